This is an optimization exercise on Yosys and OpenROAD, whose aim is a short achievable clock period and few clock cycles, not a production implementation. The RTL was checked by simulation tests, not by an equivalence proof against the original design. Order is by start time. A run may have started before the one above it ended, and the first run may already hold edits. The series may have gaps, and a smaller design here may also do less where the tests do not look. In runs 3 to 5 the design's own scripts or RTL, not TritonCTS, make the clock network. No driver is modelled on the clock port, so clock power and skew are understated where the tree is cut down; a real chip needs a root buffer or a tree.

### design/flow/config.mk
export PLATFORM = sky130hd
export DESIGN_NAME = simt_core
export DESIGN_NICKNAME = simt_core
export VERILOG_FILES = /design/flow/design.v
export SDC_FILE = /design/flow/constraint.sdc
export NUM_CORES = 4
export LEC_CHECK = 0
export CAP_MARGIN = 20
export CORE_MARGIN = 2
export CORE_UTILIZATION = 40
export SLEW_MARGIN = 20
### design/flow/constraint.sdc
create_clock -name core_clock -period 10.0 [get_ports {clk}]
set_input_delay 2.0000 -clock core_clock [delete_from_list [all_inputs] [get_ports {clk}]]
set_output_delay 2.0000 -clock core_clock [all_outputs]
set_load 0.01 [all_outputs]
### design/flow/design.v
localparam int LANES = 4;
localparam int REGS  = 8;
localparam int DW    = 16;
localparam int AW    = 8;
localparam int IW    = 16;
localparam logic [3:0] NOP     = 4'h0;
localparam logic [3:0] ADD     = 4'h1;
localparam logic [3:0] SUB     = 4'h2;
localparam logic [3:0] MUL     = 4'h3;
localparam logic [3:0] AND     = 4'h4;
localparam logic [3:0] SLT     = 4'h5;
localparam logic [3:0] ADDI    = 4'h6;
localparam logic [3:0] STORE   = 4'h7;
localparam logic [3:0] SETMASK = 4'h8;
localparam logic [3:0] JMP     = 4'h9;
localparam logic [3:0] HALT    = 4'hf;
localparam logic [2:0] IDLE    = 3'd0;
localparam logic [2:0] FETCH   = 3'd1;
localparam logic [2:0] DECODE  = 3'd2;
localparam logic [2:0] EXECUTE = 3'd3;
localparam logic [2:0] WAIT    = 3'd4;
localparam logic [2:0] UPDATE  = 3'd5;
localparam logic [2:0] DONE    = 3'd6;
module warp_controller (
    input  logic       clk,
    input  logic       reset,
    input  logic       start_i,
    output logic       done_o,
    input  logic       fetch_done_i,
    input  logic       store_busy_i,
    input  logic [3:0] dec_opcode_i,
    output logic       fetch_req_o,
    output logic       exec_en_o,
    output logic       store_go_o,
    output logic       pc_load_o,
    output logic       pc_update_o
);
localparam int LANES = 4;
localparam int REGS  = 8;
localparam int DW    = 16;
localparam int AW    = 8;
localparam int IW    = 16;
localparam logic [3:0] NOP     = 4'h0;
localparam logic [3:0] ADD     = 4'h1;
localparam logic [3:0] SUB     = 4'h2;
localparam logic [3:0] MUL     = 4'h3;
localparam logic [3:0] AND     = 4'h4;
localparam logic [3:0] SLT     = 4'h5;
localparam logic [3:0] ADDI    = 4'h6;
localparam logic [3:0] STORE   = 4'h7;
localparam logic [3:0] SETMASK = 4'h8;
localparam logic [3:0] JMP     = 4'h9;
localparam logic [3:0] HALT    = 4'hf;
localparam logic [2:0] IDLE    = 3'd0;
localparam logic [2:0] FETCH   = 3'd1;
localparam logic [2:0] DECODE  = 3'd2;
localparam logic [2:0] EXECUTE = 3'd3;
localparam logic [2:0] WAIT    = 3'd4;
localparam logic [2:0] UPDATE  = 3'd5;
localparam logic [2:0] DONE    = 3'd6;
    logic [2:0] state_q;
    logic [2:0] state_d;
    always_comb begin
        state_d = state_q;
        case (state_q)
            IDLE, DONE: begin
                if (start_i) begin
                    state_d = FETCH;
                end
            end
            FETCH: begin
                if (fetch_done_i) begin
                    state_d = DECODE;
                end
            end
            DECODE: begin
                state_d = EXECUTE;
            end
            EXECUTE: begin
                state_d = (dec_opcode_i == STORE) ? WAIT : UPDATE;
            end
            WAIT: begin
                if (!store_busy_i) begin
                    state_d = UPDATE;
                end
            end
            UPDATE: begin
                state_d = (dec_opcode_i == HALT) ? DONE : FETCH;
            end
            default: begin
                state_d = IDLE;
            end
        endcase
    end
    always_ff @(posedge clk) begin
        if (reset) begin
            state_q <= IDLE;
        end else begin
            state_q <= state_d;
        end
    end
    assign pc_load_o   = start_i && (state_q == IDLE || state_q == DONE);
    assign fetch_req_o = (state_q == FETCH);
    assign exec_en_o   = (state_q == EXECUTE);
    assign store_go_o  = (state_q == EXECUTE) && (dec_opcode_i == STORE);
    assign pc_update_o = (state_q == UPDATE);
    assign done_o      = (state_q == DONE);
endmodule
module pc_counter (
    input  logic                        clk,
    input  logic                        reset,
    input  logic [8-1:0] start_pc_i,
    input  logic                        pc_load_i,
    input  logic                        pc_update_i,
    input  logic [3:0]                  dec_opcode_i,
    input  logic [16-1:0] dec_imm_i,
    output logic [8-1:0] pc_o
);
localparam int LANES = 4;
localparam int REGS  = 8;
localparam int DW    = 16;
localparam int AW    = 8;
localparam int IW    = 16;
localparam logic [3:0] NOP     = 4'h0;
localparam logic [3:0] ADD     = 4'h1;
localparam logic [3:0] SUB     = 4'h2;
localparam logic [3:0] MUL     = 4'h3;
localparam logic [3:0] AND     = 4'h4;
localparam logic [3:0] SLT     = 4'h5;
localparam logic [3:0] ADDI    = 4'h6;
localparam logic [3:0] STORE   = 4'h7;
localparam logic [3:0] SETMASK = 4'h8;
localparam logic [3:0] JMP     = 4'h9;
localparam logic [3:0] HALT    = 4'hf;
localparam logic [2:0] IDLE    = 3'd0;
localparam logic [2:0] FETCH   = 3'd1;
localparam logic [2:0] DECODE  = 3'd2;
localparam logic [2:0] EXECUTE = 3'd3;
localparam logic [2:0] WAIT    = 3'd4;
localparam logic [2:0] UPDATE  = 3'd5;
localparam logic [2:0] DONE    = 3'd6;
    logic [AW-1:0] pc_q;
    always_ff @(posedge clk) begin
        if (reset) begin
            pc_q <= '0;
        end else if (pc_load_i) begin
            pc_q <= start_pc_i;
        end else if (pc_update_i) begin
            if (dec_opcode_i == JMP) begin
                pc_q <= pc_q + dec_imm_i[AW-1:0];
            end else begin
                pc_q <= pc_q + 1'b1;
            end
        end
    end
    assign pc_o = pc_q;
endmodule
module fetch_decode (
    input  logic                         clk,
    input  logic                         reset,
    input  logic                         fetch_req_i,
    input  logic [8-1:0]  pc_i,
    output logic                         imem_valid_o,
    output logic [8-1:0]  imem_addr_o,
    input  logic                         imem_ready_i,
    input  logic [16-1:0] imem_data_i,
    output logic                         fetch_done_o,
    output logic [3:0]                   dec_opcode_o,
    output logic [2:0]                   dec_rd_o,
    output logic [2:0]                   dec_rs1_o,
    output logic [2:0]                   dec_rs2_o,
    output logic [16-1:0]  dec_imm_o,
    output logic                         dec_reg_write_o
);
localparam int LANES = 4;
localparam int REGS  = 8;
localparam int DW    = 16;
localparam int AW    = 8;
localparam int IW    = 16;
localparam logic [3:0] NOP     = 4'h0;
localparam logic [3:0] ADD     = 4'h1;
localparam logic [3:0] SUB     = 4'h2;
localparam logic [3:0] MUL     = 4'h3;
localparam logic [3:0] AND     = 4'h4;
localparam logic [3:0] SLT     = 4'h5;
localparam logic [3:0] ADDI    = 4'h6;
localparam logic [3:0] STORE   = 4'h7;
localparam logic [3:0] SETMASK = 4'h8;
localparam logic [3:0] JMP     = 4'h9;
localparam logic [3:0] HALT    = 4'hf;
localparam logic [2:0] IDLE    = 3'd0;
localparam logic [2:0] FETCH   = 3'd1;
localparam logic [2:0] DECODE  = 3'd2;
localparam logic [2:0] EXECUTE = 3'd3;
localparam logic [2:0] WAIT    = 3'd4;
localparam logic [2:0] UPDATE  = 3'd5;
localparam logic [2:0] DONE    = 3'd6;
    logic [IW-1:0] ir_q;
    assign imem_valid_o = fetch_req_i;
    assign imem_addr_o  = pc_i;
    assign fetch_done_o = fetch_req_i && imem_ready_i;
    always_ff @(posedge clk) begin
        if (reset) begin
            ir_q <= '0;
        end else if (fetch_done_o) begin
            ir_q <= imem_data_i;
        end
    end
    always_comb begin
        case (ir_q[15:12])
            ADD, SUB, MUL, AND, SLT, ADDI, STORE, SETMASK, JMP, HALT: begin
                dec_opcode_o = ir_q[15:12];
            end
            default: begin
                dec_opcode_o = NOP;
            end
        endcase
    end
    assign dec_rd_o  = ir_q[11:9];
    assign dec_rs1_o = ir_q[8:6];
    assign dec_rs2_o = ir_q[5:3];
    assign dec_imm_o = {{(DW - 6){ir_q[5]}}, ir_q[5:0]};
    assign dec_reg_write_o = (dec_opcode_o == ADD) || (dec_opcode_o == SUB) ||
                             (dec_opcode_o == MUL) || (dec_opcode_o == AND) ||
                             (dec_opcode_o == SLT) || (dec_opcode_o == ADDI);
endmodule
module vector_reg_file (
    input  logic                                     clk,
    input  logic                                     reset,
    input  logic [2:0]                               dec_rd_i,
    input  logic [2:0]                               dec_rs1_i,
    input  logic [2:0]                               dec_rs2_i,
    input  logic                                     dec_reg_write_i,
    input  logic                                     exec_en_i,
    input  logic [4-1:0]                   mask_i,
    input  logic [4*16-1:0]  wdata_i,
    output logic [4*16-1:0]  rs1_data_o,
    output logic [4*16-1:0]  rs2_data_o,
    output logic [4*16-1:0]  rd_data_o
);
localparam int LANES = 4;
localparam int REGS  = 8;
localparam int DW    = 16;
localparam int AW    = 8;
localparam int IW    = 16;
localparam logic [3:0] NOP     = 4'h0;
localparam logic [3:0] ADD     = 4'h1;
localparam logic [3:0] SUB     = 4'h2;
localparam logic [3:0] MUL     = 4'h3;
localparam logic [3:0] AND     = 4'h4;
localparam logic [3:0] SLT     = 4'h5;
localparam logic [3:0] ADDI    = 4'h6;
localparam logic [3:0] STORE   = 4'h7;
localparam logic [3:0] SETMASK = 4'h8;
localparam logic [3:0] JMP     = 4'h9;
localparam logic [3:0] HALT    = 4'hf;
localparam logic [2:0] IDLE    = 3'd0;
localparam logic [2:0] FETCH   = 3'd1;
localparam logic [2:0] DECODE  = 3'd2;
localparam logic [2:0] EXECUTE = 3'd3;
localparam logic [2:0] WAIT    = 3'd4;
localparam logic [2:0] UPDATE  = 3'd5;
localparam logic [2:0] DONE    = 3'd6;
    localparam int LANE_REG = REGS - 1;
    logic [DW-1:0] regs_q [LANES*LANE_REG];
    always_ff @(posedge clk) begin
        if (reset) begin
            for (int i = 0; i < LANES * LANE_REG; i++) begin
                regs_q[i] <= '0;
            end
        end else if (exec_en_i && dec_reg_write_i && dec_rd_i != 3'(LANE_REG)) begin
            for (int l = 0; l < LANES; l++) begin
                if (mask_i[l]) begin
                    regs_q[l * LANE_REG + int'(dec_rd_i)] <= wdata_i[l*DW +: DW];
                end
            end
        end
    end
    always_comb begin
        for (int l = 0; l < LANES; l++) begin
            rs1_data_o[l*DW +: DW] = (dec_rs1_i == 3'(LANE_REG)) ? DW'(l) :
                                     regs_q[l * LANE_REG + int'(dec_rs1_i)];
            rs2_data_o[l*DW +: DW] = (dec_rs2_i == 3'(LANE_REG)) ? DW'(l) :
                                     regs_q[l * LANE_REG + int'(dec_rs2_i)];
            rd_data_o[l*DW +: DW]  = (dec_rd_i == 3'(LANE_REG)) ? DW'(l) :
                                     regs_q[l * LANE_REG + int'(dec_rd_i)];
        end
    end
endmodule
module lane_execute (
    input  logic                                     clk,
    input  logic                                     reset,
    input  logic [3:0]                               dec_opcode_i,
    input  logic [16-1:0]              dec_imm_i,
    input  logic                                     exec_en_i,
    input  logic                                     pc_load_i,
    input  logic [4*16-1:0]  rs1_data_i,
    input  logic [4*16-1:0]  rs2_data_i,
    output logic [4*16-1:0]  result_o,
    output logic [4-1:0]                   mask_o
);
localparam int LANES = 4;
localparam int REGS  = 8;
localparam int DW    = 16;
localparam int AW    = 8;
localparam int IW    = 16;
localparam logic [3:0] NOP     = 4'h0;
localparam logic [3:0] ADD     = 4'h1;
localparam logic [3:0] SUB     = 4'h2;
localparam logic [3:0] MUL     = 4'h3;
localparam logic [3:0] AND     = 4'h4;
localparam logic [3:0] SLT     = 4'h5;
localparam logic [3:0] ADDI    = 4'h6;
localparam logic [3:0] STORE   = 4'h7;
localparam logic [3:0] SETMASK = 4'h8;
localparam logic [3:0] JMP     = 4'h9;
localparam logic [3:0] HALT    = 4'hf;
localparam logic [2:0] IDLE    = 3'd0;
localparam logic [2:0] FETCH   = 3'd1;
localparam logic [2:0] DECODE  = 3'd2;
localparam logic [2:0] EXECUTE = 3'd3;
localparam logic [2:0] WAIT    = 3'd4;
localparam logic [2:0] UPDATE  = 3'd5;
localparam logic [2:0] DONE    = 3'd6;
    logic [LANES-1:0] mask_q;
    always_comb begin
        for (int l = 0; l < LANES; l++) begin
            case (dec_opcode_i)
                ADD:         result_o[l*DW +: DW] = rs1_data_i[l*DW +: DW] + rs2_data_i[l*DW +: DW];
                SUB:         result_o[l*DW +: DW] = rs1_data_i[l*DW +: DW] - rs2_data_i[l*DW +: DW];
                MUL:         result_o[l*DW +: DW] = rs1_data_i[l*DW +: DW] * rs2_data_i[l*DW +: DW];
                AND:         result_o[l*DW +: DW] = rs1_data_i[l*DW +: DW] & rs2_data_i[l*DW +: DW];
                SLT: begin
                    result_o[l*DW +: DW] = ($signed(rs1_data_i[l*DW +: DW]) <
                                            $signed(rs2_data_i[l*DW +: DW])) ? DW'(1) : DW'(0);
                end
                ADDI, STORE: result_o[l*DW +: DW] = rs1_data_i[l*DW +: DW] + dec_imm_i;
                default:     result_o[l*DW +: DW] = '0;
            endcase
        end
    end
    always_ff @(posedge clk) begin
        if (reset || pc_load_i) begin
            mask_q <= '1;
        end else if (exec_en_i && dec_opcode_i == SETMASK) begin
            for (int l = 0; l < LANES; l++) begin
                mask_q[l] <= rs1_data_i[l*DW];
            end
        end
    end
    assign mask_o = mask_q;
endmodule
module store_unit (
    input  logic                                     clk,
    input  logic                                     reset,
    input  logic                                     store_go_i,
    input  logic [4-1:0]                   mask_i,
    input  logic [4*16-1:0]  addr_i,
    input  logic [4*16-1:0]  data_i,
    output logic                                     store_busy_o,
    output logic [4-1:0]                   dmem_wvalid_o,
    output logic [4*8-1:0]  dmem_waddr_o,
    output logic [4*16-1:0]  dmem_wdata_o,
    input  logic [4-1:0]                   dmem_wready_i
);
localparam int LANES = 4;
localparam int REGS  = 8;
localparam int DW    = 16;
localparam int AW    = 8;
localparam int IW    = 16;
localparam logic [3:0] NOP     = 4'h0;
localparam logic [3:0] ADD     = 4'h1;
localparam logic [3:0] SUB     = 4'h2;
localparam logic [3:0] MUL     = 4'h3;
localparam logic [3:0] AND     = 4'h4;
localparam logic [3:0] SLT     = 4'h5;
localparam logic [3:0] ADDI    = 4'h6;
localparam logic [3:0] STORE   = 4'h7;
localparam logic [3:0] SETMASK = 4'h8;
localparam logic [3:0] JMP     = 4'h9;
localparam logic [3:0] HALT    = 4'hf;
localparam logic [2:0] IDLE    = 3'd0;
localparam logic [2:0] FETCH   = 3'd1;
localparam logic [2:0] DECODE  = 3'd2;
localparam logic [2:0] EXECUTE = 3'd3;
localparam logic [2:0] WAIT    = 3'd4;
localparam logic [2:0] UPDATE  = 3'd5;
localparam logic [2:0] DONE    = 3'd6;
    logic [LANES-1:0]    pending_q;
    logic [LANES*AW-1:0] addr_q;
    logic [LANES*DW-1:0] data_q;
    always_ff @(posedge clk) begin
        if (reset) begin
            pending_q <= '0;
        end else if (store_go_i) begin
            pending_q <= mask_i;
        end else begin
            pending_q <= pending_q & ~dmem_wready_i;
        end
    end
    always_ff @(posedge clk) begin
        for (int l = 0; l < LANES; l++) begin
            if (store_go_i && mask_i[l]) begin
                addr_q[l*AW +: AW] <= addr_i[l*DW +: AW];
                data_q[l*DW +: DW] <= data_i[l*DW +: DW];
            end
        end
    end
    assign dmem_wvalid_o = pending_q;
    assign dmem_waddr_o  = addr_q;
    assign dmem_wdata_o  = data_q;
    assign store_busy_o  = |pending_q;
endmodule
module simt_core (
    input  logic                                     clk,
    input  logic                                     reset,
    input  logic                                     start_i,
    input  logic [8-1:0]              start_pc_i,
    output logic                                     done_o,
    output logic                                     imem_valid_o,
    output logic [8-1:0]              imem_addr_o,
    input  logic                                     imem_ready_i,
    input  logic [16-1:0]             imem_data_i,
    output logic [4-1:0]                   dmem_wvalid_o,
    output logic [4*8-1:0]  dmem_waddr_o,
    output logic [4*16-1:0]  dmem_wdata_o,
    input  logic [4-1:0]                   dmem_wready_i
);
localparam int LANES = 4;
localparam int REGS  = 8;
localparam int DW    = 16;
localparam int AW    = 8;
localparam int IW    = 16;
localparam logic [3:0] NOP     = 4'h0;
localparam logic [3:0] ADD     = 4'h1;
localparam logic [3:0] SUB     = 4'h2;
localparam logic [3:0] MUL     = 4'h3;
localparam logic [3:0] AND     = 4'h4;
localparam logic [3:0] SLT     = 4'h5;
localparam logic [3:0] ADDI    = 4'h6;
localparam logic [3:0] STORE   = 4'h7;
localparam logic [3:0] SETMASK = 4'h8;
localparam logic [3:0] JMP     = 4'h9;
localparam logic [3:0] HALT    = 4'hf;
localparam logic [2:0] IDLE    = 3'd0;
localparam logic [2:0] FETCH   = 3'd1;
localparam logic [2:0] DECODE  = 3'd2;
localparam logic [2:0] EXECUTE = 3'd3;
localparam logic [2:0] WAIT    = 3'd4;
localparam logic [2:0] UPDATE  = 3'd5;
localparam logic [2:0] DONE    = 3'd6;
    logic             fetch_req;
    logic             fetch_done;
    logic             exec_en;
    logic             store_go;
    logic             store_busy;
    logic             pc_load;
    logic             pc_update;
    logic [AW-1:0]    pc;
    logic [LANES-1:0] mask;
    logic [LANES*DW-1:0] rs1_data;
    logic [LANES*DW-1:0] rs2_data;
    logic [LANES*DW-1:0] rd_data;
    logic [LANES*DW-1:0] result;
    logic [3:0]    dec_opcode;
    logic [2:0]    dec_rd;
    logic [2:0]    dec_rs1;
    logic [2:0]    dec_rs2;
    logic [DW-1:0] dec_imm;
    logic          dec_reg_write;
    warp_controller u_ctrl (
        .clk          (clk),
        .reset        (reset),
        .start_i      (start_i),
        .done_o       (done_o),
        .fetch_done_i (fetch_done),
        .store_busy_i (store_busy),
        .dec_opcode_i (dec_opcode),
        .fetch_req_o  (fetch_req),
        .exec_en_o    (exec_en),
        .store_go_o   (store_go),
        .pc_load_o    (pc_load),
        .pc_update_o  (pc_update)
    );
    pc_counter u_pc (
        .clk          (clk),
        .reset        (reset),
        .start_pc_i   (start_pc_i),
        .pc_load_i    (pc_load),
        .pc_update_i  (pc_update),
        .dec_opcode_i (dec_opcode),
        .dec_imm_i    (dec_imm),
        .pc_o         (pc)
    );
    fetch_decode u_fetch (
        .clk             (clk),
        .reset           (reset),
        .fetch_req_i     (fetch_req),
        .pc_i            (pc),
        .imem_valid_o    (imem_valid_o),
        .imem_addr_o     (imem_addr_o),
        .imem_ready_i    (imem_ready_i),
        .imem_data_i     (imem_data_i),
        .fetch_done_o    (fetch_done),
        .dec_opcode_o    (dec_opcode),
        .dec_rd_o        (dec_rd),
        .dec_rs1_o       (dec_rs1),
        .dec_rs2_o       (dec_rs2),
        .dec_imm_o       (dec_imm),
        .dec_reg_write_o (dec_reg_write)
    );
    vector_reg_file u_regs (
        .clk             (clk),
        .reset           (reset),
        .dec_rd_i        (dec_rd),
        .dec_rs1_i       (dec_rs1),
        .dec_rs2_i       (dec_rs2),
        .dec_reg_write_i (dec_reg_write),
        .exec_en_i       (exec_en),
        .mask_i          (mask),
        .wdata_i         (result),
        .rs1_data_o      (rs1_data),
        .rs2_data_o      (rs2_data),
        .rd_data_o       (rd_data)
    );
    lane_execute u_exec (
        .clk          (clk),
        .reset        (reset),
        .dec_opcode_i (dec_opcode),
        .dec_imm_i    (dec_imm),
        .exec_en_i    (exec_en),
        .pc_load_i    (pc_load),
        .rs1_data_i   (rs1_data),
        .rs2_data_i   (rs2_data),
        .result_o     (result),
        .mask_o       (mask)
    );
    store_unit u_store (
        .clk           (clk),
        .reset         (reset),
        .store_go_i    (store_go),
        .mask_i        (mask),
        .addr_i        (result),
        .data_i        (rd_data),
        .store_busy_o  (store_busy),
        .dmem_wvalid_o (dmem_wvalid_o),
        .dmem_waddr_o  (dmem_waddr_o),
        .dmem_wdata_o  (dmem_wdata_o),
        .dmem_wready_i (dmem_wready_i)
    );
endmodule
### design/flow/run.sh
#!/bin/bash
# synth_recipe.tcl (not shown) runs the flow's synth.tcl, then flattens the netlist and writes it again
# the make line also repeats each setting of config.mk as NAME=value (left out here)
make -C /OpenROAD-flow-scripts/flow DESIGN_CONFIG=/design/flow/config.mk WORK_HOME=/design/flow/orfs CLKGATE_MAP_FILE= SYNTH_SCRIPT=/design/flow/synth_recipe.tcl finish
==> run_summary.xml, run 1 <==
<?xml version="1.0" encoding="UTF-8"?>
<metrics>
  <group name="timing">
    <metric name="hold_violations" unit="">0</metric>
    <metric name="worst_slew_margin_rel" unit="">0.120</metric>
    <metric name="final.setup.worst_slack" unit="ns">0.664</metric>
    <metric name="final.setup.tns" unit="ns">0</metric>
    <metric name="achievable-frequency" unit="MHz">107</metric>
    <metric name="worst_pin_slew" unit="ns">1.32</metric>
    <metric name="slew_viol_final" unit="">0</metric>
    <metric name="min_period" unit="ns">9.34</metric>
    <metric name="rsz0062_at_grt" unit="">false</metric>
    <metric name="period_share" unit="">0.934</metric>
    <metric name="setup-violations-final" unit="">0</metric>
    <metric name="setup_skew" unit="ns">0.0435</metric>
  </group>
  <group name="logic_synthesis">
    <metric name="postSynthAreaPerCell" unit="um2">11.4</metric>
    <metric name="synth_top_cell_by_area" unit="">edfxtp_1</metric>
    <metric name="synthesis.instances" unit="">6136</metric>
    <metric name="yosys.area.top_type_share" unit="">0.262</metric>
    <metric name="post_synth_num_cell_types" unit="">88</metric>
    <metric name="synth_seq_cells" unit="">649</metric>
    <metric name="synth_top_flop_cell" unit="">edfxtp_1</metric>
    <metric name="synthesis.area" unit="um2">69800</metric>
    <metric name="synth.yosys.warnings" unit="">6</metric>
    <metric name="ys_seq_area_frac" unit="">0.273</metric>
    <metric name="edff_count_synth" unit="">608</metric>
    <metric name="synth.net_count" unit="">6912</metric>
    <metric name="synthTopCellsByArea" unit="">edfxtp_1 (26%), mux4_2 (23%), fa_1 (9.4%), ha_1 (7.4%), inv_1 (3.6%)</metric>
    <metric name="async_flop_share" unit="">0</metric>
  </group>
  <group name="drt">
    <metric name="drtIter0Drc" unit="">8681</metric>
    <metric name="detailroute.via_count" unit="">56500</metric>
    <metric name="route.antenna.remaining_nets" unit="">0</metric>
    <metric name="first_pass_iters" unit="">7</metric>
    <metric name="route.detailed.drc" unit="">0</metric>
    <metric name="dr_wl_cell" unit="um">32.8</metric>
    <metric name="route.final.wire_length" unit="mm">279</metric>
    <metric name="vias_per_cell" unit="">6.65</metric>
  </group>
  <group name="cts">
    <metric name="ctsHtreeMaxLevel" unit="">3</metric>
    <metric name="clock_insertion_delay_worst_skew" unit="ns">0.71</metric>
    <metric name="clock_path_buffers" unit="">3</metric>
    <metric name="post_cts_buffers" unit="">0</metric>
    <metric name="numCtsBuffers" unit="">74</metric>
    <metric name="clock-sinks" unit="">649</metric>
    <metric name="root_buffer" unit="">clkbuf_16</metric>
    <metric name="clkTransAtPathRegs" unit="ns">0.07</metric>
    <metric name="tritoncts" unit="">built</metric>
  </group>
  <group name="setup_path">
    <metric name="critPathLaunchType" unit="">flip-flop</metric>
    <metric name="ff2ff_path_depth" unit="">26</metric>
    <metric name="worstSetupPathType" unit="">reg -&gt; reg</metric>
    <metric name="timing.reg2reg.setup_slack" unit="ns">0.66</metric>
    <metric name="worstPathMaxFanout" unit="">20</metric>
    <metric name="timing.rr.end" unit="">u_regs.regs_q[21][15]$_DFFE_PP_</metric>
    <metric name="worstPathRequired" unit="ns">10.49</metric>
    <metric name="reg2reg_from" unit="">u_fetch.ir_q[5]$_SDFFE_PP0P_</metric>
    <metric name="timing.critical_path.to" unit="">u_regs.regs_q[21][15]$_DFFE_PP_</metric>
    <metric name="worst-endpoint-arrival" unit="ns">9.82</metric>
    <metric name="worstSetupStartpoint" unit="">u_fetch.ir_q[5]$_SDFFE_PP0P_</metric>
    <metric name="worst_setup_path_end_kind" unit="">flip-flop</metric>
  </group>
  <group name="place">
    <metric name="place_hpwl" unit="mm">205</metric>
    <metric name="finalWeightedCongestion" unit="">0.991</metric>
    <metric name="placed_cell_area" unit="um2">74000</metric>
    <metric name="place.detailed.instances" unit="">8361</metric>
    <metric name="port_buffers" unit="">141</metric>
    <metric name="detailedPlace.worstSlack" unit="ns">0.683</metric>
  </group>
  <group name="global_routing">
    <metric name="grt.overflow.total" unit="">0</metric>
    <metric name="grt_antenna_before_repair" unit="">10</metric>
    <metric name="grt_pass1_wl" unit="mm">398</metric>
    <metric name="first_global_vias" unit="">55600</metric>
    <metric name="grt_util_all_layers" unit="">0.307</metric>
    <metric name="grt_start_max_net_pins" unit="">108</metric>
  </group>
  <group name="floorplanning">
    <metric name="top_level_ports" unit="">142</metric>
    <metric name="dieHeight" unit="um">422</metric>
    <metric name="rows" unit="">153</metric>
    <metric name="start_util" unit="">0.402</metric>
    <metric name="dieArea" unit="um2">178000</metric>
    <metric name="core_area" unit="um2">174000</metric>
    <metric name="die_w" unit="um">422</metric>
  </group>
  <group name="layout">
    <metric name="drive_gt1_frac" unit="">0.198</metric>
    <metric name="layout.cell_area.non_filler" unit="um2">76800</metric>
    <metric name="layout.nets" unit="">6892</metric>
    <metric name="multi_input_gate_area_in_the_final_layout" unit="um2">46300</metric>
    <metric name="layout.filler_cells" unit="">16200</metric>
    <metric name="layoutNonFillerInstCount" unit="">8504</metric>
    <metric name="area_growth_syn_to_layout" unit="%">10.0</metric>
    <metric name="seq_area" unit="um2">19100</metric>
  </group>
  <group name="worst_hold_path">
    <metric name="path_class_of_the_lowest_slack_min_delay_path" unit="">reg -&gt; reg</metric>
  </group>
  <group name="run">
    <metric name="maxCapViolations" unit="">0</metric>
  </group>
  <group name="outcome">
    <metric name="run_status" unit="">complete, no violations</metric>
  </group>
</metrics>
## layout make-up
cell class,instances,area share
Antenna cell,2,0.0000652
Clock buffer,84,0.0254
Clock inverter,53,0.00817
Inverter,672,0.0329
Multi-Input combinational cell,4347,0.604
Sequential cell,649,0.249
Tap cell,2325,0.0379
Timing Repair Buffer,372,0.0430
## cell families after synthesis
kind of cell,synth area share
AND/OR/NAND/NOR,0.0890
XOR/XNOR,0.0339
adder cells (fa/ha/maj),0.169
buffers and inverters,0.0688
multiplexers,0.270
flip-flops,0.273
AO/OA/AOI/OAI,0.0957
## synth_stat cells, drive strengths merged (11+ instances only)
master / n
clkbuf: 320
nand2: 509
o22ai: 360
buf: 148
o21ai: 185
a21o: 34
inv: 664
and2: 52
and3: 23
or3: 23
mux2i: 157
o21bai: 38
nor3: 39
nor2: 424
mux4: 756
a22oi: 17
dfxtp: 41
a31oi: 11
xnor2: 202
a21boi: 19
o31ai: 12
xor2: 52
a21oi: 208
or2: 27
nor2b: 127
nand3: 71
a211oi: 30
edfxtp: 608
nand2b: 62
o211ai: 13
ha: 415
a222oi: 18
fa: 329
a221oi: 23
## layer usage
layer  global-route usage  routed length, um  vias up
met5                    0                 70        -
met4                0.172              19200        6
met3                0.117              40200      883
met2                0.451             120000     4430
met1                0.389             100000    28500
li1                     -                  -    22700
## cells in the final DEF, fill, tap and decap left out, types with 31 or more instances in the layout
master | synthesis | routed
nand3_1 | 71 | 65
dfxtp_1 | 41 | 31
buf_4 | 25 | 218
nor3_1 | 38 | 36
clkbuf_16 | 0 | 78
fa_1 | 329 | 329
clkdlybuf4s50_1 | 0 | 140
nor2b_1 | 127 | 127
o21bai_1 | 38 | 38
nor2_1 | 423 | 421
o21ai_0 | 185 | 185
edfxtp_1 | 608 | 608
xor2_1 | 51 | 49
nand2_1 | 508 | 496
mux2i_1 | 157 | 157
mux4_2 | 713 | 713
nand2b_1 | 61 | 58
mux4_1 | 43 | 43
xnor2_1 | 202 | 202
ha_1 | 415 | 407
and2_1 | 52 | 49
a21o_1 | 34 | 34
inv_1 | 661 | 661
o22ai_1 | 345 | 345
a21oi_1 | 206 | 195
## registers in the layout (all words and copies together) (netlist names), named ones only
name / cells
u_pc.pc_q: 8
u_store.pending_q: 4
u_exec.mask_q: 4
u_fetch.ir_q: 16
u_store.data_q: 64
u_ctrl.state_q: 3
u_store.addr_q: 32
u_regs.regs_q: 512
## critical path, stage by stage, from the launching register on
cell	delay [ns]
dfxtp_1	0.77
inv_1	0.19
ha_2	0.65
mux4_2	0.28
mux4_2	0.36
nor2b_1	0.73
clkinv_1	0.52
nor2_1	0.24
fa_1	0.47
fa_1	0.51
ha_1	0.21
fa_1	0.48
inv_1	0.05
fa_1	0.48
fa_1	0.49
inv_1	0.04
ha_1	0.30
o21ai_0	0.13
a21boi_0	0.15
o21ai_0	0.27
a21oi_1	0.14
o41a_1	0.47
or3_1	0.41
a21oi_1	0.24
nor3_4	0.09
buf_4	0.24
o22ai_1	0.17
## how the worst min path moves through the flow
stage	startpoint	end	cells past startpoint
2_1_floorplan	u_fetch.ir_q[2]$_SDFFE_PP0P_	u_fetch.ir_q[2]$_SDFFE_PP0P_	2
3_3_place_gp	u_fetch.ir_q[2]$_SDFFE_PP0P_	u_fetch.ir_q[2]$_SDFFE_PP0P_	2
3_5_place_dp	u_fetch.ir_q[2]$_SDFFE_PP0P_	u_fetch.ir_q[2]$_SDFFE_PP0P_	2
4_1_cts	u_fetch.ir_q[2]$_SDFFE_PP0P_	u_fetch.ir_q[2]$_SDFFE_PP0P_	2
5_1_grt	u_fetch.ir_q[2]$_SDFFE_PP0P_	u_fetch.ir_q[2]$_SDFFE_PP0P_	2
6_report	u_fetch.ir_q[2]$_SDFFE_PP0P_	u_fetch.ir_q[2]$_SDFFE_PP0P_	2
## what timing repair did
action,4_1_cts,5_1_grt
resized for setup,0,1
hold buffers,0,0
setup endpoints to repair,0,17
hold endpoints to repair,0,0
## metrics by stage
step	utilization	hold slack (ns)
2_1_floorplan	-	0.445
3_3_place_gp	0.426	0.457
3_5_place_dp	0.426	0.473
4_1_cts	0.441	0.482
5_1_grt	0.442	0.491
6_report	0.442	0.482
Testbench counts, summed over its fixed seeds: cycles 187,057.
Power of run 1 is not shown: the default activity estimate is doubtful for this run.
==> run 2: changes to the inputs <==
==> design/flow/design.v (replaced) <==
localparam int LANES = 4;
localparam int REGS  = 8;
localparam int DW    = 16;
localparam int AW    = 8;
localparam int IW    = 16;
localparam logic [3:0] NOP     = 4'h0;
localparam logic [3:0] ADD     = 4'h1;
localparam logic [3:0] SUB     = 4'h2;
localparam logic [3:0] MUL     = 4'h3;
localparam logic [3:0] AND     = 4'h4;
localparam logic [3:0] SLT     = 4'h5;
localparam logic [3:0] ADDI    = 4'h6;
localparam logic [3:0] STORE   = 4'h7;
localparam logic [3:0] SETMASK = 4'h8;
localparam logic [3:0] JMP     = 4'h9;
localparam logic [3:0] HALT    = 4'hf;
localparam logic [2:0] IDLE    = 3'd0;
localparam logic [2:0] FETCH   = 3'd1;
localparam logic [2:0] DECODE  = 3'd2;
localparam logic [2:0] EXECUTE = 3'd3;
localparam logic [2:0] WAIT    = 3'd4;
localparam logic [2:0] UPDATE  = 3'd5;
localparam logic [2:0] DONE    = 3'd6;
module simt_core (
    input  logic                                     clk,
    input  logic                                     reset,
    input  logic                                     start_i,
    input  logic [8-1:0]              start_pc_i,
    output logic                                     done_o,
    output logic                                     imem_valid_o,
    output logic [8-1:0]              imem_addr_o,
    input  logic                                     imem_ready_i,
    input  logic [16-1:0]             imem_data_i,
    output logic [4-1:0]                   dmem_wvalid_o,
    output logic [4*8-1:0]  dmem_waddr_o,
    output logic [4*16-1:0]  dmem_wdata_o,
    input  logic [4-1:0]                   dmem_wready_i
);
localparam int LANES = 4;
localparam int REGS  = 8;
localparam int DW    = 16;
localparam int AW    = 8;
localparam int IW    = 16;
localparam logic [3:0] NOP     = 4'h0;
localparam logic [3:0] ADD     = 4'h1;
localparam logic [3:0] SUB     = 4'h2;
localparam logic [3:0] MUL     = 4'h3;
localparam logic [3:0] AND     = 4'h4;
localparam logic [3:0] SLT     = 4'h5;
localparam logic [3:0] ADDI    = 4'h6;
localparam logic [3:0] STORE   = 4'h7;
localparam logic [3:0] SETMASK = 4'h8;
localparam logic [3:0] JMP     = 4'h9;
localparam logic [3:0] HALT    = 4'hf;
localparam logic [2:0] IDLE    = 3'd0;
localparam logic [2:0] FETCH   = 3'd1;
localparam logic [2:0] DECODE  = 3'd2;
localparam logic [2:0] EXECUTE = 3'd3;
localparam logic [2:0] WAIT    = 3'd4;
localparam logic [2:0] UPDATE  = 3'd5;
localparam logic [2:0] DONE    = 3'd6;
    localparam int NR = REGS - 1;    
    logic          run_q;     
    logic          fv_q;      
    logic [AW-1:0] fpc_q;     
    logic          halt_q;    
    logic          done_q;
    logic [LANES-1:0] mask_q;
    logic [3:0] f_op;
    logic [2:0] f_rd, f_rs1, f_rs2;
    logic [7:0] f_rd_oh, f_rs1_oh, f_rs2_oh;
    logic       f_add, f_sub, f_mul, f_and, f_slt, f_addi, f_st, f_sm, f_jmp, f_halt;
    logic       f_wr, f_use1, f_use2, f_exec;
    logic [NR-1:0] f_reads;
    logic [AW-1:0] f_tgt;
    always_comb begin
        f_op  = imem_data_i[15:12];
        f_rd  = imem_data_i[11:9];
        f_rs1 = imem_data_i[8:6];
        f_rs2 = imem_data_i[5:3];
        f_rd_oh  = 8'b1 << f_rd;
        f_rs1_oh = 8'b1 << f_rs1;
        f_rs2_oh = 8'b1 << f_rs2;
        f_add  = (f_op == ADD);
        f_sub  = (f_op == SUB);
        f_mul  = (f_op == MUL) && (f_rd != 3'd7);
        f_and  = (f_op == AND);
        f_slt  = (f_op == SLT);
        f_addi = (f_op == ADDI);
        f_st   = (f_op == STORE);
        f_sm   = (f_op == SETMASK);
        f_jmp  = (f_op == JMP);
        f_halt = (f_op == HALT);
        f_wr   = (f_add || f_sub || f_and || f_slt || f_addi) && (f_rd != 3'd7);
        f_use1 = f_add || f_sub || (f_op == MUL) || f_and || f_slt || f_addi || f_st || f_sm;
        f_use2 = f_add || f_sub || (f_op == MUL) || f_and || f_slt;
        f_exec = f_wr || f_mul || f_st || f_sm;
        f_reads = (f_use1 ? f_rs1_oh[NR-1:0] : '0) |
                  (f_use2 ? f_rs2_oh[NR-1:0] : '0) |
                  (f_st   ? f_rd_oh[NR-1:0]  : '0);
        f_tgt  = fpc_q + {{(AW-6){imem_data_i[5]}}, imem_data_i[5:0]};
    end
    logic          irv_q;
    logic          ir_add, ir_sub, ir_mul, ir_and, ir_slt, ir_addi, ir_st, ir_sm, ir_wr;
    logic [7:0]    ir_rs1, ir_rs2, ir_rd;
    logic [NR-1:0] ir_reads;
    logic [5:0]    ir_imm;
    logic             m2_v_q;
    logic [NR-1:0]    m2_rd_q;
    logic [LANES-1:0] m2_mask_q;
    logic [LANES-1:0]    out_v_q, skid_v_q;
    logic [AW-1:0]       out_a_q [LANES];
    logic [DW-1:0]       out_d_q [LANES];
    logic [AW-1:0]       skid_a_q [LANES];
    logic [DW-1:0]       skid_d_q [LANES];
    logic stall, go, acc;
    assign stall = irv_q && ((m2_v_q && |(ir_reads & m2_rd_q)) || (ir_st && |skid_v_q));
    assign go    = irv_q && !stall;
    assign acc   = fv_q && imem_ready_i && !stall;
    always_ff @(posedge clk) begin
        if (!stall) begin
            ir_add  <= f_add;
            ir_sub  <= f_sub;
            ir_mul  <= f_mul;
            ir_and  <= f_and;
            ir_slt  <= f_slt;
            ir_addi <= f_addi;
            ir_st   <= f_st;
            ir_sm   <= f_sm;
            ir_wr   <= f_wr;
            ir_rs1  <= f_rs1_oh;
            ir_rs2  <= f_rs2_oh;
            ir_rd   <= f_rd_oh;
            ir_reads <= f_reads;
            ir_imm  <= imem_data_i[5:0];
        end
    end
    always_ff @(posedge clk) begin
        if (reset) begin
            irv_q <= 1'b0;
        end else if (!stall) begin
            irv_q <= acc && f_exec;
        end
    end
    logic [DW-1:0] regs_q [LANES][NR];
    logic [DW-1:0] a_l [LANES];
    logic [DW-1:0] b_l [LANES];
    logic [DW-1:0] d_l [LANES];
    logic [DW-1:0] res_l [LANES];
    logic [AW-1:0] sta_l [LANES];
    logic [DW-1:0] mres_l [LANES];
    logic [DW-1:0] g0_q [LANES];
    logic [DW-1:0] g1_q [LANES];
    logic [DW-1:0] g2_q [LANES];
    logic [DW-1:0] g3_q [LANES];
    logic [DW-1:0] imm16;
    assign imm16 = {{(DW-6){ir_imm[5]}}, ir_imm};
    always_comb begin
        for (int l = 0; l < LANES; l++) begin
            a_l[l] = ir_rs1[7] ? DW'(l) : '0;
            b_l[l] = ir_rs2[7] ? DW'(l) : '0;
            d_l[l] = ir_rd[7]  ? DW'(l) : '0;
            for (int r = 0; r < NR; r++) begin
                a_l[l] = a_l[l] | (ir_rs1[r] ? regs_q[l][r] : '0);
                b_l[l] = b_l[l] | (ir_rs2[r] ? regs_q[l][r] : '0);
                d_l[l] = d_l[l] | (ir_rd[r]  ? regs_q[l][r] : '0);
            end
        end
    end
    always_comb begin
        for (int l = 0; l < LANES; l++) begin
            logic [DW-1:0] s_add, s_sub, s_addi;
            logic          lt;
            s_add  = a_l[l] + b_l[l];
            s_sub  = a_l[l] - b_l[l];
            s_addi = a_l[l] + imm16;
            lt     = $signed(a_l[l]) < $signed(b_l[l]);
            res_l[l] = (ir_add  ? s_add  : '0) |
                       (ir_sub  ? s_sub  : '0) |
                       (ir_and  ? (a_l[l] & b_l[l]) : '0) |
                       (ir_slt  ? DW'(lt) : '0) |
                       (ir_addi ? s_addi : '0);
            sta_l[l] = a_l[l][AW-1:0] + imm16[AW-1:0];
            mres_l[l] = g0_q[l] + g1_q[l] + g2_q[l] + g3_q[l];
        end
    end
    always_ff @(posedge clk) begin
        for (int l = 0; l < LANES; l++) begin
            logic [DW-1:0] g [4];
            for (int k = 0; k < 4; k++) begin
                g[k] = '0;
                for (int i = 4 * k; i < 4 * k + 4; i++) begin
                    g[k] = g[k] + (b_l[l][i] ? (a_l[l] << i) : '0);
                end
            end
            g0_q[l] <= g[0];
            g1_q[l] <= g[1];
            g2_q[l] <= g[2];
            g3_q[l] <= g[3];
        end
    end
    always_ff @(posedge clk) begin
        if (reset) begin
            m2_v_q <= 1'b0;
        end else begin
            m2_v_q <= go && ir_mul;
        end
        m2_rd_q   <= ir_rd[NR-1:0];
        m2_mask_q <= mask_q;
    end
    always_ff @(posedge clk) begin
        for (int l = 0; l < LANES; l++) begin
            for (int r = 0; r < NR; r++) begin
                if (reset) begin
                    regs_q[l][r] <= '0;
                end else if (go && ir_wr && ir_rd[r] && mask_q[l]) begin
                    regs_q[l][r] <= res_l[l];
                end else if (m2_v_q && m2_rd_q[r] && m2_mask_q[l]) begin
                    regs_q[l][r] <= mres_l[l];
                end
            end
        end
    end
    logic [LANES-1:0] push, pop;
    always_comb begin
        for (int l = 0; l < LANES; l++) begin
            push[l] = go && ir_st && mask_q[l];
            pop[l]  = out_v_q[l] && dmem_wready_i[l];
        end
    end
    always_ff @(posedge clk) begin
        for (int l = 0; l < LANES; l++) begin
            if (reset) begin
                out_v_q[l]  <= 1'b0;
                skid_v_q[l] <= 1'b0;
            end else begin
                if (!out_v_q[l] || pop[l]) begin
                    out_v_q[l]  <= skid_v_q[l] || push[l];
                    skid_v_q[l] <= skid_v_q[l] && push[l];
                end else begin
                    skid_v_q[l] <= skid_v_q[l] || push[l];
                end
            end
            if (!out_v_q[l] || pop[l]) begin
                if (skid_v_q[l]) begin
                    out_a_q[l] <= skid_a_q[l];
                    out_d_q[l] <= skid_d_q[l];
                end else begin
                    out_a_q[l] <= sta_l[l];
                    out_d_q[l] <= d_l[l];
                end
            end
            if (push[l]) begin
                skid_a_q[l] <= sta_l[l];
                skid_d_q[l] <= d_l[l];
            end
        end
    end
    logic halt_now, drained;
    assign halt_now = acc && f_halt;
    assign drained  = !(|(skid_v_q | (out_v_q & ~dmem_wready_i) | push));
    always_ff @(posedge clk) begin
        if (reset) begin
            run_q  <= 1'b0;
            fv_q   <= 1'b0;
            halt_q <= 1'b0;
            done_q <= 1'b0;
            fpc_q  <= '0;
            mask_q <= '1;
        end else if (start_i && !run_q) begin
            run_q  <= 1'b1;
            fv_q   <= 1'b1;
            halt_q <= 1'b0;
            done_q <= 1'b0;
            fpc_q  <= start_pc_i;
            mask_q <= '1;
        end else begin
            if (acc) begin
                fpc_q <= f_jmp ? f_tgt : fpc_q + 1'b1;
                if (f_halt) begin
                    fv_q <= 1'b0;
                end
            end
            if (go && ir_sm) begin
                for (int l = 0; l < LANES; l++) begin
                    mask_q[l] <= a_l[l][0];
                end
            end
            if ((halt_now || halt_q) && drained) begin
                done_q <= 1'b1;
                run_q  <= 1'b0;
                halt_q <= 1'b0;
            end else if (halt_now) begin
                halt_q <= 1'b1;
            end
        end
    end
    assign done_o       = done_q;
    assign imem_valid_o = fv_q;
    assign imem_addr_o  = fpc_q;
    always_comb begin
        for (int l = 0; l < LANES; l++) begin
            dmem_wvalid_o[l]          = out_v_q[l];
            dmem_waddr_o[l*AW +: AW]  = out_a_q[l];
            dmem_wdata_o[l*DW +: DW]  = out_d_q[l];
        end
    end
endmodule
==> run_summary.xml, run 2 <==
<?xml version="1.0" encoding="UTF-8"?>
<metrics>
  <group name="logic_synthesis">
    <metric name="synth_seq_cells" unit="">883</metric>
    <metric name="yosysMostFrequentCell" unit="">nor2_1</metric>
    <metric name="postSynthAreaPerCell" unit="um2">8.98</metric>
    <metric name="edff_count_synth" unit="">238</metric>
    <metric name="synth.net_count" unit="">7958</metric>
    <metric name="synthTopCellsByArea" unit="">dfxtp_1 (20%), edfxtp_1 (11%), fa_1 (8.5%), ha_1 (7.8%), a211oi_1 (5.8%)</metric>
    <metric name="synthesis.area" unit="um2">65000</metric>
    <metric name="synthesis.instances" unit="">7246</metric>
    <metric name="leading_post_synthesis_cells_by_instance_count" unit="">nor2_1 (894), dfxtp_1 (645), inv_1 (515)</metric>
    <metric name="synth.yosys.warnings" unit="">20</metric>
    <metric name="yosys.area.top_type_share" unit="">0.199</metric>
    <metric name="ys_seq_area_frac" unit="">0.308</metric>
    <metric name="synth_top_cell_by_area" unit="">dfxtp_1</metric>
    <metric name="async_flop_share" unit="">0</metric>
    <metric name="synth_top_flop_cell" unit="">dfxtp_1</metric>
    <metric name="post_synth_num_cell_types" unit="">102</metric>
  </group>
  <group name="global_routing">
    <metric name="grt_util_all_layers" unit="">0.293</metric>
    <metric name="first_global_vias" unit="">57200</metric>
    <metric name="grt_antenna_before_repair" unit="">5</metric>
    <metric name="grt_start_max_net_pins" unit="">169</metric>
    <metric name="grt_pass1_wl" unit="mm">372</metric>
    <metric name="grt.overflow.total" unit="">0</metric>
  </group>
  <group name="layout">
    <metric name="largest_register" unit="">regs_q</metric>
    <metric name="flip_flop_count_of_the_largest_register_after_layout" unit="">448</metric>
    <metric name="layout.nets" unit="">7840</metric>
    <metric name="layout.cell_area.non_filler" unit="um2">71500</metric>
    <metric name="area_growth_syn_to_layout" unit="%">9.96</metric>
    <metric name="mostFrequentLayoutCells" unit="">nor2_1 (894), dfxtp_1 (644), inv_1 (513), a211oi_1 (505), nand2_1 (427)</metric>
    <metric name="layoutNonFillerInstCount" unit="">9374</metric>
    <metric name="layout_commonest_cell" unit="">nor2_1</metric>
    <metric name="drive_gt1_frac" unit="">0.0851</metric>
  </group>
  <group name="timing">
    <metric name="achievable-frequency" unit="MHz">156</metric>
    <metric name="worst_slew_margin_rel" unit="">0.193</metric>
    <metric name="setup-violations-final" unit="">0</metric>
    <metric name="min_period" unit="ns">6.40</metric>
    <metric name="worst_pin_slew" unit="ns">1.20</metric>
    <metric name="period_share" unit="">0.640</metric>
    <metric name="slew_viol_final" unit="">0</metric>
    <metric name="setup_skew" unit="ns">0.0707</metric>
    <metric name="rsz0062_at_grt" unit="">false</metric>
    <metric name="hold_violations" unit="">0</metric>
    <metric name="final.setup.tns" unit="ns">0</metric>
  </group>
  <group name="setup_path">
    <metric name="worstPathMaxFanout" unit="">32</metric>
    <metric name="cpMaxStageDelayCell" unit="">nand4_1</metric>
    <metric name="slowest_delay" unit="ns">0.79</metric>
    <metric name="worst_setup_path_end_kind" unit="">flip-flop</metric>
    <metric name="worstPathCellList" unit="">buf_4 -&gt; a221oi_1 -&gt; nand4_1 -&gt; inv_1 -&gt; nor2_1 -&gt; fa_1 -&gt; fa_1 -&gt; ha_1 -&gt; fa_1 -&gt; a21o_1 -&gt; a21oi_1 -&gt; nor2b_1 -&gt; o21a_1 -&gt; o311a_1 -&gt; o21a_1 -&gt; o21a_1 -&gt; o21ba_2 -&gt; xnor2_1</metric>
    <metric name="worst-endpoint-arrival" unit="ns">6.96</metric>
    <metric name="worstSetupPathType" unit="">reg -&gt; reg</metric>
    <metric name="timing.reg2reg.setup_slack" unit="ns">3.60</metric>
    <metric name="reg2reg_from" unit="">ir_rs1[6]$_DFFE_PN_</metric>
    <metric name="timing.rr.end" unit="">g0_q[3][15]$_DFF_P_</metric>
    <metric name="worstPathRequired" unit="ns">10.55</metric>
    <metric name="ff2ff_path_depth" unit="">18</metric>
    <metric name="critPathLaunchType" unit="">flip-flop</metric>
  </group>
  <group name="drt">
    <metric name="route.final.wire_length" unit="mm">253</metric>
    <metric name="route.detailed.drc" unit="">0</metric>
    <metric name="route.met2.wl" unit="mm">110</metric>
    <metric name="vias_per_cell" unit="">6.32</metric>
    <metric name="wl_met3" unit="mm">27.4</metric>
    <metric name="route.antenna.remaining_nets" unit="">0</metric>
    <metric name="first_pass_iters" unit="">11</metric>
    <metric name="dr_wl_cell" unit="um">27.0</metric>
    <metric name="drtIter0Drc" unit="">10100</metric>
    <metric name="detailroute.via_count" unit="">59300</metric>
    <metric name="uppermost_metal_layer_occupied_by_signal_nets" unit="">met5</metric>
    <metric name="m1WireLength" unit="mm">98.8</metric>
  </group>
  <group name="outcome">
    <metric name="run_status" unit="">complete, no violations</metric>
  </group>
  <group name="worst_hold_path">
    <metric name="path_class_of_the_lowest_slack_min_delay_path" unit="">reg -&gt; reg</metric>
    <metric name="worst_hold_path.num_cells" unit="">0</metric>
    <metric name="hold_path_end" unit="">m2_mask_q[3]$_DFF_P_</metric>
    <metric name="min-delay-start" unit="">mask_q[3]$_SDFFE_PP1P_</metric>
  </group>
  <group name="floorplanning">
    <metric name="dieHeight" unit="um">407</metric>
    <metric name="top_level_ports" unit="">142</metric>
    <metric name="rows" unit="">147</metric>
    <metric name="start_util" unit="">0.404</metric>
    <metric name="die_w" unit="um">407</metric>
    <metric name="core_area" unit="um2">161000</metric>
    <metric name="dieArea" unit="um2">166000</metric>
  </group>
  <group name="cts">
    <metric name="ctsHtreeMaxLevel" unit="">3</metric>
    <metric name="clock-sinks" unit="">883</metric>
    <metric name="clock_path_buffers" unit="">3</metric>
    <metric name="numCtsBuffers" unit="">100</metric>
    <metric name="ctsHoldBuffers" unit="">0</metric>
    <metric name="post_cts_buffers" unit="">0</metric>
    <metric name="postCtsResizedCells" unit="">0</metric>
    <metric name="clock_insertion_delay_worst_skew" unit="ns">0.75</metric>
    <metric name="root_buffer" unit="">clkbuf_16</metric>
    <metric name="tritoncts" unit="">built</metric>
    <metric name="clkTransAtPathRegs" unit="ns">0.07</metric>
  </group>
  <group name="place">
    <metric name="placed_cell_area" unit="um2">68100</metric>
    <metric name="place.detailed.instances" unit="">9183</metric>
    <metric name="place_hpwl" unit="mm">173</metric>
    <metric name="finalWeightedCongestion" unit="">0.944</metric>
    <metric name="port_buffers" unit="">141</metric>
  </group>
  <group name="run">
    <metric name="maxCapViolations" unit="">0</metric>
  </group>
</metrics>
run 2: changes by cell type after synthesis, moves of 81 or more:
cell      previous run  this run
a211oi_1            29       505
a21oi_1            206       287
a222oi_1            18       195
a22oi_1             16       387
dfxtp_1             41       645
edfxtp_1           608       238
inv_1              661       515
mux2_2               9       228
mux4_2             713         0
nand2_1            508       427
nand3_1             71       204
nor2_1             423       894
o22ai_1            345        13
run 2: final cells by class:
type / count / area [um2]
fillers: 15500 / 89400
flip-flops and latches: 883 / 20100
multi-input cells: 5338 / 40900
clock buffers: 131 / 2760
inverters: 530 / 1990
diodes: 1 / 2.50
well taps: 2160 / 2700
repair buffers: 275 / 2470
clock inverters: 56 / 661
run 2: cell families (layout without fill, tap and decap cells):
logic type                 count (synthesis)  in the layout  synth area share
AOI/OAI and AO/OA                       2067           2067             0.235
xor gates and xnor gates                 308            308            0.0415
adders and majority gates                680            680             0.163
buffers and inverters                   1025            992            0.0634
DFF                                      883            883             0.308
muxes                                    341            341            0.0569
other                                      0              1                 0
and+or+nand+nor                         1942           1942             0.132
run 2: per-stage QoR:
stage                     setup slack, ns   util  hold WS [ns]
after floorplan                      4.45      -         0.346
after detailed placement             3.78  0.423         0.376
final                                3.60  0.444         0.386
after global placement               3.85  0.423         0.368
after CTS                            3.70  0.444         0.384
after global routing                 3.42  0.444         0.396
run 2: worst max-delay path by stage:
| stage | to | from |
|---|---|---|
| after global routing | g0_q[3][15]$_DFF_P_ | ir_rs1[6]$_DFFE_PN_ |
| after floorplan | g0_q[2][15]$_DFF_P_ | ir_rs1[5]$_DFFE_PN_ |
| final | g0_q[3][15]$_DFF_P_ | ir_rs1[6]$_DFFE_PN_ |
| after CTS | g0_q[3][15]$_DFF_P_ | ir_rs1[6]$_DFFE_PN_ |
| after global placement | g0_q[3][15]$_DFF_P_ | ir_rs1[6]$_DFFE_PN_ |
| after detailed placement | g0_q[3][15]$_DFF_P_ | ir_rs1[6]$_DFFE_PN_ |
run 2: critical path, delay by kind of cell (launching register included):
kind / cells / cell delay (ns)
adders and majority gates: 4 / 1.70
DFF: 1 / 0.55
buffers and inverters: 2 / 0.94
and+or+nand+nor: 3 / 1.00
AOI/OAI and AO/OA: 8 / 1.86
xor gates and xnor gates: 1 / 0.12
run 2: metal layers:
layer	global-route usage	up-vias
met5	0	-
met4	0.174	2
met3	0.0619	821
met2	0.455	3820
met1	0.376	28500
li1	-	26200
Testbench counts for the RTL of run 2, summed over its fixed seeds: cycles 44,526.
Power of run 2 is not shown: the default activity estimate is doubtful for this run.
==> run 3: changes to the inputs <==
==> design/flow/design.v (replaced) <==
localparam int LANES = 4;
localparam int REGS  = 8;
localparam int DW    = 16;
localparam int AW    = 8;
localparam int IW    = 16;
localparam logic [3:0] NOP     = 4'h0;
localparam logic [3:0] ADD     = 4'h1;
localparam logic [3:0] SUB     = 4'h2;
localparam logic [3:0] MUL     = 4'h3;
localparam logic [3:0] AND     = 4'h4;
localparam logic [3:0] SLT     = 4'h5;
localparam logic [3:0] ADDI    = 4'h6;
localparam logic [3:0] STORE   = 4'h7;
localparam logic [3:0] SETMASK = 4'h8;
localparam logic [3:0] JMP     = 4'h9;
localparam logic [3:0] HALT    = 4'hf;
localparam logic [2:0] IDLE    = 3'd0;
localparam logic [2:0] FETCH   = 3'd1;
localparam logic [2:0] DECODE  = 3'd2;
localparam logic [2:0] EXECUTE = 3'd3;
localparam logic [2:0] WAIT    = 3'd4;
localparam logic [2:0] UPDATE  = 3'd5;
localparam logic [2:0] DONE    = 3'd6;
module fetch_decode (
    input  logic                         reset,
    input  logic                         start_i,
    input  logic [8-1:0]  start_pc_i,
    input  logic                         imem_ready_i,
    input  logic [16-1:0] imem_data_i,
    input  logic [4-1:0]       dmem_wready_i,
    input  logic                         stall_i,
    input  logic                         irv_i,
    input  logic                         fv_i,
    input  logic                         run_i,
    input  logic                         halt_i,
    input  logic                         done_i,
    input  logic [8-1:0]  pc_i,
    input  logic [8-1:0]  pc1_i,
    input  logic [8-1:0]  addr_i,
    input  logic                         st_busy_i,    
    input  logic [4-1:0]       st_head_i,    
    output logic                         start_go_o,
    output logic                         irv_d_o,
    output logic                         fv_d_o,
    output logic                         run_d_o,
    output logic                         halt_d_o,
    output logic                         done_d_o,
    output logic [8-1:0]  pc_d_o,
    output logic [8-1:0]  pc1_d_o,
    output logic [8-1:0]  addr_d_o,
    output logic                         f_add, f_sub, f_mul, f_and, f_slt, f_addi, f_st, f_sm, f_wr,
    output logic [7:0]                   f_rd_oh, f_rs1_oh, f_rs2_oh,
    output logic [8-2:0]        f_reads
);
localparam int LANES = 4;
localparam int REGS  = 8;
localparam int DW    = 16;
localparam int AW    = 8;
localparam int IW    = 16;
localparam logic [3:0] NOP     = 4'h0;
localparam logic [3:0] ADD     = 4'h1;
localparam logic [3:0] SUB     = 4'h2;
localparam logic [3:0] MUL     = 4'h3;
localparam logic [3:0] AND     = 4'h4;
localparam logic [3:0] SLT     = 4'h5;
localparam logic [3:0] ADDI    = 4'h6;
localparam logic [3:0] STORE   = 4'h7;
localparam logic [3:0] SETMASK = 4'h8;
localparam logic [3:0] JMP     = 4'h9;
localparam logic [3:0] HALT    = 4'hf;
localparam logic [2:0] IDLE    = 3'd0;
localparam logic [2:0] FETCH   = 3'd1;
localparam logic [2:0] DECODE  = 3'd2;
localparam logic [2:0] EXECUTE = 3'd3;
localparam logic [2:0] WAIT    = 3'd4;
localparam logic [2:0] UPDATE  = 3'd5;
localparam logic [2:0] DONE    = 3'd6;
    localparam int NR = REGS - 1;
    logic [3:0] f_op;
    logic [2:0] f_rd, f_rs1, f_rs2;
    logic       f_jmp, f_halt, f_use1, f_use2, f_exec;
    logic [4:0] lo0, lo1;
    logic [3:0] h00, h01, h10, h11;
    jump_lo u_lo0 (.pc_i (pc_i[3:0]),  .off_i (imem_data_i[3:0]), .sum_o (lo0));
    jump_lo u_lo1 (.pc_i (pc1_i[3:0]), .off_i (imem_data_i[3:0]), .sum_o (lo1));
    jump_hi u_hi0 (.pc_i (pc_i[7:4]),  .off_i (imem_data_i[5:4]), .hi_c0_o (h00), .hi_c1_o (h01));
    jump_hi u_hi1 (.pc_i (pc1_i[7:4]), .off_i (imem_data_i[5:4]), .hi_c0_o (h10), .hi_c1_o (h11));
    always_comb begin
        f_op  = imem_data_i[15:12];
        f_rd  = imem_data_i[11:9];
        f_rs1 = imem_data_i[8:6];
        f_rs2 = imem_data_i[5:3];
        f_rd_oh  = 8'b1 << f_rd;
        f_rs1_oh = 8'b1 << f_rs1;
        f_rs2_oh = 8'b1 << f_rs2;
        f_add  = (f_op == ADD);
        f_sub  = (f_op == SUB);
        f_mul  = (f_op == MUL) && (f_rd != 3'd7);
        f_and  = (f_op == AND);
        f_slt  = (f_op == SLT);
        f_addi = (f_op == ADDI);
        f_st   = (f_op == STORE);
        f_sm   = (f_op == SETMASK);
        f_jmp  = (f_op == JMP);
        f_halt = (f_op == HALT);
        f_wr   = (f_add || f_sub || f_and || f_slt || f_addi) && (f_rd != 3'd7);
        f_use1 = f_add || f_sub || (f_op == MUL) || f_and || f_slt || f_addi || f_st || f_sm;
        f_use2 = f_add || f_sub || (f_op == MUL) || f_and || f_slt;
        f_exec = f_wr || f_mul || f_st || f_sm;
        f_reads = (f_use1 ? f_rs1_oh[NR-1:0] : '0) |
                  (f_use2 ? f_rs2_oh[NR-1:0] : '0) |
                  (f_st   ? f_rd_oh[NR-1:0]  : '0);
    end
    logic acc, halt_now, drained;
    assign acc        = fv_i && imem_ready_i && !stall_i;
    assign halt_now   = acc && f_halt;
    assign drained    = !st_busy_i && !(|(st_head_i & ~dmem_wready_i));
    assign start_go_o = start_i && !run_i;
    assign irv_d_o    = !reset && (stall_i ? irv_i : (acc && f_exec));
    assign fv_d_o     = !reset && (start_go_o || (fv_i && !halt_now));
    assign run_d_o    = !reset && (start_go_o || (run_i && !((halt_now || halt_i) && drained)));
    assign halt_d_o   = !reset && !start_go_o && !drained && (halt_now || halt_i);
    assign done_d_o   = !reset && !start_go_o && (done_i || ((halt_now || halt_i) && drained));
    logic          jsel;
    logic [AW-1:0] oth_pc, oth_addr, oth_pc1;
    assign jsel     = !start_go_o && acc && f_jmp;
    assign oth_pc   = start_go_o ? start_pc_i : (!acc ? addr_i : pc1_i);
    assign oth_addr = start_go_o ? start_pc_i : (!acc ? pc_i : pc1_i);
    assign oth_pc1  = start_go_o ? start_pc_i + 1'b1 : (!acc ? pc1_i : pc1_i + 1'b1);
    pc_pick u_pick_pc   (.jsel_i (jsel), .lo_i (lo0), .hi_c0_i (h00), .hi_c1_i (h01),
                         .other_i (oth_pc),   .pc_o (pc_d_o));
    pc_pick u_pick_addr (.jsel_i (jsel), .lo_i (lo0), .hi_c0_i (h00), .hi_c1_i (h01),
                         .other_i (oth_addr), .pc_o (addr_d_o));
    pc_pick u_pick_pc1  (.jsel_i (jsel), .lo_i (lo1), .hi_c0_i (h10), .hi_c1_i (h11),
                         .other_i (oth_pc1),  .pc_o (pc1_d_o));
endmodule
module jump_lo (
    input  logic [3:0] pc_i,
    input  logic [3:0] off_i,
    output logic [4:0] sum_o
);
    assign sum_o = {1'b0, pc_i} + {1'b0, off_i};
endmodule
module jump_hi (
    input  logic [3:0] pc_i,
    input  logic [1:0] off_i,
    output logic [3:0] hi_c0_o,
    output logic [3:0] hi_c1_o
);
    logic [3:0] hp1, hp2, hm1, hm2, t2, u2;
    function automatic logic [3:0] inc4(input logic [3:0] x);
        inc4 = x ^ {x[2] & x[1] & x[0], x[1] & x[0], x[0], 1'b1};
    endfunction
    function automatic logic [3:0] dec4(input logic [3:0] x);
        dec4 = x ^ {!x[2] & !x[1] & !x[0], !x[1] & !x[0], !x[0], 1'b1};
    endfunction
    always_comb begin
        hp1 = inc4(pc_i);
        t2  = inc4({1'b0, pc_i[3:1]});
        hp2 = {t2[2:0], pc_i[0]};
        hm1 = dec4(pc_i);
        u2  = dec4({1'b0, pc_i[3:1]});
        hm2 = {u2[2:0], pc_i[0]};
        case (off_i)
            2'b00:   begin hi_c0_o = pc_i; hi_c1_o = hp1;  end
            2'b01:   begin hi_c0_o = hp1;  hi_c1_o = hp2;  end
            2'b10:   begin hi_c0_o = hm2;  hi_c1_o = hm1;  end
            default: begin hi_c0_o = hm1;  hi_c1_o = pc_i; end
        endcase
    end
endmodule
module pc_pick (
    input  logic       jsel_i,
    input  logic [4:0] lo_i,
    input  logic [3:0] hi_c0_i,
    input  logic [3:0] hi_c1_i,
    input  logic [7:0] other_i,
    output logic [7:0] pc_o
);
    assign pc_o = jsel_i ? {lo_i[4] ? hi_c1_i : hi_c0_i, lo_i[3:0]} : other_i;
endmodule
module lane_execute (
    input  logic [16-1:0] a_i,
    input  logic [16-1:0] b_i,
    input  logic                        cin_i,
    input  logic                        and_i,
    input  logic                        slt_i,
    output logic [16-1:0] res_o,
    output logic [8-1:0] sta_o
);
localparam int LANES = 4;
localparam int REGS  = 8;
localparam int DW    = 16;
localparam int AW    = 8;
localparam int IW    = 16;
localparam logic [3:0] NOP     = 4'h0;
localparam logic [3:0] ADD     = 4'h1;
localparam logic [3:0] SUB     = 4'h2;
localparam logic [3:0] MUL     = 4'h3;
localparam logic [3:0] AND     = 4'h4;
localparam logic [3:0] SLT     = 4'h5;
localparam logic [3:0] ADDI    = 4'h6;
localparam logic [3:0] STORE   = 4'h7;
localparam logic [3:0] SETMASK = 4'h8;
localparam logic [3:0] JMP     = 4'h9;
localparam logic [3:0] HALT    = 4'hf;
localparam logic [2:0] IDLE    = 3'd0;
localparam logic [2:0] FETCH   = 3'd1;
localparam logic [2:0] DECODE  = 3'd2;
localparam logic [2:0] EXECUTE = 3'd3;
localparam logic [2:0] WAIT    = 3'd4;
localparam logic [2:0] UPDATE  = 3'd5;
localparam logic [2:0] DONE    = 3'd6;
    logic [DW-1:0] sum;
    logic          lt, cbit;
    assign {sum, cbit} = {a_i, 1'b1} + {b_i, cin_i};
    assign lt    = (a_i[DW-1] == b_i[DW-1]) ? a_i[DW-1] : sum[DW-1];
    assign res_o = and_i ? (a_i & b_i) : (slt_i ? DW'(lt) : sum);
    assign sta_o = sum[AW-1:0];
endmodule
module store_unit (
    input  logic                        clk,
    input  logic                        reset,
    input  logic                        push_i,
    input  logic [8-1:0] addr_i,
    input  logic [16-1:0] data_i,
    input  logic                        wready_i,
    output logic                        v0_o,
    output logic                        v1_o,
    output logic                        v2_o,
    output logic [8-1:0] waddr_o,
    output logic [16-1:0] wdata_o
);
localparam int LANES = 4;
localparam int REGS  = 8;
localparam int DW    = 16;
localparam int AW    = 8;
localparam int IW    = 16;
localparam logic [3:0] NOP     = 4'h0;
localparam logic [3:0] ADD     = 4'h1;
localparam logic [3:0] SUB     = 4'h2;
localparam logic [3:0] MUL     = 4'h3;
localparam logic [3:0] AND     = 4'h4;
localparam logic [3:0] SLT     = 4'h5;
localparam logic [3:0] ADDI    = 4'h6;
localparam logic [3:0] STORE   = 4'h7;
localparam logic [3:0] SETMASK = 4'h8;
localparam logic [3:0] JMP     = 4'h9;
localparam logic [3:0] HALT    = 4'hf;
localparam logic [2:0] IDLE    = 3'd0;
localparam logic [2:0] FETCH   = 3'd1;
localparam logic [2:0] DECODE  = 3'd2;
localparam logic [2:0] EXECUTE = 3'd3;
localparam logic [2:0] WAIT    = 3'd4;
localparam logic [2:0] UPDATE  = 3'd5;
localparam logic [2:0] DONE    = 3'd6;
    logic          sv0_q, sv1_q, sv2_q;
    logic [AW-1:0] out_a_q, hold_a_q, s1_a_q, s2_a_q;
    logic [DW-1:0] out_d_q, hold_d_q, s1_d_q, s2_d_q;
    logic          pop, keep0, u0, u1, u2;
    always_comb begin
        pop   = sv0_q && wready_i;
        keep0 = sv0_q && !wready_i;
        u0 = keep0 | sv1_q;
        u1 = (sv1_q & !pop) | sv2_q;
        u2 = sv2_q & !pop;
    end
    always_ff @(posedge clk) begin
        sv0_q <= !reset && (u0 | push_i);
        sv1_q <= !reset && (u1 | (push_i & u0));
        sv2_q <= !reset && (u2 | (push_i & u1));
        if (keep0) begin
            out_a_q <= hold_a_q;
            out_d_q <= hold_d_q;
        end else if (sv1_q) begin
            out_a_q <= s1_a_q;
            out_d_q <= s1_d_q;
        end else begin
            out_a_q <= addr_i;
            out_d_q <= data_i;
        end
        if (!keep0 && (sv1_q || push_i)) begin
            if (sv1_q) begin
                hold_a_q <= s1_a_q;
                hold_d_q <= s1_d_q;
            end else begin
                hold_a_q <= addr_i;
                hold_d_q <= data_i;
            end
        end
        if (pop) begin
            if (sv2_q) begin
                s1_a_q <= s2_a_q;
                s1_d_q <= s2_d_q;
            end else begin
                s1_a_q <= addr_i;
                s1_d_q <= data_i;
            end
        end else if (!sv1_q) begin
            s1_a_q <= addr_i;
            s1_d_q <= data_i;
        end
        if (pop || !sv2_q) begin
            s2_a_q <= addr_i;
            s2_d_q <= data_i;
        end
    end
    assign v0_o    = sv0_q;
    assign v1_o    = sv1_q;
    assign v2_o    = sv2_q;
    assign waddr_o = out_a_q;
    assign wdata_o = out_d_q;
endmodule
module simt_core (
    input  logic                                     clk,
    input  logic                                     reset,
    input  logic                                     start_i,
    input  logic [8-1:0]              start_pc_i,
    output logic                                     done_o,
    output logic                                     imem_valid_o,
    output logic [8-1:0]              imem_addr_o,
    input  logic                                     imem_ready_i,
    input  logic [16-1:0]             imem_data_i,
    output logic [4-1:0]                   dmem_wvalid_o,
    output logic [4*8-1:0]  dmem_waddr_o,
    output logic [4*16-1:0]  dmem_wdata_o,
    input  logic [4-1:0]                   dmem_wready_i
);
localparam int LANES = 4;
localparam int REGS  = 8;
localparam int DW    = 16;
localparam int AW    = 8;
localparam int IW    = 16;
localparam logic [3:0] NOP     = 4'h0;
localparam logic [3:0] ADD     = 4'h1;
localparam logic [3:0] SUB     = 4'h2;
localparam logic [3:0] MUL     = 4'h3;
localparam logic [3:0] AND     = 4'h4;
localparam logic [3:0] SLT     = 4'h5;
localparam logic [3:0] ADDI    = 4'h6;
localparam logic [3:0] STORE   = 4'h7;
localparam logic [3:0] SETMASK = 4'h8;
localparam logic [3:0] JMP     = 4'h9;
localparam logic [3:0] HALT    = 4'hf;
localparam logic [2:0] IDLE    = 3'd0;
localparam logic [2:0] FETCH   = 3'd1;
localparam logic [2:0] DECODE  = 3'd2;
localparam logic [2:0] EXECUTE = 3'd3;
localparam logic [2:0] WAIT    = 3'd4;
localparam logic [2:0] UPDATE  = 3'd5;
localparam logic [2:0] DONE    = 3'd6;
    localparam int NR = REGS - 1;    
    logic             reset_q;   
    logic             run_q;     
    logic             fv_q;      
    logic [AW-1:0]    pc_q;      
    logic [AW-1:0]    pc1_q;     
    logic [AW-1:0]    addr_q;    
    logic             halt_q;    
    logic             done_q;
    logic [LANES-1:0] mask_q;
    logic          irv_q;
    logic          ir_add, ir_sub, ir_mul, ir_and, ir_slt, ir_addi, ir_st, ir_sm, ir_wr;
    logic [7:0]    ir_rs1, ir_rs2, ir_rd;
    logic [NR-1:0] ir_reads;
    logic [5:0]    ir_imm;
    logic          e2v_q;
    logic          e2_mul, e2_and, e2_slt, e2_cin, e2_st, e2_sm, e2_wr;
    logic [NR-1:0] e2_rd;
    logic [DW-1:0] a_q [LANES];
    logic [DW-1:0] b_q [LANES];
    logic [DW-1:0] d_q [LANES];
    logic [DW-1:0] ma_q [LANES];
    logic [7:0]    mneg_q [LANES];
    logic [7:0]    mone_q [LANES];
    logic [7:0]    mtwo_q [LANES];
    logic             m2_v_q;
    logic [NR-1:0]    m2_rd_q;
    logic [LANES-1:0] m2_mask_q;
    logic [DW-1:0]    mv_q [LANES][2];
    logic stall, go;
    logic [LANES-1:0] sv1_q, sv2_q;    
    logic st_full;
    always_comb begin
        st_full = 1'b0;
        for (int l = 0; l < LANES; l++) begin
            st_full = st_full | sv2_q[l] | (sv1_q[l] & e2v_q & e2_st);
        end
    end
    assign stall = irv_q && ((e2v_q && e2_mul && |(ir_reads & e2_rd)) || (ir_st && st_full));
    assign go    = irv_q && !stall;
    always_ff @(posedge clk) begin
        if (!stall) begin
            ir_add   <= f_add;
            ir_sub   <= f_sub;
            ir_mul   <= f_mul;
            ir_and   <= f_and;
            ir_slt   <= f_slt;
            ir_addi  <= f_addi;
            ir_st    <= f_st;
            ir_sm    <= f_sm;
            ir_wr    <= f_wr;
            ir_rs1   <= f_rs1_oh;
            ir_rs2   <= f_rs2_oh;
            ir_rd    <= f_rd_oh;
            ir_reads <= f_reads;
            ir_imm   <= imem_data_i[5:0];
        end
    end
    always_ff @(posedge clk) begin
        irv_q <= irv_d;
        e2v_q <= !reset && go;
        m2_v_q <= !reset && e2v_q && e2_mul;
    end
    always_ff @(posedge clk) begin
        e2_mul  <= ir_mul;
        e2_and  <= ir_and;
        e2_slt  <= ir_slt;
        e2_cin  <= ir_sub || ir_slt;
        e2_st   <= ir_st;
        e2_sm   <= ir_sm;
        e2_wr   <= ir_wr;
        e2_rd   <= ir_rd[NR-1:0];
        m2_rd_q   <= e2_rd;
        m2_mask_q <= mask_q;
    end
    logic [DW-1:0] regs_q [LANES][NR];
    logic [DW-1:0] res_l [LANES];
    logic [DW-1:0] mres_l [LANES];
    logic [AW-1:0] sta_l [LANES];
    logic [DW-1:0] imm16;
    assign imm16 = {{(DW-6){ir_imm[5]}}, ir_imm};
    always_ff @(posedge clk) begin
        for (int l = 0; l < LANES; l++) begin
            logic [DW-1:0] ra, rb, rd;
            logic e2f1, e2f2, e2fd, m2f1, m2f2, m2fd;
            ra = ir_rs1[7] ? DW'(l) : '0;
            rb = ir_rs2[7] ? DW'(l) : '0;
            rd = ir_rd[7]  ? DW'(l) : '0;
            for (int r = 0; r < NR; r++) begin
                ra = ra | (ir_rs1[r] ? regs_q[l][r] : '0);
                rb = rb | (ir_rs2[r] ? regs_q[l][r] : '0);
                rd = rd | (ir_rd[r]  ? regs_q[l][r] : '0);
            end
            e2f1 = e2v_q && e2_wr && mask_q[l] && |(ir_rs1[NR-1:0] & e2_rd);
            e2f2 = e2v_q && e2_wr && mask_q[l] && |(ir_rs2[NR-1:0] & e2_rd);
            e2fd = e2v_q && e2_wr && mask_q[l] && |(ir_rd[NR-1:0]  & e2_rd);
            m2f1 = m2_v_q && m2_mask_q[l] && |(ir_rs1[NR-1:0] & m2_rd_q);
            m2f2 = m2_v_q && m2_mask_q[l] && |(ir_rs2[NR-1:0] & m2_rd_q);
            m2fd = m2_v_q && m2_mask_q[l] && |(ir_rd[NR-1:0]  & m2_rd_q);
            ra = e2f1 ? res_l[l] : (m2f1 ? mres_l[l] : ra);
            rb = e2f2 ? res_l[l] : (m2f2 ? mres_l[l] : rb);
            rd = e2fd ? res_l[l] : (m2fd ? mres_l[l] : rd);
            a_q[l] <= ra;
            b_q[l] <= (ir_sub || ir_slt) ? ~rb : ((ir_addi || ir_st) ? imm16 : rb);
            d_q[l] <= rd;
            ma_q[l] <= ir_mul ? ra : '0;
            for (int i = 0; i < 8; i++) begin
                logic [2:0] t;
                t = {rb[2*i+1], rb[2*i], (i == 0) ? 1'b0 : rb[2*i-1]};
                mneg_q[l][i] <= ir_mul && t[2] && !(t[1] && t[0]);
                mone_q[l][i] <= ir_mul && (t[1] ^ t[0]);
                mtwo_q[l][i] <= ir_mul && ((t == 3'b011) || (t == 3'b100));
            end
        end
    end
    for (genvar gl = 0; gl < LANES; gl++) begin : g_alu
        lane_execute u_alu (
            .a_i     (a_q[gl]),
            .b_i     (b_q[gl]),
            .cin_i   (e2_cin),
            .and_i   (e2_and),
            .slt_i   (e2_slt),
            .res_o   (res_l[gl]),
            .sta_o   (sta_l[gl])
        );
    end
    always_ff @(posedge clk) begin
        for (int l = 0; l < LANES; l++) begin
            logic [DW-1:0] row [9];
            logic [DW-1:0] r1 [6];
            logic [DW-1:0] r2 [4];
            logic [DW-1:0] r3 [3];
            logic [DW:0]   a2;
            a2 = {ma_q[l], 1'b0};
            row[8] = '0;
            for (int i = 0; i < 8; i++) begin
                logic [DW-1:0] sel;
                for (int j = 0; j < DW; j++) begin
                    sel[j] = (mone_q[l][i] & a2[j+1]) | (mtwo_q[l][i] & a2[j]);
                end
                row[i] = (sel ^ {DW{mneg_q[l][i]}}) << (2 * i);
                row[8][2*i] = mneg_q[l][i];
            end
            for (int k = 0; k < 3; k++) begin
                r1[2*k]   = row[3*k] ^ row[3*k+1] ^ row[3*k+2];
                r1[2*k+1] = ((row[3*k] & row[3*k+1]) | (row[3*k] & row[3*k+2]) |
                             (row[3*k+1] & row[3*k+2])) << 1;
            end
            for (int k = 0; k < 2; k++) begin
                r2[2*k]   = r1[3*k] ^ r1[3*k+1] ^ r1[3*k+2];
                r2[2*k+1] = ((r1[3*k] & r1[3*k+1]) | (r1[3*k] & r1[3*k+2]) |
                             (r1[3*k+1] & r1[3*k+2])) << 1;
            end
            r3[0] = r2[0] ^ r2[1] ^ r2[2];
            r3[1] = ((r2[0] & r2[1]) | (r2[0] & r2[2]) | (r2[1] & r2[2])) << 1;
            r3[2] = r2[3];
            mv_q[l][0] <= r3[0] ^ r3[1] ^ r3[2];
            mv_q[l][1] <= ((r3[0] & r3[1]) | (r3[0] & r3[2]) | (r3[1] & r3[2])) << 1;
        end
    end
    always_comb begin
        for (int l = 0; l < LANES; l++) begin
            mres_l[l] = mv_q[l][0] + mv_q[l][1];
        end
    end
    always_ff @(posedge clk) begin
        for (int l = 0; l < LANES; l++) begin
            for (int r = 0; r < NR; r++) begin
                if (reset_q) begin
                    regs_q[l][r] <= '0;
                end else if (e2v_q && e2_wr && e2_rd[r] && mask_q[l]) begin
                    regs_q[l][r] <= res_l[l];
                end else if (m2_v_q && m2_rd_q[r] && m2_mask_q[l]) begin
                    regs_q[l][r] <= mres_l[l];
                end
            end
        end
    end
    logic [LANES-1:0] push;
    for (genvar gl = 0; gl < LANES; gl++) begin : g_st
        assign push[gl] = e2v_q && e2_st && mask_q[gl];
        store_unit u_st (
            .clk      (clk),
            .reset    (reset),
            .push_i   (push[gl]),
            .addr_i   (sta_l[gl]),
            .data_i   (d_q[gl]),
            .wready_i (dmem_wready_i[gl]),
            .v0_o     (dmem_wvalid_o[gl]),
            .v1_o     (sv1_q[gl]),
            .v2_o     (sv2_q[gl]),
            .waddr_o  (dmem_waddr_o[gl*AW +: AW]),
            .wdata_o  (dmem_wdata_o[gl*DW +: DW])
        );
    end
    logic          start_go, irv_d, fv_d, run_d, halt_d, done_d, st_busy;
    logic [AW-1:0] pc_d, pc1_d, addr_d;
    logic          f_add, f_sub, f_mul, f_and, f_slt, f_addi, f_st, f_sm, f_wr;
    logic [7:0]    f_rd_oh, f_rs1_oh, f_rs2_oh;
    logic [NR-1:0] f_reads;
    assign st_busy = (irv_q && ir_st) || (e2v_q && e2_st) || |(sv1_q | sv2_q);
    fetch_decode u_fetch (
        .reset         (reset),
        .start_i       (start_i),
        .start_pc_i    (start_pc_i),
        .imem_ready_i  (imem_ready_i),
        .imem_data_i   (imem_data_i),
        .dmem_wready_i (dmem_wready_i),
        .stall_i       (stall),
        .irv_i         (irv_q),
        .fv_i          (fv_q),
        .run_i         (run_q),
        .halt_i        (halt_q),
        .done_i        (done_q),
        .pc_i          (pc_q),
        .pc1_i         (pc1_q),
        .addr_i        (addr_q),
        .st_busy_i     (st_busy),
        .st_head_i     (dmem_wvalid_o),
        .start_go_o    (start_go),
        .irv_d_o       (irv_d),
        .fv_d_o        (fv_d),
        .run_d_o       (run_d),
        .halt_d_o      (halt_d),
        .done_d_o      (done_d),
        .pc_d_o        (pc_d),
        .pc1_d_o       (pc1_d),
        .addr_d_o      (addr_d),
        .f_add (f_add), .f_sub (f_sub), .f_mul (f_mul), .f_and (f_and), .f_slt (f_slt),
        .f_addi (f_addi), .f_st (f_st), .f_sm (f_sm), .f_wr (f_wr),
        .f_rd_oh (f_rd_oh), .f_rs1_oh (f_rs1_oh), .f_rs2_oh (f_rs2_oh),
        .f_reads (f_reads)
    );
    always_ff @(posedge clk) begin
        reset_q <= reset;
        pc_q    <= pc_d;
        pc1_q   <= pc1_d;
        fv_q    <= fv_d;
        addr_q  <= addr_d;
        run_q   <= run_d;
        halt_q  <= halt_d;
        done_q  <= done_d;
        if (reset || start_go) begin
            mask_q <= '1;
        end else if (e2v_q && e2_sm) begin
            for (int l = 0; l < LANES; l++) begin
                mask_q[l] <= a_q[l][0];
            end
        end
    end
    assign done_o       = done_q;
    assign imem_valid_o = fv_q;
    assign imem_addr_o  = addr_q;
endmodule
==> design/flow/flow/run.sh (new file) <==
#!/bin/bash
set -euo pipefail
work=$(pwd)
bash standard.sh synth > flow_synth.log 2>&1
bash standard.sh SETUP_SLACK_MARGIN=7 floorplan place > flow_place.log 2>&1
# ORFS scripts with the TritonCTS call swapped for our clock tree
rm -rf "$work/orfs_scripts"
cp -r "$FLOW_HOME/scripts" "$work/orfs_scripts"
python3 - "$work/orfs_scripts/cts.tcl" "$work/flow/clock_tree.tcl" <<'PY'
import sys
p, tree = sys.argv[1], sys.argv[2]
s = open(p).read()
old = "log_cmd clock_tree_synthesis {*}$cts_args"
assert s.count(old) == 1
s = s.replace(old, "source " + tree)
open(p, "w").write(s)
PY
bash standard.sh SETUP_SLACK_MARGIN=7 SCRIPTS_DIR="$work/orfs_scripts" finish > flow_layout.log 2>&1
==> design/flow/flow/clock_tree.tcl (new file) <==
proc bisect {pts maxn} {
  if {[llength $pts] <= $maxn} { return [list $pts] }
  set xs {}; set ys {}
  foreach p $pts { lappend xs [lindex $p 1]; lappend ys [lindex $p 2] }
  set xs [lsort -integer $xs]; set ys [lsort -integer $ys]
  set w [expr {[lindex $xs end] - [lindex $xs 0]}]
  set h [expr {[lindex $ys end] - [lindex $ys 0]}]
  set k [expr {$w >= $h ? 1 : 2}]
  set s [lsort -integer -index $k $pts]
  set m [expr {[llength $s] / 2}]
  return [concat [bisect [lrange $s 0 [expr {$m-1}]] $maxn] [bisect [lrange $s $m end] $maxn]]
}

# Port -> nroot root buffers (one per region) -> cluster buffers -> flops
proc build_clock_tree2 {clkport nroot maxn bufname} {
  set db [ord::get_db]
  set block [ord::get_db_block]
  set master [$db findMaster $bufname]
  set clknet [[$block findBTerm $clkport] getNet]
  set pts {}
  foreach it [$clknet getITerms] {
    set inst [$it getInst]
    set bb [$inst getBBox]
    lappend pts [list $it [expr {([$bb xMin] + [$bb xMax]) / 2}] [expr {([$bb yMin] + [$bb yMax]) / 2}]]
  }
  set rsize [expr {([llength $pts] + $nroot - 1) / $nroot}]
  set regions [bisect $pts $rsize]
  puts "custom cts: [llength $pts] sinks, [llength $regions] regions"
  set ri 0; set li 0
  foreach reg $regions {
    set clusters [bisect $reg $maxn]
    # root of this region at the centroid of its cluster centres
    set cs {}
    foreach c $clusters {
      set sx 0; set sy 0
      foreach p $c { incr sx [lindex $p 1]; incr sy [lindex $p 2] }
      lappend cs [list $c [expr {$sx / [llength $c]}] [expr {$sy / [llength $c]}]]
    }
    set sx 0; set sy 0
    foreach c $cs { incr sx [lindex $c 1]; incr sy [lindex $c 2] }
    set root [odb::dbInst_create $block $master "clkroot_$ri"]
    $root setLocation [expr {$sx / [llength $cs]}] [expr {$sy / [llength $cs]}]
    $root setPlacementStatus PLACED
    set rootnet [odb::dbNet_create $block "clk_root_$ri"]
    $rootnet setSigType CLOCK
    [$root findITerm A] connect $clknet
    [$root findITerm X] connect $rootnet
    foreach c $cs {
      set b [odb::dbInst_create $block $master "clkleaf_$li"]
      $b setLocation [lindex $c 1] [lindex $c 2]
      $b setPlacementStatus PLACED
      set net [odb::dbNet_create $block "clk_leaf_$li"]
      $net setSigType CLOCK
      [$b findITerm A] connect $rootnet
      [$b findITerm X] connect $net
      foreach p [lindex $c 0] {
        set it [lindex $p 0]
        $it disconnect
        $it connect $net
      }
      incr li
    }
    incr ri
  }
  puts "custom cts: $ri roots, $li leaves"
}

build_clock_tree2 clk 4 32 sky130_fd_sc_hd__clkbuf_16
set_propagated_clock [all_clocks]
==> design/flow/standard.sh (new file) <==
#!/bin/bash
# synth_recipe.tcl (not shown) runs the flow's synth.tcl, then flattens the netlist and writes it again
# the make line also repeats each setting of config.mk as NAME=value (left out here)
make -C /OpenROAD-flow-scripts/flow DESIGN_CONFIG=/design/flow/config.mk WORK_HOME=/design/flow/orfs CLKGATE_MAP_FILE= SYNTH_SCRIPT=/design/flow/synth_recipe.tcl "${@:-finish}"
--- a/design/flow/config.mk
+++ b/design/flow/config.mk
@@ -7,5 +7,7 @@
 export LEC_CHECK = 0
+export ABC_CLOCK_PERIOD_IN_PS = 1200
 export CAP_MARGIN = 20
 export CORE_MARGIN = 2
-export CORE_UTILIZATION = 40
+export CORE_UTILIZATION = 50
 export SLEW_MARGIN = 20
+export SYNTH_HIERARCHICAL = 1
removed: design/flow/run.sh
==> run_summary.xml, run 3 <==
<?xml version="1.0" encoding="UTF-8"?>
<metrics>
  <group name="outcome">
    <metric name="run_status" unit="">complete, no violations</metric>
  </group>
  <group name="layout">
    <metric name="area_growth_syn_to_layout" unit="%">13.6</metric>
    <metric name="biggestRegsByFlops" unit="">regs_q (448), mv_q (112)</metric>
    <metric name="flip_flop_count_of_the_largest_register_after_layout" unit="">448</metric>
    <metric name="drive_gt1_frac" unit="">0.194</metric>
    <metric name="layout.nets" unit="">9230</metric>
    <metric name="layout.cell_area.non_filler" unit="um2">90000</metric>
    <metric name="layout_commonest_cell" unit="">dfxtp_1</metric>
    <metric name="largest_register" unit="">regs_q</metric>
    <metric name="mostFrequentLayoutCells" unit="">dfxtp_1 (966), nand2_1 (905), nor2_1 (692), a21oi_1 (539), a22oi_1 (537)</metric>
  </group>
  <group name="run">
    <metric name="maxCapViolations" unit="">0</metric>
  </group>
  <group name="logic_synthesis">
    <metric name="postSynthAreaPerCell" unit="um2">8.98</metric>
    <metric name="synthesis.area" unit="um2">79200</metric>
    <metric name="synthesis.instances" unit="">8827</metric>
    <metric name="synth.net_count" unit="">9299</metric>
    <metric name="synth.yosys.warnings" unit="">64</metric>
  </group>
  <group name="floorplanning">
    <metric name="top_level_ports" unit="">142</metric>
    <metric name="die_w" unit="um">402</metric>
    <metric name="rows" unit="">146</metric>
    <metric name="dieHeight" unit="um">402</metric>
    <metric name="dieArea" unit="um2">162000</metric>
    <metric name="core_area" unit="um2">158000</metric>
    <metric name="start_util" unit="">0.502</metric>
  </group>
  <group name="drt">
    <metric name="dr_wl_cell" unit="um">30.0</metric>
    <metric name="drtIter0Drc" unit="">13000</metric>
    <metric name="route.antenna.remaining_nets" unit="">0</metric>
    <metric name="detailroute.via_count" unit="">74800</metric>
    <metric name="first_pass_iters" unit="">14</metric>
    <metric name="vias_per_cell" unit="">6.90</metric>
    <metric name="route.final.wire_length" unit="mm">325</metric>
    <metric name="route.detailed.drc" unit="">0</metric>
  </group>
  <group name="setup_path">
    <metric name="critPathLaunchType" unit="">flip-flop</metric>
    <metric name="worst_setup_path_end_kind" unit="">flip-flop</metric>
    <metric name="reg2reg_from" unit="">e2_cin$_DFF_P_</metric>
    <metric name="cpMaxStageDelayCell" unit="">dfxtp_4</metric>
    <metric name="worstSetupPathType" unit="">reg -&gt; reg</metric>
    <metric name="worstPathCellList" unit="">buf_12 -&gt; fa_2 -&gt; a211o_1 -&gt; a211o_1 -&gt; a21boi_4 -&gt; buf_6 -&gt; buf_6 -&gt; or4_1 -&gt; nand4_1 -&gt; o22a_1 -&gt; o21a_2 -&gt; inv_2 -&gt; ha_4 -&gt; o21ai_2 -&gt; a21oi_2</metric>
    <metric name="slowest_delay" unit="ns">0.37</metric>
    <metric name="ff2ff_path_depth" unit="">15</metric>
    <metric name="worstPathMaxFanout" unit="">4</metric>
    <metric name="worstSetupStartpoint" unit="">e2_cin$_DFF_P_</metric>
    <metric name="timing.rr.end" unit="">mtwo_q[1][7]$_DFF_P_</metric>
    <metric name="worst-endpoint-arrival" unit="ns">3.65</metric>
    <metric name="timing.reg2reg.setup_slack" unit="ns">6.79</metric>
    <metric name="worstPathRequired" unit="ns">10.44</metric>
  </group>
  <group name="timing">
    <metric name="slew_viol_final" unit="">0</metric>
    <metric name="worst_hold_slack" unit="ns">0.353</metric>
    <metric name="period_share" unit="">0.321</metric>
    <metric name="setup_skew" unit="ns">0.0507</metric>
    <metric name="min_period" unit="ns">3.21</metric>
    <metric name="achievable-frequency" unit="MHz">312</metric>
    <metric name="worst_pin_slew" unit="ns">1.28</metric>
    <metric name="final.setup.tns" unit="ns">0</metric>
    <metric name="rsz0062_at_grt" unit="">true</metric>
    <metric name="worst_slew_margin_rel" unit="">0.144</metric>
    <metric name="setup-violations-final" unit="">0</metric>
    <metric name="hold_violations" unit="">0</metric>
  </group>
  <group name="place">
    <metric name="port_buffers" unit="">141</metric>
    <metric name="placed_cell_area" unit="um2">81300</metric>
    <metric name="place_hpwl" unit="mm">196</metric>
    <metric name="finalWeightedCongestion" unit="">0.965</metric>
  </group>
  <group name="global_routing">
    <metric name="grt_util_all_layers" unit="">0.378</metric>
    <metric name="grt_antenna_before_repair" unit="">7</metric>
    <metric name="first_global_vias" unit="">70000</metric>
    <metric name="grt_start_max_net_pins" unit="">181</metric>
    <metric name="grt_pass1_wl" unit="mm">465</metric>
    <metric name="grt.overflow.total" unit="">0</metric>
  </group>
  <group name="worst_hold_path">
    <metric name="hold_path_end" unit="">e2_sm$_DFF_P_</metric>
    <metric name="worst_hold_path.num_cells" unit="">0</metric>
    <metric name="path_class_of_the_lowest_slack_min_delay_path" unit="">reg -&gt; reg</metric>
    <metric name="min-delay-start" unit="">ir_sm$_DFFE_PN_</metric>
  </group>
  <group name="cts">
    <metric name="clkTransAtPathRegs" unit="ns">0.09</metric>
    <metric name="ctsHoldBuffers" unit="">0</metric>
    <metric name="clock_insertion_delay_worst_skew" unit="ns">0.56</metric>
  </group>
</metrics>
run 3: routing by layer:
metal,up-vias,track usage,part of all wire
met1,35600,0.478,0.37
met2,5434,0.558,0.41
met4,12,0.226,0.083
met5,-,0,0.00022
met3,1648,0.124,0.14
li1,32100,-,-
run 3: what timing repair did:
action | in CTS | in global routing
setup buffers | 223 | 129
cloned | 10 | 8
hold endpoints to repair | 0 | 0
endpoints found under the setup margin | 966 | 398
pin swaps | 138 | 172
gates resized for setup | 1217 | 444
run 3: cell type report:
class,instances,area (um2)
diodes,5,12.5
plain buffers,68,1700
fillers,13800,67800
inverters,287,1110
multi-input cells,6333,47300
flip-flops and latches,1414,31200
well taps,2072,2590
repair buffers,654,6050
run 3: worst max-delay path by stage:
stage,endpoint,slack [ns],cells past startpoint
detailed placement,pc_q[0]$_DFF_P_,5.41,5
finish,mtwo_q[1][7]$_DFF_P_,6.79,15
CTS,mone_q[3][7]$_DFF_P_,6.86,13
global placement,addr_q[0]$_DFF_P_,5.43,5
floorplan,pc1_q[2]$_DFF_P_,6.53,5
global route,mtwo_q[3][7]$_DFF_P_,6.71,14
run 3: stage by stage:
| step | cells | setup WS (ns) | utilization |
|---|---|---|---|
| floorplan | 8827 | 6.53 | - |
| global placement | 10400 | 5.43 | 0.515 |
| detailed placement | 10400 | 5.41 | 0.515 |
| CTS | 10700 | 6.86 | 0.551 |
| global route | 10800 | 6.71 | 0.570 |
| finish | 10800 | 6.79 | 0.570 |
run 3: critical path, delay by kind of cell, from the launching register on:
kind	cells	cell delay [ns]
compound gates	7	1.61
flops	1	0.37
fa+ha+maj	2	0.47
simple gates	2	0.21
buf+inv	4	0.45
Testbench counts for the RTL of run 3, summed over its fixed seeds: cycles 45,224.
Power of run 3 is not shown: the default activity estimate is doubtful for this run.
==> run 4: changes to the inputs <==
--- a/design/flow/config.mk
+++ b/design/flow/config.mk
@@ -10,3 +10,3 @@
 export CORE_MARGIN = 2
-export CORE_UTILIZATION = 50
+export CORE_UTILIZATION = 60
 export SLEW_MARGIN = 20
==> run_summary.xml, run 4 <==
<?xml version="1.0" encoding="UTF-8"?>
<metrics>
  <group name="floorplanning">
    <metric name="die_w" unit="um">367</metric>
    <metric name="dieHeight" unit="um">367</metric>
    <metric name="rows" unit="">133</metric>
    <metric name="start_util" unit="">0.604</metric>
    <metric name="top_level_ports" unit="">142</metric>
    <metric name="core_area" unit="um2">131000</metric>
    <metric name="dieArea" unit="um2">135000</metric>
  </group>
  <group name="timing">
    <metric name="hold_violations" unit="">0</metric>
    <metric name="final.setup.tns" unit="ns">0</metric>
    <metric name="final.setup.worst_slack" unit="ns">6.74</metric>
    <metric name="achievable-frequency" unit="MHz">307</metric>
    <metric name="worst_pin_slew" unit="ns">1.35</metric>
    <metric name="period_share" unit="">0.326</metric>
    <metric name="slew_viol_final" unit="">0</metric>
    <metric name="min_period" unit="ns">3.26</metric>
    <metric name="setup_skew" unit="ns">0.0350</metric>
    <metric name="rsz0062_at_grt" unit="">true</metric>
    <metric name="worst_slew_margin_rel" unit="">0.0991</metric>
    <metric name="setup-violations-final" unit="">0</metric>
  </group>
  <group name="drt">
    <metric name="dr_wl_cell" unit="um">30.3</metric>
    <metric name="wl_met3" unit="mm">45.1</metric>
    <metric name="vias_per_cell" unit="">7.23</metric>
    <metric name="route.met2.wl" unit="mm">131</metric>
    <metric name="route.final.wire_length" unit="mm">319</metric>
    <metric name="detailroute.via_count" unit="">76000</metric>
    <metric name="route.antenna.remaining_nets" unit="">0</metric>
    <metric name="m1WireLength" unit="mm">114</metric>
    <metric name="first_pass_iters" unit="">17</metric>
    <metric name="drtIter0Drc" unit="">14300</metric>
    <metric name="uppermost_metal_layer_occupied_by_signal_nets" unit="">met5</metric>
    <metric name="route.detailed.drc" unit="">0</metric>
  </group>
  <group name="setup_path">
    <metric name="cpMaxStageDelayCell" unit="">a221o_2</metric>
    <metric name="worst-endpoint-arrival" unit="ns">3.68</metric>
    <metric name="critPathLaunchType" unit="">flip-flop</metric>
    <metric name="path_common_cell" unit="">a211o_1</metric>
    <metric name="worstPathCellList" unit="">buf_4 -&gt; fa_2 -&gt; a211o_1 -&gt; a211o_1 -&gt; a21boi_4 -&gt; buf_6 -&gt; o21ai_2 -&gt; a221o_2 -&gt; o22ai_4 -&gt; a21oi_4 -&gt; inv_2 -&gt; ha_4 -&gt; and2_1</metric>
    <metric name="worstPathRequired" unit="ns">10.42</metric>
    <metric name="worst_setup_path_end_kind" unit="">flip-flop</metric>
    <metric name="worstSetupPathType" unit="">reg -&gt; reg</metric>
    <metric name="slowest_delay" unit="ns">0.41</metric>
    <metric name="worstPathMaxFanout" unit="">5</metric>
  </group>
  <group name="layout">
    <metric name="largest_register" unit="">regs_q</metric>
    <metric name="layout_commonest_cell" unit="">dfxtp_1</metric>
    <metric name="mostFrequentLayoutCells" unit="">dfxtp_1 (988), nand2_1 (902), nor2_1 (702), a22oi_1 (534), a21oi_1 (526)</metric>
    <metric name="layout.nets" unit="">9221</metric>
    <metric name="drive_gt1_frac" unit="">0.190</metric>
    <metric name="layout.filler_cells" unit="">10400</metric>
    <metric name="area_growth_syn_to_layout" unit="%">12.6</metric>
    <metric name="flip_flop_count_of_the_largest_register_after_layout" unit="">448</metric>
    <metric name="biggestRegsByFlops" unit="">regs_q (448), mv_q (112)</metric>
    <metric name="layout.cell_area.non_filler" unit="um2">89200</metric>
    <metric name="layoutNonFillerInstCount" unit="">10500</metric>
  </group>
  <group name="logic_synthesis">
    <metric name="synth.net_count" unit="">9299</metric>
    <metric name="synth.yosys.warnings" unit="">64</metric>
    <metric name="synthesis.instances" unit="">8827</metric>
    <metric name="synthesis.area" unit="um2">79200</metric>
    <metric name="postSynthAreaPerCell" unit="um2">8.98</metric>
  </group>
  <group name="outcome">
    <metric name="run_status" unit="">complete, no violations</metric>
  </group>
  <group name="cts">
    <metric name="clkTransAtPathRegs" unit="ns">0.10</metric>
    <metric name="ctsHoldBuffers" unit="">0</metric>
    <metric name="clock_insertion_delay_worst_skew" unit="ns">0.55</metric>
  </group>
  <group name="worst_hold_path">
    <metric name="path_class_of_the_lowest_slack_min_delay_path" unit="">reg -&gt; reg</metric>
  </group>
  <group name="place">
    <metric name="place_hpwl" unit="mm">194</metric>
    <metric name="port_buffers" unit="">141</metric>
    <metric name="placed_cell_area" unit="um2">80900</metric>
    <metric name="detailedPlace.worstSlack" unit="ns">5.13</metric>
    <metric name="finalWeightedCongestion" unit="">0.970</metric>
    <metric name="place.detailed.instances" unit="">10100</metric>
  </group>
  <group name="global_routing">
    <metric name="grt_pass1_wl" unit="mm">460</metric>
    <metric name="grt_start_max_net_pins" unit="">173</metric>
    <metric name="grt_antenna_before_repair" unit="">16</metric>
    <metric name="grt.overflow.total" unit="">0</metric>
    <metric name="first_global_vias" unit="">71100</metric>
    <metric name="grt_util_all_layers" unit="">0.444</metric>
  </group>
  <group name="run">
    <metric name="maxCapViolations" unit="">0</metric>
  </group>
</metrics>
==> run 4: final cells by class <==
cell class	instances	area, um2	area share
multi-input combinational	6339	47300	0.530
sequential	1414	31200	0.350
timing repair buffer	639	5710	0.0640
tap	1755	2200	0.0246
buffer	68	1700	0.0191
inverter	287	1110	0.0124
antenna	9	22.5	0.000252
==> run 4: final timing paths <==
| path | endpoint | slack (ns) | cells past startpoint | from |
|---|---|---|---|---|
| hold / removal | e2_and$_DFF_P_ | 0.38 | 0 | ir_and$_DFFE_PN_ |
| setup / recovery | mone_q[2][6]$_DFF_P_ | 6.74 | 13 | e2_cin$_DFF_P_ |
| hold reg to reg | e2_and$_DFF_P_ | 0.38 | 0 | ir_and$_DFFE_PN_ |
| setup reg to reg | mone_q[2][6]$_DFF_P_ | 6.74 | 13 | e2_cin$_DFF_P_ |
==> run 4: critical path: cells and delay by family (launching register included) <==
family,cells,cell delay (ns)
AO/OA/AOI/OAI,7,1.68
adder cells (fa/ha/maj),2,0.53
AND/OR/NAND/NOR,1,0.14
buffers and inverters,3,0.40
flip-flops,1,0.39
==> run 4: metal layers <==
layer / up-vias / track usage
met5: - / 0.00142
met4: 26 / 0.293
met3: 1904 / 0.148
met2: 6067 / 0.649
met1: 35900 / 0.556
li1: 32100 / -
==> run 4: through the flow <==
stage,hold WS (ns),utilization
after floorplan,0.323,-
after global placement,0.360,0.616
after detailed placement,0.333,0.617
after CTS,0.380,0.655
after global routing,0.400,0.679
final,0.384,0.679
==> run 4: timing repair <==
| action | CTS | global route |
|---|---|---|
| gates cloned | 12 | 6 |
| setup endpoints to repair | 875 | 462 |
| pin swaps | 92 | 187 |
| setup buffers | 204 | 137 |
| gates resized for setup | 1148 | 465 |
Power of run 4 is not shown: the default activity estimate is doubtful for this run.
==> run 5: changes to the inputs <==
--- a/design/flow/design.v
+++ b/design/flow/design.v
@@ -364,2 +364,3 @@
     logic [7:0]    ir_rs1, ir_rs2, ir_rd;
+    logic [7:0]    ir_sd;     
     logic [NR-1:0] ir_reads;
@@ -389,3 +390,5 @@
     end
-    assign stall = irv_q && ((e2v_q && e2_mul && |(ir_reads & e2_rd)) || (ir_st && st_full));
+    assign stall = irv_q && ((e2v_q && e2_mul && |(ir_reads & e2_rd)) || (ir_st && st_full) ||
+                             (ir_mul && ((e2v_q && e2_wr && |((ir_rs1[NR-1:0] | ir_rs2[NR-1:0]) & e2_rd)) ||
+                                         (m2_v_q && |((ir_rs1[NR-1:0] | ir_rs2[NR-1:0]) & m2_rd_q)))));
     assign go    = irv_q && !stall;
@@ -405,2 +408,3 @@
             ir_rd    <= f_rd_oh;
+            ir_sd    <= f_st ? f_rd_oh : '0;
             ir_reads <= f_reads;
@@ -434,3 +438,3 @@
         for (int l = 0; l < LANES; l++) begin
-            logic [DW-1:0] ra, rb, rd;
+            logic [DW-1:0] ra, rb, rd, ra0, rb0;
             logic e2f1, e2f2, e2fd, m2f1, m2f2, m2fd;
@@ -438,3 +442,3 @@
             rb = ir_rs2[7] ? DW'(l) : '0;
-            rd = ir_rd[7]  ? DW'(l) : '0;
+            rd = ir_sd[7]  ? DW'(l) : '0;
             for (int r = 0; r < NR; r++) begin
@@ -442,4 +446,6 @@
                 rb = rb | (ir_rs2[r] ? regs_q[l][r] : '0);
-                rd = rd | (ir_rd[r]  ? regs_q[l][r] : '0);
+                rd = rd | (ir_sd[r]  ? regs_q[l][r] : '0);
             end
+            ra0  = ra;
+            rb0  = rb;
             e2f1 = e2v_q && e2_wr && mask_q[l] && |(ir_rs1[NR-1:0] & e2_rd);
@@ -456,6 +462,6 @@
             d_q[l] <= rd;
-            ma_q[l] <= ir_mul ? ra : '0;
+            ma_q[l] <= ir_mul ? ra0 : '0;
             for (int i = 0; i < 8; i++) begin
                 logic [2:0] t;
-                t = {rb[2*i+1], rb[2*i], (i == 0) ? 1'b0 : rb[2*i-1]};
+                t = {rb0[2*i+1], rb0[2*i], (i == 0) ? 1'b0 : rb0[2*i-1]};
                 mneg_q[l][i] <= ir_mul && t[2] && !(t[1] && t[0]);
--- a/design/flow/config.mk
+++ b/design/flow/config.mk
@@ -10,3 +10,3 @@
 export CORE_MARGIN = 2
-export CORE_UTILIZATION = 60
+export CORE_UTILIZATION = 50
 export SLEW_MARGIN = 20
==> run_summary.xml, run 5 <==
<?xml version="1.0" encoding="UTF-8"?>
<metrics>
  <group name="drt">
    <metric name="route.final.wire_length" unit="mm">342</metric>
    <metric name="uppermost_metal_layer_occupied_by_signal_nets" unit="">met5</metric>
    <metric name="wl_met3" unit="mm">50.7</metric>
    <metric name="m1WireLength" unit="mm">128</metric>
    <metric name="detailroute.via_count" unit="">76500</metric>
    <metric name="first_pass_iters" unit="">15</metric>
    <metric name="route.antenna.remaining_nets" unit="">0</metric>
    <metric name="route.met2.wl" unit="mm">138</metric>
    <metric name="vias_per_cell" unit="">6.99</metric>
    <metric name="dr_wl_cell" unit="um">31.2</metric>
    <metric name="drtIter0Drc" unit="">14900</metric>
    <metric name="route.detailed.drc" unit="">0</metric>
  </group>
  <group name="setup_path">
    <metric name="worst_setup_path_end_kind" unit="">flip-flop</metric>
    <metric name="critPathLaunchType" unit="">flip-flop</metric>
    <metric name="worstSetupStartpoint" unit="">ir_rs1[1]$_DFFE_PN_</metric>
    <metric name="worstSetupPathType" unit="">reg -&gt; reg</metric>
    <metric name="cpMaxStageDelayCell" unit="">edfxtp_1</metric>
    <metric name="worstPathMaxFanout" unit="">6</metric>
    <metric name="timing.reg2reg.setup_slack" unit="ns">6.60</metric>
    <metric name="reg2reg_from" unit="">ir_rs1[1]$_DFFE_PN_</metric>
    <metric name="worstPathRequired" unit="ns">10.44</metric>
    <metric name="worstPathCellList" unit="">buf_12 -&gt; a222oi_1 -&gt; nand2_1 -&gt; o31ai_2 -&gt; a21oi_2 -&gt; a211o_4 -&gt; and2_4 -&gt; nand3b_1 -&gt; nor4_4 -&gt; buf_4 -&gt; clkbuf_16 -&gt; mux2_4</metric>
    <metric name="worst-endpoint-arrival" unit="ns">3.84</metric>
    <metric name="slowest_delay" unit="ns">0.45</metric>
  </group>
  <group name="logic_synthesis">
    <metric name="postSynthAreaPerCell" unit="um2">8.96</metric>
    <metric name="synth.net_count" unit="">9420</metric>
    <metric name="synthesis.area" unit="um2">80200</metric>
    <metric name="synthesis.instances" unit="">8948</metric>
    <metric name="synth.yosys.warnings" unit="">64</metric>
  </group>
  <group name="timing">
    <metric name="period_share" unit="">0.340</metric>
    <metric name="final.setup.worst_slack" unit="ns">6.60</metric>
    <metric name="rsz0062_at_grt" unit="">true</metric>
    <metric name="achievable-frequency" unit="MHz">294</metric>
    <metric name="worst_slew_margin_rel" unit="">0.123</metric>
    <metric name="setup_skew" unit="ns">0.0647</metric>
    <metric name="slew_viol_final" unit="">0</metric>
    <metric name="min_period" unit="ns">3.40</metric>
    <metric name="worst_hold_slack" unit="ns">0.341</metric>
    <metric name="worst_pin_slew" unit="ns">1.32</metric>
    <metric name="setup-violations-final" unit="">0</metric>
    <metric name="hold_violations" unit="">0</metric>
    <metric name="final.setup.tns" unit="ns">0</metric>
  </group>
  <group name="floorplanning">
    <metric name="top_level_ports" unit="">142</metric>
    <metric name="start_util" unit="">0.505</metric>
    <metric name="dieHeight" unit="um">405</metric>
    <metric name="rows" unit="">146</metric>
    <metric name="die_w" unit="um">405</metric>
    <metric name="core_area" unit="um2">159000</metric>
    <metric name="dieArea" unit="um2">164000</metric>
  </group>
  <group name="global_routing">
    <metric name="grt_antenna_before_repair" unit="">26</metric>
    <metric name="grt_util_all_layers" unit="">0.391</metric>
    <metric name="grt_start_max_net_pins" unit="">191</metric>
    <metric name="grt_pass1_wl" unit="mm">480</metric>
    <metric name="grt.overflow.total" unit="">0</metric>
    <metric name="first_global_vias" unit="">70100</metric>
  </group>
  <group name="layout">
    <metric name="biggestRegsByFlops" unit="">regs_q (448), mv_q (112)</metric>
    <metric name="layout.filler_cells" unit="">14000</metric>
    <metric name="layout_commonest_cell" unit="">dfxtp_1</metric>
    <metric name="share_of_the_core_filled_with_cells" unit="">0.570</metric>
    <metric name="flip_flop_count_of_the_largest_register_after_layout" unit="">448</metric>
    <metric name="area_growth_syn_to_layout" unit="%">12.9</metric>
    <metric name="multi_input_gate_area_in_the_final_layout" unit="um2">47700</metric>
    <metric name="layout.nets" unit="">9321</metric>
    <metric name="drive_gt1_frac" unit="">0.186</metric>
    <metric name="seq_area" unit="um2">31400</metric>
    <metric name="mostFrequentLayoutCells" unit="">dfxtp_1 (953), nand2_1 (937), nor2_1 (692), a21oi_1 (580), a22oi_1 (562)</metric>
    <metric name="largest_register" unit="">regs_q</metric>
  </group>
  <group name="worst_hold_path">
    <metric name="path_class_of_the_lowest_slack_min_delay_path" unit="">reg -&gt; reg</metric>
    <metric name="min-delay-start" unit="">ir_and$_DFFE_PN_</metric>
  </group>
  <group name="cts">
    <metric name="clock_insertion_delay_worst_skew" unit="ns">0.58</metric>
    <metric name="clkTransAtPathRegs" unit="ns">0.10</metric>
    <metric name="ctsHoldBuffers" unit="">0</metric>
  </group>
  <group name="place">
    <metric name="detailedPlace.worstSlack" unit="ns">5.18</metric>
    <metric name="finalWeightedCongestion" unit="">0.974</metric>
    <metric name="port_buffers" unit="">141</metric>
    <metric name="place_hpwl" unit="mm">214</metric>
  </group>
  <group name="run">
    <metric name="maxCapViolations" unit="">0</metric>
  </group>
  <group name="outcome">
    <metric name="run_status" unit="">complete, no violations</metric>
  </group>
</metrics>
run 5: worst paths after layout:
check | end | cells after the start
hold / removal | e2_and$_DFF_P_ | 0
hold reg to reg | e2_and$_DFF_P_ | 0
setup reg to reg | pc_q[2]$_DFF_P_ | 12
setup / recovery | pc_q[2]$_DFF_P_ | 12
run 5: repair_timing:
item,in CTS,in global routing
setup buffers,186,137
setup endpoints to repair,985,453
resized for setup,1120,496
pin swaps,88,206
gates cloned,11,8
run 5: layer usage:
metal  up-vias  GRT usage
met3      1487      0.149
met5         -    0.00624
met4        22      0.212
met2      5964      0.554
li1      32500          -
met1     36500      0.511
run 5: area by class of cell:
type / count / share of cell area
multi-input combinational: 6456 / 0.526
timing repair buffer: 637 / 0.0674
sequential: 1421 / 0.347
antenna: 22 / 0.000608
tap: 2072 / 0.0286
buffer: 68 / 0.0188
inverter: 265 / 0.0111
run 5: stage by stage:
stage | instance area, um2 | instances
after floorplan | 80600 | 8948
after global placement | 82100 | 10500
after detailed placement | 82200 | 10500
after CTS | 87100 | 10800
after global routing | 90500 | 10900
final | 90500 | 10900
run 5: critical path, delay by kind of cell (launching register included):
kind            cells  cell delay, ns
flops               1            0.45
buf+inv             3            0.49
mux                 1            0.29
simple gates        4            0.86
compound gates      4            1.16
Testbench counts for the RTL of run 5, summed over its fixed seeds: cycles 45,721.
Power of run 5 is not shown: the default activity estimate is doubtful for this run.

## port drivers added, routing unchanged
The results above use ideal ports. As a check the final layouts listed here were re-extracted and re-timed, cells and wires unchanged.
Step 1 sets driving cells, clkbuf_16 on the clock port and buf_2 on the other inputs (assumed; they add their load-dependent delay and slew).
Step 2 times the ports against the registers' clock, not the clock port: input delays grow and output delays shrink by t, the midpoint of the rising clock arrivals with the driver on.
Three values: ideal, step 1, step 2; two values: the first two.
run | t, ns | setup slack, ns | hold slack, ns
run 1 | 0.755 | 0.664 / 0.664 / 0.664 | 0.482 / 0.482 / 0.482
run 2 | 0.800 | 3.597 / 3.597 / 3.597 | 0.386 / 0.386 / 0.386
run 3 | 0.738 | 6.791 / 6.754 / 6.463 | 0.353 / 0.353 / 0.353
run 4 | 0.734 | 6.737 / 6.707 / 6.440 | 0.384 / 0.384 / 0.384
run 5 | 0.742 | 6.596 / 6.596 / 6.091 | 0.341 / 0.341 / 0.341
After both steps every run listed still meets setup and hold. For run 5, which loses most, drivers alone change the setup slack by 0.000 ns; drivers and shift together by -0.505 ns.
